Context: an optimization exercise on an open-source flow, tuned for small area and a short achievable clock period. The choices shown serve that exercise and are no tape-out recipe. Where RTL was checked, it was by simulation tests only, not by an equivalence proof against the original. Order is by start time. A run may have started before the one above it ended, and the first run may already hold edits. The series may have gaps, and a smaller design here may also do less where the tests do not look. The RTL of runs 2 and 3 was laid out without a check of its function. Power is estimated from default activity; no workload was simulated.

==> flow/design.v <==
module dmem_wbuf #(
  parameter int DEPTH = 4,
  parameter int AW    = 6
) (
  input  logic                       clk,
  input  logic                       reset,
  input  logic                       MemWrite,
  input  logic                       MemRead,
  input  logic [31:0]                DataAdr,
  input  logic [31:0]                WriteData,
  output logic [31:0]                ReadData,
  output logic                       Stall,
  output logic                       Empty,
  output logic [$clog2(DEPTH):0]     BufCount
);
  localparam int PW = $clog2(DEPTH);
  localparam int CW = PW + 1;
  logic [AW-1:0] adrQ [DEPTH];
  logic [31:0]   datQ [DEPTH];
  logic [31:0]   ram  [2**AW];
  logic [PW-1:0] head, tail;
  logic [CW-1:0] count;
  logic [AW-1:0] idx;
  logic          drain, alloc, coalHit;
  logic          fwdHit;
  logic [31:0]   fwdData;
  logic [PW-1:0] fwdSlot;
  logic          unusedBits;
  assign idx   = DataAdr[AW+1:2];
  assign drain = (count != '0) && !MemRead;
  always_comb begin
    fwdHit  = 1'b0;
    fwdData = '0;
    fwdSlot = '0;
    for (int i = 0; i < DEPTH; i++) begin
      if ((CW'(i) < count) && (adrQ[head + PW'(i)] == idx)) begin
        fwdHit  = 1'b1;
        fwdData = datQ[head + PW'(i)];
        fwdSlot = head + PW'(i);
      end
    end
  end
  assign coalHit    = 1'b0;
  assign unusedBits = ^{DataAdr[31:AW+2], DataAdr[1:0], fwdSlot};
  assign Stall    = MemWrite && (count == CW'(DEPTH)) && !coalHit;
  assign alloc    = MemWrite && !Stall && !coalHit;
  assign ReadData = fwdHit ? fwdData : ram[idx];
  assign Empty    = (count == '0);
  assign BufCount = count;
  always_ff @(posedge clk) begin
    if (!reset) begin
      head  <= '0;
      tail  <= '0;
      count <= '0;
    end else begin
      if (alloc) begin
        adrQ[tail] <= idx;
        datQ[tail] <= WriteData;
        tail       <= tail + 1'b1;
      end
      if (drain) begin
        ram[adrQ[head]] <= datQ[head];
        head            <= head + 1'b1;
      end
      count <= count + CW'(alloc) - CW'(drain);
    end
  end
endmodule
==> flow/run.sh <==
#!/bin/bash
# synth_recipe.tcl (not shown) runs the flow's synth.tcl, then flattens the netlist and writes it again
# the make line also repeats each setting of config.mk as NAME=value (left out here)
make -C /OpenROAD-flow-scripts/flow DESIGN_CONFIG=/design/flow/config.mk WORK_HOME=/design/flow/orfs CLKGATE_MAP_FILE= SYNTH_SCRIPT=/design/flow/synth_recipe.tcl finish
==> flow/config.mk <==
export PLATFORM = sky130hd
export DESIGN_NAME = dmem_wbuf
export DESIGN_NICKNAME = dmem_wbuf
export VERILOG_FILES = /design/flow/design.v
export SDC_FILE = /design/flow/constraint.sdc
export NUM_CORES = 4
export LEC_CHECK = 0
export CAP_MARGIN = 20
export CORE_MARGIN = 2
export CORE_UTILIZATION = 40
export SETUP_SLACK_MARGIN = 0.2
export SLEW_MARGIN = 20
==> flow/constraint.sdc <==
create_clock -name core_clock -period 7.0 [get_ports {clk}]
set_input_delay 1.4000 -clock core_clock [delete_from_list [all_inputs] [get_ports {clk}]]
set_output_delay 1.4000 -clock core_clock [all_outputs]
set_load 0.01 [all_outputs]
==> impl_metrics.toml, run 1 <==
[clocking]
post_cts_buffers = 0
cts_tree = "done"
cts.htree.levels = 4
numCtsBuffers = 214
hold_buffers = 0
clk_latency_ps = 860
clockBufferDepth = 3
clk_pin_slew_ps = 60
cts_sinks = 2209
clk_root_buffer_cell = "clkbuf_16"

[critical_path]
setup.worst_path.start_class = "primary input"
worstSetupPathType = "in -> out"
cp.required_ps = 5600
arrival_ps = 5420
worst-path-max-fanout = 40
crit_path_end_kind = "primary output"

[grt]
grt_overflow = 0
grt_max_degree = 66
grt_pass1_vias = 43969
grt_usage_pct = 20.5
grt_pass1_wl_um = 329000
grt_antenna_before_repair = 15

[synthesis]
avgSynthCellArea_um2 = 22.0
yosysSeqAreaShare_pct = 75.2
synthCells = 4006
synth_top_cell_by_area = "edfxtp_1"
ys_async_sr_fraction_pct = 0
synthTopCellsByArea = "edfxtp_1 75%, mux4_2 16%, mux2i_1 1.5%, o22ai_1 0.86%, a211oi_1 0.54%"
synth.top_cell.area_share_pct = 75.0
yosys_warnings = 2
yosysUniqueCellTypes = 50
ys.flop_type = "edfxtp_1"
syn_area_um2 = 88100
synthesis.nets = 4091
ys_seq_elements = 2209
synth-edff-count = 2200

[flow_run]
drv_cap = 0

[layout]
area_delta_synth_final_pct = 14.9
fin_area_um2 = 101000
fill_cells = 18099
drive_above_1_share_pct = 29.5
num-nets-final = 4383
multiInputGateArea_um2 = 21100
layout_commonest_cell = "edfxtp_1"
seq_area_um2 = 66300
layout_common_cells = "2,200 x edfxtp_1, 641 x mux4_2, 219 x clkbuf_16"

[die]
die_area_um2 = 224000
initial_core_util_pct = 40.2
ios = 105
die_h_um = 473
row_count = 172
die_w_um = 473
core-area_um2 = 219000

[timing]
max-slew-margin-rel_pct = 24.4
setup_viol = 0
finalSetupTns_ps = 0
min_period_ps = 6820
hold_violations = 0
grt_setup_unrepaired = "yes"
fin_crit_sh_pct = 97.4
fin_worst_skew_ps = 44.8
worst_slew_pin_slew_ps = 1130
fmax_mhz = 147
slew_viol_final = 0

[routing]
via_per_inst = 5.94
drt_wl_total_um = 231000
ant_nets = 0
drt_iter0_markers = 5435
dr.pass1.iters = 9
drc = 0
dr_total_vias = 43715
wl_per_cell_um = 31.3

[pwr]
ir_drop_mv = 0.282
power_density_nw_per_um2 = 322
leakagePower_nw = 31.3

[place]
io_buffers = 78
dpl_cell_area_um2 = 94300
gp_congestion = 0.804
dp_hpwl_um = 135000

[run_status]
status = "no timing/DRC/antenna violations"

[min_path]
hp-class = "reg -> reg"
cells in the mapped netlist, drive strengths merged, types with 5 or more instances:
cell and n:
o311ai 30, and2 10, a222oi 23, mux4 641
nor2 104, a22oi 5, nor2b 8, buf 134
a22o 5, or3 32, o22ai 121, a21oi 67
inv 16, mux2i 134, a211o 27, o21ai 60
ha 16, edfxtp 2200, clkbuf 126, dfxtp 9
and3 9, nand2 49, xnor2 22, a211oi 63
mux2 27, nor3 5, nor4 30
registers in the layout, indices dropped and copies added, names as in the netlist, named ones only:
signal	count
count	3
adrQ	24
head	2
datQ	128
tail	2
ram	2048
final cells by class:
cell class / instances / share of cell area, %
multi-input combinational: 1520 / 20.9
timing repair buffer: 336 / 3.21
antenna: 9 / 0.0222
tap: 2871 / 3.55
sequential: 2209 / 65.4
inverter: 17 / 0.0630
clock inverter: 131 / 1.23
clock buffer: 269 / 5.60
critical path: stages:
cell and delay [ps]:
clkdlybuf4s50_1 580, buf_4 340, nand3b_1 200, buf_12 310
o22ai_1 180, a211oi_1 330, buf_4 210, nand2_1 300
o21ai_0 340, nor4_1 110, a211oi_1 440, clkdlybuf4s50_1 640
cell families (layout without fill, tap and decap cells):
group	count (synthesis)	count (layout)	synth area share [%]
mux	802	802	18.3
compound gates	409	409	3.12
other cells	0	9	0
buf+inv	277	753	1.42
fa+ha+maj	17	17	0.250
flops	2209	2209	75.2
simple gates	266	266	1.49
xor+xnor	26	26	0.259
stage by stage:
step           total power [mW]  hold WS, ps  utilization (%)  std cells  worst slack (ps)
3_5_place_dp               21.5          571             43.0       6953              45.6
6_report                   32.6          574             46.2       7362               184
2_1_floorplan              19.2          528                -       4006              1880
3_3_place_gp               21.3          547             43.0       6953              6.74
5_1_grt                    33.6          612             46.2       7355               180
4_1_cts                    32.8          582             46.1       7353               173
metal layers:
metal / up-vias / GRT usage (%) / part of all wire [%]
met1: 23801 / 28.3 / 41
met4: 0 / 5.85 / 2.8
met3: 327 / 3.53 / 7.1
met5: - / 0 / 0
met2: 1704 / 33.5 / 49
li1: 17883 / - / -
repair_timing:
action | 4_1_cts | 5_1_grt
gates cloned | 0 | 0
gates resized for setup | 5 | 4
setup endpoints to repair | 7 | 24
path summary, 6_finish.rpt:
path,startpoint,to,slack [ps],cells after the start
max,DataAdr[5],ReadData[12],180,12
max reg2reg,head[0],ram[48][8],2230,6
min reg2reg,tail[1],tail[1],570,2
min,tail[1],tail[1],570,2
report_power, final:
group          internal (mW)  switching [mW]
Clock                   6.41            4.99
Combinational           1.54            3.35
Sequential              16.1           0.147
==> run 2: changes to the inputs <==
==> flow/design.v (replaced) <==
module dmem_wbuf #(
  parameter int DEPTH = 4,
  parameter int AW    = 6
) (
  input  logic                       clk,
  input  logic                       reset,
  input  logic                       MemWrite,
  input  logic                       MemRead,
  input  logic [31:0]                DataAdr,
  input  logic [31:0]                WriteData,
  output logic [31:0]                ReadData,
  output logic                       Stall,
  output logic                       Empty,
  output logic [$clog2(DEPTH):0]     BufCount
);
  logic [5:0]  adrQ [4];
  logic [31:0] datQ [4];
  logic [3:0]  vld, shd;
  logic [3:0]  headOH, tailOH;    
  logic [2:0]  count;
  logic [2047:0] ram;
  logic [5:0]  idx;
  logic [3:0]  m, hit;
  logic        drain, alloc, full, anyHit;
  logic [31:0] fwd, ramOut;
  logic [63:0] sel, we;
  logic [5:0]  wAdr;
  logic [31:0] wDat;
  assign idx  = DataAdr[7:2];
  assign full = count[2];
  assign Empty    = (count == 3'd0);
  assign BufCount = count;
  assign Stall    = MemWrite & full;
  assign alloc    = MemWrite & ~full;
  assign drain    = ~Empty & ~MemRead & reset;
  always_comb begin
    fwd = '0;
    for (int i = 0; i < 4; i++) begin
      m[i]   = (adrQ[i] == idx);
      hit[i] = vld[i] & ~shd[i] & m[i];
      fwd    = fwd | ({32{hit[i]}} & datQ[i]);
    end
    anyHit = |hit;
  end
  always_comb begin
    for (int w = 0; w < 64; w++) sel[w] = (idx == 6'(w));
  end
  for (genvar b = 0; b < 32; b++) begin : g_rd
    logic [21:0] t;
    for (genvar k = 0; k < 21; k++) begin : g_c
      dmem_wbuf_aoi222 u (.a0(ram[(3*k)*32+b]), .a1(ram[(3*k+1)*32+b]), .a2(ram[(3*k+2)*32+b]),
                          .s0(sel[3*k]), .s1(sel[3*k+1]), .s2(sel[3*k+2]), .y(t[k]));
    end
    assign t[21] = ~(ram[63*32+b] & sel[63]);
    assign ramOut[b] = ~&t;
  end
  assign ReadData = fwd | ({32{~anyHit}} & ramOut);
  always_comb begin
    wAdr = '0;
    wDat = '0;
    for (int i = 0; i < 4; i++) begin
      wAdr = wAdr | ({6{headOH[i]}} & adrQ[i]);
      wDat = wDat | ({32{headOH[i]}} & datQ[i]);
    end
    for (int w = 0; w < 64; w++) we[w] = drain & (wAdr == 6'(w));
  end
  always_ff @(posedge clk) begin
    for (int w = 0; w < 64; w++)
      if (we[w]) ram[w*32 +: 32] <= wDat;
  end
  always_ff @(posedge clk) begin
    for (int i = 0; i < 4; i++)
      if (alloc && tailOH[i]) begin
        adrQ[i] <= idx;
        datQ[i] <= WriteData;
      end
  end
  always_ff @(posedge clk) begin
    if (!reset) begin
      vld    <= '0;
      headOH <= 4'b0001;
      tailOH <= 4'b0001;
      count  <= '0;
    end else begin
      for (int i = 0; i < 4; i++) begin
        if (alloc && tailOH[i]) begin
          vld[i] <= 1'b1;
          shd[i] <= 1'b0;
        end else begin
          if (drain && headOH[i]) vld[i] <= 1'b0;
          if (alloc && m[i]) shd[i] <= 1'b1;
        end
      end
      if (alloc) tailOH <= {tailOH[2:0], tailOH[3]};
      if (drain) headOH <= {headOH[2:0], headOH[3]};
      count <= count + 3'(alloc) - 3'(drain);
    end
  end
endmodule
module dmem_wbuf_aoi222 (
  input  logic a0, a1, a2, s0, s1, s2,
  output logic y
);
  assign y = ~((a0 & s0) | (a1 & s1) | (a2 & s2));
endmodule
--- a/flow/config.mk
+++ b/flow/config.mk
@@ -10,3 +10,5 @@
 export CORE_UTILIZATION = 40
 export SETUP_SLACK_MARGIN = 0.2
 export SLEW_MARGIN = 20
+export SYNTH_HIERARCHICAL = 1
+export SYNTH_MINIMUM_KEEP_SIZE = 0
==> impl_metrics.toml, run 2 <==
[run_status]
status = "no timing/DRC/antenna violations"

[synthesis]
synthTopCellsByArea = "edfxtp_1 85%, a222oi_1 8.6%, a22oi_1 1.1%, nand4_1 1.1%, nor2_1 0.76%"
yosysSeqAreaShare_pct = 85.1
synth.top_cells.by_count = "2,204 x edfxtp_1, 672 x a222oi_1, 158 x nor2_1"
ys_seq_elements = 2219
avgSynthCellArea_um2 = 20.8
synth-edff-count = 2204
synthesis.nets = 3823
synth_mux_area_share_pct = 0
synth_xor_area_share_pct = 0.292
yosys_warnings = 9
ys.flop_type = "edfxtp_1"
synth_top_cell_by_area = "edfxtp_1"
yosys.area_share.simple_pct = 3.65
syn_area_um2 = 78100
yosysMostFrequentCell = "edfxtp_1"
yosysUniqueCellTypes = 39
synth_compound_area_share_pct = 10.5
synthCells = 3752
ys_async_sr_fraction_pct = 0
synth.top_cell.area_share_pct = 84.7
synthAdderAreaFrac_pct = 0.0577
synth_comb_area_leader = "compound AO/OA/AOI/OAI gates"

[layout]
layout_commonest_cell = "edfxtp_1"
num-nets-final = 4428
finish.utilization_pct = 47.9
area_delta_synth_final_pct = 19.4
layout_common_cells = "2,204 x edfxtp_1, 672 x a222oi_1, 295 x buf_4"
drive_above_1_share_pct = 19.3
instances_no_fill = 7069
largest_reg_flops = 2048

[die]
core-area_um2 = 195000
initial_core_util_pct = 40.1
die_w_um = 446
ios = 105
die_area_um2 = 199000
row_count = 162
die_h_um = 446

[critical_path]
r2r-start = "count[2]"
cp.required_ps = 5600
worst-path-max-fanout = 14
cpMostUsedCell = "buf_4"
crit_family = "buffers and inverters"
cpMaxStageDelayCell = "clkdlybuf4s50_1"
worstSetupPathType = "in -> out"
crit_start = "DataAdr[4]"
arrival_ps = 5390
crit_path_end_kind = "primary output"
setup.worst_path.start_class = "primary input"
critPathBufInv = 7
max_stage_delay_ps = 560
path_cells = "clkdlybuf4s50_1 > buf_4 > nor2b_1 > nand2_2 > buf_4 > nor2_4 > buf_4 > buf_4 > a222oi_1 > nand4_1 > nor4_2 > buf_4 > nand3_1 > nand2_1 > nand3_1 > clkdlybuf4s50_1"

[routing]
dr.pass1.iters = 13
via_per_inst = 6.38
drt_iter0_markers = 8610
ant_nets = 0
drt_wl_total_um = 235000
drc = 0
wl_per_cell_um = 33.3
dr_total_vias = 45090

[clocking]
cts_sinks = 2219
numCtsBuffers = 207
clk_pin_slew_ps = 60
clockBufferDepth = 3
hold_buffers = 0
clk_root_buffer_cell = "clkbuf_16"
cts_tree = "done"
clk_latency_ps = 830
cts.htree.levels = 4

[grt]
grt_max_degree = 65
grt_pass1_wl_um = 327000
grt_overflow = 0
grt_antenna_before_repair = 13
grt_usage_pct = 23.1
grt_pass1_vias = 43255

[pwr]
ir_drop_mv = 0.262
power_density_nw_per_um2 = 323
p_total_mw = 30.1
leakagePower_nw = 29.1

[timing]
worst_slew_pin_slew_ps = 1170
setup_ws_ps = 206
finalSetupTns_ps = 0
fin_crit_sh_pct = 97.1
grt_setup_unrepaired = "yes"
slew_viol_final = 0
fmax_mhz = 147
hold_violations = 0
fin_worst_skew_ps = 45.0
setup_viol = 0
max-slew-margin-rel_pct = 21.7
min_period_ps = 6790

[min_path]
hold_start = "vld[1]"
hp-class = "reg -> reg"

[place]
dp_hpwl_um = 134000
io_buffers = 78
dp.cells = 6619
place_ws_ps = -80.2
gp_congestion = 0.868

[flow_run]
drv_cap = 0
==> run 2: cells by family (layout without fill, tap and decap cells) <==
logic type	count (synthesis)	in the layout
AND/OR/NAND/NOR	583	595
adder cells (fa/ha/maj)	3	3
flip-flops	2219	2219
other	0	5
AO/OA/AOI/OAI	860	860
XOR/XNOR	26	26
buffers and inverters	61	819
==> run 2: final timing paths <==
path | end | slack (ps) | cells after the start
setup / recovery | ReadData[26] | 210 | 16
hold / removal | vld[1] | 470 | 2
setup reg to reg | ram[1843] | 3110 | 7
hold reg to reg | vld[1] | 470 | 2
==> run 2: tightest hold or removal path, cell delays in order, from the launching register on <==
cell and delay, ps:
dfxtp_1 310, nand2_1 50, a21boi_0 70
==> run 2: cell type report <==
class | count | area [um^2]
clock inverters | 119 | 1070
fillers | 15808 | 101000
well taps | 2542 | 3180
repair buffers | 437 | 4360
inverters | 8 | 30.0
diodes | 5 | 12.5
multi-input cells | 1484 | 12600
clock buffers | 255 | 5490
flip-flops and latches | 2219 | 66500
==> run 2: report_power, final <==
part           internal, mW  switching (mW)  total, mW
Sequential             16.1          0.0660       16.1
Combinational         0.513            2.51       3.02
Clock                  6.17            4.78       11.0
==> run 2: through the flow <==
| step | instance area, um^2 | hold slack, ps |
|---|---|---|
| 4_1_cts | 92500 | 469 |
| 3_3_place_gp | 85000 | 457 |
| 2_1_floorplan | 78100 | 439 |
| 3_5_place_dp | 85700 | 460 |
| 5_1_grt | 93200 | 481 |
| 6_report | 93300 | 470 |
==> run 2: routing by layer <==
layer | global-route usage (%) | wire [um] | vias to the layer above | share of wire (%)
met5 | 0 | 33 | - | 0.014
met1 | 31.5 | 89300 | 23458 | 38
met3 | 5.37 | 27200 | 402 | 12
met4 | 8.74 | 9420 | 4 | 4.0
li1 | - | - | 18442 | -
met2 | 36.1 | 109000 | 2784 | 46
==> run 2: modules after synthesis (local to each module, per instance) <==
| module | cell area [um^2] | copies in the design | flip-flops and latches |
|---|---|---|---|
| dmem_wbuf_aoi222 | 10.0 | 672 | 0 |
| dmem_wbuf | 71400 | 1 | 2219 |
==> run 2: repair_timing <==
| action | in CTS | in global routing |
|---|---|---|
| gates resized for setup | 33 | 29 |
| hold endpoints to repair | 0 | 0 |
| endpoints found under the setup margin | 32 | 32 |
| gates cloned | 11 | 1 |
| pin swaps | 29 | 31 |
| setup buffers | 17 | 25 |
==> run 3: changes to the inputs <==
--- a/flow/config.mk
+++ b/flow/config.mk
@@ -8,7 +8,7 @@
 export CAP_MARGIN = 20
 export CORE_MARGIN = 2
 export CORE_UTILIZATION = 40
-export SETUP_SLACK_MARGIN = 0.2
+export SETUP_SLACK_MARGIN = 2.6
 export SLEW_MARGIN = 20
 export SYNTH_HIERARCHICAL = 1
 export SYNTH_MINIMUM_KEEP_SIZE = 0
==> impl_metrics.toml, run 3 <==
[clocking]
clk_latency_ps = 850
numCtsBuffers = 208
cts.htree.levels = 4
clockBufferDepth = 3
clk_root_buffer_cell = "clkbuf_16"
clk_pin_slew_ps = 60
cts_tree = "done"
cts_sinks = 2219

[layout]
largest_reg_flops = 2048
layout_common_cells = "2,204 x edfxtp_1, 672 x a222oi_1, 403 x buf_4"
area_delta_synth_final_pct = 23.8
layout_commonest_cell = "edfxtp_1"
num-nets-final = 4664
drive_above_1_share_pct = 26.3

[critical_path]
arrival_ps = 4520
worst-path-max-fanout = 6
path_cells = "buf_6 > buf_12 > nor2b_4 > buf_8 > nand3_4 > nor2_4 > buf_12 > buf_2 > a222oi_1 > nand4_1 > or4_4 > a2111oi_4 > o21ai_2 > buf_2"
cpMaxStageDelayCell = "or4_4"
setup.worst_path.start_class = "primary input"
cp.required_ps = 5600
max_stage_delay_ps = 730
worstSetupPathType = "in -> out"
crit_path_end_kind = "primary output"

[routing]
dr_total_vias = 47211
via_per_inst = 6.46
drc = 0
wl_per_cell_um = 34.8
ant_nets = 0
dr.pass1.iters = 11
drt_wl_total_um = 254000
drt_iter0_markers = 9863

[die]
row_count = 162
die_w_um = 446
die_area_um2 = 199000
ios = 105
die_h_um = 446
initial_core_util_pct = 40.1
core-area_um2 = 195000

[grt]
grt_pass1_wl_um = 347000
grt_overflow = 0
grt_usage_pct = 24.8
grt_pass1_vias = 44201
grt_antenna_before_repair = 17
grt_max_degree = 65

[synthesis]
synthCells = 3752
synth-edff-count = 2204
synthTopCellsByArea = "edfxtp_1 85%, a222oi_1 8.6%, a22oi_1 1.1%, nand4_1 1.1%, nor2_1 0.76%"
ys.flop_type = "edfxtp_1"
yosysMostFrequentCell = "edfxtp_1"
synth.top_cells.by_count = "2,204 x edfxtp_1, 672 x a222oi_1, 158 x nor2_1"
synthesis.nets = 3823
yosys_warnings = 9
yosysUniqueCellTypes = 39
synth_top_cell_by_area = "edfxtp_1"
yosysSeqAreaShare_pct = 85.1
syn_area_um2 = 78100
avgSynthCellArea_um2 = 20.8
synth.top_cell.area_share_pct = 84.7
ys_async_sr_fraction_pct = 0
ys_seq_elements = 2219

[timing]
max-slew-margin-rel_pct = 28.8
setup_ws_ps = 1080
worst_slew_pin_slew_ps = 1070
grt_setup_unrepaired = "yes"
min_period_ps = 5920
setup_viol = 0
fin_crit_sh_pct = 84.6
fin_worst_skew_ps = 41.2
fmax_mhz = 169
hold_violations = 0
slew_viol_final = 0

[pwr]
combinationalPowerShare_pct = 10.5
clock_power_share_pct = 36.4
p_total_mw = 30.4
sw_frac_of_total_pct = 24.9
power_density_nw_per_um2 = 314
leakagePower_nw = 30.7
ir_drop_mv = 0.265
p_int_mw = 22.8
p_sw_mw = 7.57
p_seq_share_pct = 53.1

[place]
gp_congestion = 0.896
dp_hpwl_um = 133000
place_ws_ps = -46.3
io_buffers = 78

[min_path]
hp-class = "reg -> reg"

[flow_run]
drv_cap = 0

[run_status]
status = "no timing/DRC/antenna violations"
-- run 3: changes by cell type in the layout (fill, tap and decap cells not counted), moves of 11 or more --
cell	before	now
nand2_1	112	91
buf_4	295	403
buf_8	2	18
nor2_4	125	156
nand3_2	1	21
nand3_1	75	30
a2111oi_4	1	15
buf_6	6	80
nand3_4	0	25
clkdlybuf4s50_1	71	40
buf_12	36	70
buf_2	0	16
buf_16	20	9
-- run 3: final timing paths --
path / end / slack (ps) / cells past startpoint / from
min: vld[0] / 480 / 2 / vld[0]
max: ReadData[18] / 1080 / 14 / DataAdr[2]
min reg2reg: vld[0] / 480 / 2 / vld[0]
max reg2reg: ram[858] / 3160 / 7 / headOH[2]
-- run 3: per-module statistics from Yosys (local to each module, per instance) --
module / times used / flip-flops and latches
dmem_wbuf: 1 / 2219
dmem_wbuf_aoi222: 672 / 0
-- run 3: kinds of logic after synthesis --
kind of cell / synth area share, %
buffers and inverters: 0.383
xor gates and xnor gates: 0.292
and+or+nand+nor: 3.65
DFF: 85.1
adders and majority gates: 0.0577
AOI/OAI and AO/OA: 10.5
-- run 3: metrics by stage --
stage	setup TNS (ps)	hold WS [ps]	utilization [%]	cell area, um^2	cells
finish	0	479	49.7	96700	7311
global route	0	500	49.7	96700	7307
CTS	0	481	49.1	95500	7210
detailed placement	-58.0	472	43.8	85200	6572
global placement	0	458	43.7	85100	6566
floorplan	0	439	-	78800	3752
-- run 3: critical path, delay by kind of cell --
kind                   cells  cell delay, ps
AOI/OAI and AO/OA          3             730
buffers and inverters      6             840
and+or+nand+nor            5            1510
-- run 3: power groups by stage --
stage	logic, mW	clock network (mW)	registers [mW]
final	3.19	11.1	16.1
after global routing	3.30	11.6	16.1
after detailed placement	2.92	0	16.4
after floorplan	1.17	0	16.4
after CTS	3.11	11.2	16.1
after global placement	2.82	0	16.4
-- run 3: what timing repair did --
action | in CTS | in global routing
endpoints found under the setup margin | 265 | 334
pin swaps | 274 | 162
gates resized for setup | 415 | 73
setup buffers | 211 | 90
hold endpoints to repair | 0 | 0
hold buffers | 0 | 0
cloned | 45 | 6
-- run 3: area by class of cell --
cell class	count	area, um^2
Tap cell	2542	3180
Inverter	8	30.0
Sequential cell	2219	66500
Timing Repair Buffer	642	6460
Multi-Input combinational cell	1514	13900
Clock buffer	246	5370
Clock inverter	136	1230
Fill cell	15566	97900
Antenna cell	4	10.0
-- run 3: per-layer routing --
metal / wire, um / share of wire (%) / GRT usage, % / vias to the layer above
met1: 93100 / 37 / 34.1 / 24275
met3: 34400 / 14 / 6.41 / 513
li1: - / - / - / 18937
met5: 69 / 0.027 / 0 / -
met2: 114000 / 45 / 37.5 / 3474
met4: 12600 / 4.9 / 10.7 / 12
==> run 4: changes to the inputs <==
--- a/flow/design.v
+++ b/flow/design.v
@@ -13,48 +13,65 @@
   output logic                       Empty,
   output logic [$clog2(DEPTH):0]     BufCount
 );
-  logic [5:0]  adrQ [4];
-  logic [31:0] datQ [4];
-  logic [3:0]  vld, shd;
-  logic [3:0]  headOH, tailOH;    
-  logic [2:0]  count;
-  logic [2047:0] ram;
+  logic [5:0]    adrQ [4];
+  logic [31:0]   datQ [4];
+  logic [3:0]    vld, shd;
+  logic [3:0]    headOH, tailOH;
+  logic [2:0]    count;
+  logic [2047:0] ram;              
   logic [5:0]  idx;
   logic [3:0]  m, hit;
-  logic        drain, alloc, full, anyHit;
-  logic [31:0] fwd, ramOut;
+  logic        drain, alloc, full, noHit;
   logic [63:0] sel, we;
   logic [5:0]  wAdr;
   logic [31:0] wDat;
-  assign idx  = DataAdr[7:2];
-  assign full = count[2];
+  assign idx      = DataAdr[7:2];
+  assign full     = count[2];
   assign Empty    = (count == 3'd0);
   assign BufCount = count;
   assign Stall    = MemWrite & full;
   assign alloc    = MemWrite & ~full;
   assign drain    = ~Empty & ~MemRead & reset;
   always_comb begin
-    fwd = '0;
     for (int i = 0; i < 4; i++) begin
       m[i]   = (adrQ[i] == idx);
       hit[i] = vld[i] & ~shd[i] & m[i];
-      fwd    = fwd | ({32{hit[i]}} & datQ[i]);
     end
-    anyHit = |hit;
+    noHit = ~|hit;
   end
-  always_comb begin
-    for (int w = 0; w < 64; w++) sel[w] = (idx == 6'(w));
+  logic [5:0] idxN;
+  logic [7:0] loN, hiN;
+  assign idxN = ~idx;
+  for (genvar i = 0; i < 8; i++) begin : g_pre
+    dmem_wbuf_nand3 ulo (.a(i[0] ? idx[0] : idxN[0]), .b(i[1] ? idx[1] : idxN[1]),
+                         .c(i[2] ? idx[2] : idxN[2]), .y(loN[i]));
+    dmem_wbuf_nand3 uhi (.a(i[0] ? idx[3] : idxN[3]), .b(i[1] ? idx[4] : idxN[4]),
+                         .c(i[2] ? idx[5] : idxN[5]), .y(hiN[i]));
+  end
+  for (genvar w = 0; w < 64; w++) begin : g_sel
+    dmem_wbuf_nor2 u (.a(loN[w % 8]), .b(hiN[w / 8]), .y(sel[w]));
   end
   for (genvar b = 0; b < 32; b++) begin : g_rd
     logic [21:0] t;
+    logic [5:0]  p;
+    logic [1:0]  q, f;
     for (genvar k = 0; k < 21; k++) begin : g_c
       dmem_wbuf_aoi222 u (.a0(ram[(3*k)*32+b]), .a1(ram[(3*k+1)*32+b]), .a2(ram[(3*k+2)*32+b]),
                           .s0(sel[3*k]), .s1(sel[3*k+1]), .s2(sel[3*k+2]), .y(t[k]));
     end
-    assign t[21] = ~(ram[63*32+b] & sel[63]);
-    assign ramOut[b] = ~&t;
+    dmem_wbuf_nand2 u63 (.a(ram[63*32+b]), .b(sel[63]), .y(t[21]));
+    dmem_wbuf_nand4 up0 (.a(t[0]),  .b(t[1]),  .c(t[2]),  .d(t[3]),  .y(p[0]));
+    dmem_wbuf_nand4 up1 (.a(t[4]),  .b(t[5]),  .c(t[6]),  .d(t[7]),  .y(p[1]));
+    dmem_wbuf_nand4 up2 (.a(t[8]),  .b(t[9]),  .c(t[10]), .d(t[11]), .y(p[2]));
+    dmem_wbuf_nand4 up3 (.a(t[12]), .b(t[13]), .c(t[14]), .d(t[15]), .y(p[3]));
+    dmem_wbuf_nand3 up4 (.a(t[16]), .b(t[17]), .c(t[18]), .y(p[4]));
+    dmem_wbuf_nand3 up5 (.a(t[19]), .b(t[20]), .c(t[21]), .y(p[5]));
+    dmem_wbuf_oai31 uq0 (.a0(p[0]), .a1(p[1]), .a2(p[2]), .b(noHit), .y(q[0]));
+    dmem_wbuf_oai31 uq1 (.a0(p[3]), .a1(p[4]), .a2(p[5]), .b(noHit), .y(q[1]));
+    dmem_wbuf_aoi22 uf0 (.a0(datQ[0][b]), .s0(hit[0]), .a1(datQ[1][b]), .s1(hit[1]), .y(f[0]));
+    dmem_wbuf_aoi22 uf1 (.a0(datQ[2][b]), .s0(hit[2]), .a1(datQ[3][b]), .s1(hit[3]), .y(f[1]));
+    dmem_wbuf_nand4 uo  (.a(q[0]), .b(q[1]), .c(f[0]), .d(f[1]), .y(ReadData[b]));
   end
-  assign ReadData = fwd | ({32{~anyHit}} & ramOut);
   always_comb begin
     wAdr = '0;
     wDat = '0;
@@ -97,9 +114,24 @@
     end
   end
 endmodule
-module dmem_wbuf_aoi222 (
-  input  logic a0, a1, a2, s0, s1, s2,
-  output logic y
-);
+module dmem_wbuf_aoi222 (input logic a0, a1, a2, s0, s1, s2, output logic y);
   assign y = ~((a0 & s0) | (a1 & s1) | (a2 & s2));
 endmodule
+module dmem_wbuf_aoi22 (input logic a0, a1, s0, s1, output logic y);
+  assign y = ~((a0 & s0) | (a1 & s1));
+endmodule
+module dmem_wbuf_oai31 (input logic a0, a1, a2, b, output logic y);
+  assign y = ~((a0 | a1 | a2) & b);
+endmodule
+module dmem_wbuf_nand2 (input logic a, b, output logic y);
+  assign y = ~(a & b);
+endmodule
+module dmem_wbuf_nand3 (input logic a, b, c, output logic y);
+  assign y = ~(a & b & c);
+endmodule
+module dmem_wbuf_nand4 (input logic a, b, c, d, output logic y);
+  assign y = ~(a & b & c & d);
+endmodule
+module dmem_wbuf_nor2 (input logic a, b, output logic y);
+  assign y = ~(a | b);
+endmodule
==> flow/flow/run.sh (new file) <==
#!/bin/bash
# Layout flow: the standard synthesis, then the standard ORFS steps with
# hooks that place the memory as two bit-column arrays (place_array.tcl), put
# the data pins next to their columns (pins.tcl), release most of the array
# and set starting drive strengths after global placement (post_gpl.tcl), and
# release the rest before detailed routing (route_pre.tcl).
set -euo pipefail
W=$PWD
F=$W/flow
bash standard.sh synth > $W/synth.log 2>&1
bash standard.sh \
  PRE_GLOBAL_PLACE_SKIP_IO_TCL=$F/place_array.tcl \
  PRE_IO_PLACEMENT_TCL=$F/pins.tcl \
  POST_GLOBAL_PLACE_TCL=$F/post_gpl.tcl \
  PRE_DETAIL_ROUTE_TCL=$F/route_pre.tcl \
  "GLOBAL_PLACEMENT_ARGS=-overflow 0.2" \
  finish > $W/layout.log 2>&1
==> flow/flow/pins.tcl (new file) <==
# Put each bit's ReadData and WriteData pins on the edge next to its column
# of the memory array (see place_array.tcl): bits 0-15 at the bottom, 16-31
# at the top.
set core [[ord::get_db_block] getCoreArea]
set cx0 [expr {[$core xMin] / 1000.0}]; set cx1 [expr {[$core xMax] / 1000.0}]
set pitch [expr {($cx1 - $cx0) / 16}]
for {set b 0} {$b < 32} {incr b} {
  set x0 [expr {$cx0 + ($b % 16) * $pitch}]
  set x1 [expr {$x0 + $pitch}]
  set side [expr {$b < 16 ? "bottom" : "top"}]
  set_io_pin_constraint -pin_names [list "ReadData\[$b\]" "WriteData\[$b\]"] -region "$side:$x0-$x1"
}
==> flow/flow/place_array.tcl (new file) <==
# Pre-place the memory as two arrays, bits 0-15 at the bottom of the core and
# bits 16-31 at the top: one column per data bit, one row per word, word 0
# at the outer edge. Each bit's flip-flops and its read tree sit in its
# column, the tree's last gates at the outer edge next to its pins.
set blk [ord::get_db_block]
set core [$blk getCoreArea]
set cx0 [$core xMin]; set cx1 [$core xMax]
set rows [lsort -command {apply {{a b} {expr {[lindex [$a getOrigin] 1] - [lindex [$b getOrigin] 1]}}}} [$blk getRows]]
set nrows [llength $rows]
set site_w [[[lindex $rows 0] getSite] getWidth]
array unset ::occ; array set ::occ {}
for {set r 0} {$r < $nrows} {incr r} { set ::occ($r) {} }
set rowy {}
foreach row $rows { lappend rowy [lindex [$row getOrigin] 1] }
foreach inst [$blk getInsts] {
  if {[$inst isPlaced]} {
    set bb [$inst getBBox]
    set ri [lsearch $rowy [$bb yMin]]
    if {$ri >= 0} { lappend ::occ($ri) [list [$bb xMin] [$bb xMax]] }
  }
}
proc free_at {r x w} {
  foreach iv $::occ($r) { if {$x < [lindex $iv 1] && [lindex $iv 0] < $x + $w} { return 0 } }
  return 1
}
proc put {inst r0 want {reach 16}} {
  foreach dr {0 1 -1 2 -2 3 -3} {
    if {[put_row $inst [expr {$r0 + $dr}] $want $reach]} { return }
  }
  puts "place_array: no room for [$inst getName]"
}
proc put_row {inst r want reach} {
  set row [lindex $::pa_rows $r]
  set wdt [[$inst getMaster] getWidth]
  set ox [lindex [$row getOrigin] 0]
  set want [expr {$ox + (($want - $ox) / $::pa_site) * $::pa_site}]
  set x ""
  for {set k 0} {$k < $reach && $x eq ""} {incr k} {
    foreach cand [list [expr {$want + $k*$::pa_site}] [expr {$want - $k*$::pa_site}]] {
      if {$cand >= $ox && $cand + $wdt <= $::pa_cx1 && [free_at $r $cand $wdt]} { set x $cand; break }
    }
  }
  if {$x eq ""} { return 0 }
  $inst setOrient [$row getOrient]
  $inst setLocation $x [lindex [$row getOrigin] 1]
  $inst setPlacementStatus FIRM
  lappend ::occ($r) [list $x [expr {$x + $wdt}]]
  return 1
}
set ::pa_rows $rows; set ::pa_site $site_w; set ::pa_cx1 $cx1
set nwords 64
set ncol 16
set pitch [expr {double($cx1 - $cx0) / $ncol}]
# row of tree level rel (word index, or negative for the root rows) of bit b
proc brow {b rel} {
  if {$b < 16} { return [expr {3 + $rel}] }
  return [expr {$::pa_nrows - 4 - $rel}]
}
set ::pa_nrows $nrows
proc driver {name} {
  set n [[ord::get_db_block] findNet $name]
  if {$n eq "NULL"} { return "" }
  foreach it [$n getITerms] { if {[$it isOutputSignal]} { return [$it getInst] } }
  return ""
}
set nff 0
foreach inst [$blk getInsts] {
  if {[regexp {^ram\\\[(\d+)\\\]} [$inst getName] -> n]} {
    set b [expr {$n % 32}]; set w [expr {$n / 32}]
    put $inst [brow $b $w] [expr {$cx0 + int(($b % $ncol) * $pitch)}] 40
    incr nff
  }
}
set ntree 0
for {set b 0} {$b < 32} {incr b} {
  set xl [expr {$cx0 + int(($b % $ncol) * $pitch) + 11500}]
  set cells {}
  for {set k 0} {$k < 21} {incr k} { lappend cells "g_rd\\\[$b\\\].g_c\\\[$k\\\].u.y" [expr {3*$k + 1}] }
  lappend cells "g_rd\\\[$b\\\].t\\\[21\\\]" 63
  foreach j {0 1 2 3} { lappend cells "g_rd\\\[$b\\\].p\\\[$j\\\]" [expr {12*$j + 6}] }
  lappend cells "g_rd\\\[$b\\\].p\\\[4\\\]" 51 "g_rd\\\[$b\\\].p\\\[5\\\]" 60
  lappend cells "g_rd\\\[$b\\\].q\\\[0\\\]" 12 "g_rd\\\[$b\\\].q\\\[1\\\]" 33
  lappend cells "g_rd\\\[$b\\\].uo.y" -1 "g_rd\\\[$b\\\].f\\\[0\\\]" -2 "g_rd\\\[$b\\\].f\\\[1\\\]" -2
  foreach {net r} $cells {
    set d [driver $net]
    if {$d eq ""} { puts "place_array: no driver for $net"; continue }
    put $d [brow $b $r] $xl 30
    incr ntree
  }
}
puts "place_array: $nff flops and $ntree tree cells placed, $nrows rows, column pitch [expr {$pitch/1000.0}] um"
==> flow/flow/post_gpl.tcl (new file) <==
# After global placement: release most cells place_array.tcl fixed, and give
# the ports and the word-select decoders drive strengths to start from.
set blk [ord::get_db_block]
set n 0
foreach inst [$blk getInsts] {
  set mn [[$inst getMaster] getName]
  # the flip-flops and the and-or-invert cells have no larger size to take;
  # they stay where place_array.tcl put them until routing (route_pre.tcl)
  if {[string match "*edfxtp*" $mn] || [string match "*a222oi*" $mn]} continue
  if {[$inst getPlacementStatus] eq "FIRM" && ![string match "*tap*" $mn]} {
    $inst setPlacementStatus PLACED
    incr n
  }
}
puts "post_gpl: $n cells released"
proc pg_drv {net} {
  foreach it [$net getITerms] { if {[$it isOutputSignal]} { return [$it getInst] } }
  return ""
}
set sized 0
foreach net [$blk getNets] {
  set nm [$net getName]
  set to ""
  if {[regexp {^g_pre\\\[\d+\\\]\.u(lo|hi)\.y$} $nm]} { set to sky130_fd_sc_hd__nand3_4 }
  if {[regexp {^g_sel\\\[\d+\\\]\.u\.y$} $nm]} { set to sky130_fd_sc_hd__nor2_4 }
  if {$to eq ""} continue
  set d [pg_drv $net]
  if {$d eq ""} continue
  replace_cell [get_cells [$d getName]] $to
  incr sized
}
foreach c [get_cells input*] { replace_cell $c sky130_fd_sc_hd__buf_6; incr sized }
foreach c [get_cells output*] { replace_cell $c sky130_fd_sc_hd__buf_4; incr sized }
puts "post_gpl: $sized cells resized"
==> flow/flow/route_pre.tcl (new file) <==
# Before detailed routing: release the cells place_array.tcl fixed.
set n 0
foreach inst [[ord::get_db_block] getInsts] {
  if {[$inst getPlacementStatus] eq "FIRM" && ![string match "*tap*" [[$inst getMaster] getName]]} {
    $inst setPlacementStatus PLACED
    incr n
  }
}
puts "route_pre: $n cells released"
==> flow/standard.sh (new file) <==
#!/bin/bash
# synth_recipe.tcl (not shown) runs the flow's synth.tcl, then flattens the netlist and writes it again
# the make line also repeats each setting of config.mk as NAME=value (left out here)
make -C /OpenROAD-flow-scripts/flow DESIGN_CONFIG=/design/flow/config.mk WORK_HOME=/design/flow/orfs CLKGATE_MAP_FILE= SYNTH_SCRIPT=/design/flow/synth_recipe.tcl "${@:-finish}"
--- a/flow/config.mk
+++ b/flow/config.mk
@@ -6,8 +6,11 @@
 export NUM_CORES = 4
 export LEC_CHECK = 0
 export CAP_MARGIN = 20
+export CORE_ASPECT_RATIO = 1.27
 export CORE_MARGIN = 2
-export CORE_UTILIZATION = 40
+export CORE_UTILIZATION = 60
+export CTS_CLUSTER_DIAMETER = 70
+export CTS_CLUSTER_SIZE = 30
 export SETUP_SLACK_MARGIN = 2.6
 export SLEW_MARGIN = 20
 export SYNTH_HIERARCHICAL = 1
removed: flow/run.sh
==> impl_metrics.toml, run 4 <==
[run_status]
status = "no timing/DRC/antenna violations"

[grt]
grt_antenna_before_repair = 2
grt_usage_pct = 31.2
grt_pass1_vias = 30868
grt_max_degree = 65
grt_pass1_wl_um = 280000
grt_overflow = 0

[pwr]
leakagePower_nw = 27.2
p_int_mw = 19.0
power_density_nw_per_um2 = 271
clock_power_share_pct = 24.5
ir_drop_mv = 0.300
sw_frac_of_total_pct = 21.7
p_seq_share_pct = 66.7
p_sw_mw = 5.26
combinationalPowerShare_pct = 8.8

[routing]
via_per_inst = 6.84
ant_nets = 0
dr_total_vias = 40618
drc = 0
dr.pass1.iters = 9
wl_per_cell_um = 35.6
drt_iter0_markers = 10884
drt_wl_total_um = 211000

[synthesis]
synth.top_cell.area_share_pct = 84.2
synth_comb_area_leader = "compound AO/OA/AOI/OAI gates"
ys_async_sr_fraction_pct = 0
synth_mux_area_share_pct = 0
yosysUniqueCellTypes = 39
synth_xor_area_share_pct = 0.290
ys_seq_elements = 2219
yosysSeqAreaShare_pct = 84.6
synth-edff-count = 2204
synthAdderAreaFrac_pct = 0.0573
synthTopCellsByArea = "edfxtp_1 84%, a222oi_1 8.6%, nand4_1 1.3%, a22oi_2 1.1%, o31ai_2 1.0%"
synth_top_cell_by_area = "edfxtp_1"
avgSynthCellArea_um2 = 21.2
synth_compound_area_share_pct = 11.6
yosysMostFrequentCell = "edfxtp_1"
yosys.area_share.simple_pct = 3.20
synthCells = 3701
syn_area_um2 = 78600
synth.top_cells.by_count = "2,204 x edfxtp_1, 672 x a222oi_1, 164 x nand4_1"
yosys_warnings = 11
ys.flop_type = "edfxtp_1"
synthesis.nets = 3772

[timing]
setup_viol = 0
hold_ws_ps = 531
fmax_mhz = 198
finalSetupTns_ps = 0
hold_violations = 0
fin_crit_sh_pct = 72.2
slew_viol_final = 0
worst_slew_pin_slew_ps = 1070
grt_setup_unrepaired = "yes"
max-slew-margin-rel_pct = 28.3
min_period_ps = 5060
fin_worst_skew_ps = 46.5

[die]
ios = 105
die_area_um2 = 134000
row_count = 149
initial_core_util_pct = 60.5
die_w_um = 325
core-area_um2 = 130000
die_h_um = 412

[clocking]
clockBufferDepth = 3
clk_root_buffer_cell = "clkbuf_16"
clk_latency_ps = 730
numCtsBuffers = 87
cts_tree = "done"
clk_pin_slew_ps = 110
cts.htree.levels = 3
cts_sinks = 2219

[layout]
finish.utilization_pct = 68.8
num-nets-final = 4245
antenna_cells = 0
drive_above_1_share_pct = 20.0
layout_common_cells = "2,204 x edfxtp_1, 672 x a222oi_1, 224 x buf_4"
largest_reg_flops = 2048
fill_cells = 8159
area_delta_synth_final_pct = 13.7
layout_commonest_cell = "edfxtp_1"

[critical_path]
rr_worst_depth = 7
setup.worst_path.start_class = "primary input"
crit_path_end_kind = "primary output"
cpMostUsedCell = "buf_4"
worst-path-max-fanout = 16
crit_family = "buffers and inverters"
cp.required_ps = 5600
r2r-start = "headOH[1]"
rrSetupSlack_ps = 2680
critPathBufInv = 5
max_stage_delay_ps = 400
worstSetupPathType = "in -> out"
path_cells = "buf_16 > clkinvlp_4 > buf_4 > nand3_4 > nor2_4 > buf_4 > a222oi_1 > nand3_1 > o31ai_4 > nand4_1 > buf_4"
r2r_end = "ram[907]"
arrival_ps = 3660
cpMaxStageDelayCell = "o31ai_4"

[place]
dp_hpwl_um = 158000
io_buffers = 78

[flow_run]
drv_cap = 0

[min_path]
whs_endpoint = "tailOH[0]"
hold_depth = 2
hp-class = "reg -> reg"
hold_start = "tailOH[0]"
run 4: changes by cell type after synthesis, sizes merged, moves of 17 or more:
| cell | before | now |
|---|---|---|
| a22oi | 112 | 136 |
| clkbuf | 29 | 11 |
| o21ai | 18 | 1 |
| o31ai | 0 | 64 |
| nand4 | 133 | 167 |
| nor2 | 158 | 131 |
| nand2 | 154 | 98 |
run 4: layout make-up:
| class | count | area [um^2] | area share (%) |
|---|---|---|---|
| Sequential cell | 2219 | 66500 | 74.4 |
| Multi-Input combinational cell | 1445 | 13600 | 15.2 |
| Timing Repair Buffer | 406 | 4510 | 5.05 |
| Clock buffer | 100 | 2290 | 2.56 |
| Tap cell | 1736 | 2170 | 2.43 |
| Clock inverter | 20 | 236 | 0.265 |
| Inverter | 15 | 78.8 | 0.0882 |
run 4: layer usage:
layer	share of wire, %	global-route usage (%)
met1	44	56.6
met2	34	34.3
met4	5.8	16.6
met5	0	0
met3	16	5.34
run 4: worst reg2reg max path: cells and delay by family (launching register included):
| family | cells | cell delay, ps |
|---|---|---|
| AND/OR/NAND/NOR | 3 | 1440 |
| flip-flops | 1 | 890 |
| AO/OA/AOI/OAI | 1 | 230 |
| buffers and inverters | 3 | 1380 |
run 4: power by group through the flow:
stage | clock, mW | combinational [mW] | sequential (mW)
2_1_floorplan | 0 | 1.18 | 16.5
3_3_place_gp | 0 | 1.99 | 16.4
3_5_place_dp | 0 | 2.00 | 16.4
4_1_cts | 6.04 | 2.09 | 16.1
5_1_grt | 6.53 | 2.27 | 16.2
6_report | 5.94 | 2.13 | 16.2
run 4: worst max-delay path by stage:
stage          startpoint      endpoint  depth (start not counted)
2_1_floorplan  DataAdr[6]   ReadData[0]                          7
3_3_place_gp   DataAdr[2]   ReadData[6]                         10
3_5_place_dp   DataAdr[5]   ReadData[9]                         11
4_1_cts        DataAdr[4]   ReadData[9]                         13
5_1_grt        DataAdr[3]  ReadData[17]                         13
6_report       DataAdr[3]   ReadData[0]                         11
run 4: cell families after synthesis:
kind of cell	count (synthesis)
AND/OR/NAND/NOR	507
adder cells (fa/ha/maj)	3
buffers and inverters	45
XOR/XNOR	26
AO/OA/AOI/OAI	901
flip-flops	2219
run 4: through the flow:
step                setup WS [ps]  area (um^2)  power [mW]  instances
floorplan                   -5360        78700        17.6       3701
global placement              469        84300        18.4       5721
detailed placement           1640        84500        18.4       5722
CTS                          2010        88900        24.3       5925
global route                 1890        89400        25.0       5941
finish                       1940        89400        24.2       5941
run 4: modules after synthesis (local to each module, per instance):
module	cells inside	copies in the design	area, um^2	flops+latches
dmem_wbuf	2565	1	68500	2219
dmem_wbuf_aoi22	1	64	12.5	0
dmem_wbuf_oai31	1	64	12.5	0
dmem_wbuf_aoi222	1	672	10.0	0
dmem_wbuf_nand4	1	160	6.26	0
dmem_wbuf_nand3	1	80	5.00	0
dmem_wbuf_nand2	1	32	3.75	0
dmem_wbuf_nor2	1	64	3.75	0
run 4: repair_timing:
item                                    in CTS  in global routing
pin swaps                                  181                130
gates cloned                                13                  7
endpoints found under the setup margin      32                 32
setup buffers                               70                  9
gates resized for setup                    203                 51
hold buffers                                 0                  0
==> run 5: changes to the inputs <==
--- a/flow/design.v
+++ b/flow/design.v
@@ -39,27 +39,44 @@
     end
     noHit = ~|hit;
   end
-  logic [5:0] idxN;
-  logic [7:0] loN, hiN;
-  assign idxN = ~idx;
+  logic [7:0]  lo, hi;
+  logic [63:0] selB;
   for (genvar i = 0; i < 8; i++) begin : g_pre
-    dmem_wbuf_nand3 ulo (.a(i[0] ? idx[0] : idxN[0]), .b(i[1] ? idx[1] : idxN[1]),
-                         .c(i[2] ? idx[2] : idxN[2]), .y(loN[i]));
-    dmem_wbuf_nand3 uhi (.a(i[0] ? idx[3] : idxN[3]), .b(i[1] ? idx[4] : idxN[4]),
-                         .c(i[2] ? idx[5] : idxN[5]), .y(hiN[i]));
+    if (i == 0) begin : g_k0
+      dmem_wbuf_nor3  ulo (.a(idx[0]), .b(idx[1]), .c(idx[2]), .y(lo[i]));
+      dmem_wbuf_nor3  uhi (.a(idx[3]), .b(idx[4]), .c(idx[5]), .y(hi[i]));
+    end else if (i == 7) begin : g_k3
+      dmem_wbuf_and3  ulo (.a(idx[0]), .b(idx[1]), .c(idx[2]), .y(lo[i]));
+      dmem_wbuf_and3  uhi (.a(idx[3]), .b(idx[4]), .c(idx[5]), .y(hi[i]));
+    end else if (i == 1 || i == 2 || i == 4) begin : g_k1
+      localparam int S = (i == 1) ? 0 : (i == 2) ? 1 : 2;
+      localparam int Z0 = (S == 0) ? 1 : 0;
+      localparam int Z1 = (S == 2) ? 1 : 2;
+      dmem_wbuf_nor2a ulo (.a(idx[Z0]), .b(idx[Z1]), .c(idx[S]), .y(lo[i]));
+      dmem_wbuf_nor2a uhi (.a(idx[3+Z0]), .b(idx[3+Z1]), .c(idx[3+S]), .y(hi[i]));
+    end else begin : g_k2
+      localparam int Z = (i == 6) ? 0 : (i == 5) ? 1 : 2;
+      localparam int S0 = (Z == 0) ? 1 : 0;
+      localparam int S1 = (Z == 2) ? 1 : 2;
+      dmem_wbuf_and2n ulo (.an(idx[Z]), .b(idx[S0]), .c(idx[S1]), .y(lo[i]));
+      dmem_wbuf_and2n uhi (.an(idx[3+Z]), .b(idx[3+S0]), .c(idx[3+S1]), .y(hi[i]));
+    end
   end
   for (genvar w = 0; w < 64; w++) begin : g_sel
-    dmem_wbuf_nor2 u (.a(loN[w % 8]), .b(hiN[w / 8]), .y(sel[w]));
+    dmem_wbuf_and2 u  (.a(lo[w % 8]), .b(hi[w / 8]), .y(sel[w]));
+    dmem_wbuf_and2 ub (.a(lo[w % 8]), .b(hi[w / 8]), .y(selB[w]));
   end
   for (genvar b = 0; b < 32; b++) begin : g_rd
     logic [21:0] t;
     logic [5:0]  p;
     logic [1:0]  q, f;
+    logic [63:0] s;
+    assign s = (b < 16) ? sel : selB;
     for (genvar k = 0; k < 21; k++) begin : g_c
       dmem_wbuf_aoi222 u (.a0(ram[(3*k)*32+b]), .a1(ram[(3*k+1)*32+b]), .a2(ram[(3*k+2)*32+b]),
-                          .s0(sel[3*k]), .s1(sel[3*k+1]), .s2(sel[3*k+2]), .y(t[k]));
+                          .s0(s[3*k]), .s1(s[3*k+1]), .s2(s[3*k+2]), .y(t[k]));
     end
-    dmem_wbuf_nand2 u63 (.a(ram[63*32+b]), .b(sel[63]), .y(t[21]));
+    dmem_wbuf_nand2 u63 (.a(ram[63*32+b]), .b(s[63]), .y(t[21]));
     dmem_wbuf_nand4 up0 (.a(t[0]),  .b(t[1]),  .c(t[2]),  .d(t[3]),  .y(p[0]));
     dmem_wbuf_nand4 up1 (.a(t[4]),  .b(t[5]),  .c(t[6]),  .d(t[7]),  .y(p[1]));
     dmem_wbuf_nand4 up2 (.a(t[8]),  .b(t[9]),  .c(t[10]), .d(t[11]), .y(p[2]));
@@ -135,3 +152,18 @@
 module dmem_wbuf_nor2 (input logic a, b, output logic y);
   assign y = ~(a | b);
 endmodule
+module dmem_wbuf_nor3 (input logic a, b, c, output logic y);
+  assign y = ~(a | b | c);
+endmodule
+module dmem_wbuf_and3 (input logic a, b, c, output logic y);
+  assign y = a & b & c;
+endmodule
+module dmem_wbuf_nor2a (input logic a, b, c, output logic y);
+  assign y = ~a & ~b & c;
+endmodule
+module dmem_wbuf_and2n (input logic an, b, c, output logic y);
+  assign y = ~an & b & c;
+endmodule
+module dmem_wbuf_and2 (input logic a, b, output logic y);
+  assign y = a & b;
+endmodule
--- a/flow/flow/post_gpl.tcl
+++ b/flow/flow/post_gpl.tcl
@@ -17,17 +17,23 @@
   foreach it [$net getITerms] { if {[$it isOutputSignal]} { return [$it getInst] } }
   return ""
 }
+proc pg_up4 {inst} {
+  set m [[$inst getMaster] getName]
+  regsub {_\d+$} $m {_4} to
+  if {$to ne $m} { replace_cell [get_cells [$inst getName]] $to }
+}
 set sized 0
 foreach net [$blk getNets] {
-  set nm [$net getName]
-  set to ""
-  if {[regexp {^g_pre\\\[\d+\\\]\.u(lo|hi)\.y$} $nm]} { set to sky130_fd_sc_hd__nand3_4 }
-  if {[regexp {^g_sel\\\[\d+\\\]\.u\.y$} $nm]} { set to sky130_fd_sc_hd__nor2_4 }
-  if {$to eq ""} continue
+  if {![regexp {^g_pre\\\[\d+\\\]\..*\.u(lo|hi)\.y$} [$net getName]]} continue
   set d [pg_drv $net]
   if {$d eq ""} continue
-  replace_cell [get_cells [$d getName]] $to
+  pg_up4 $d
   incr sized
+  # the word selects this predecoder output feeds
+  foreach it [$net getITerms] {
+    set c [$it getInst]
+    if {[string match "*__and2_*" [[$c getMaster] getName]]} { pg_up4 $c; incr sized }
+  }
 }
 foreach c [get_cells input*] { replace_cell $c sky130_fd_sc_hd__buf_6; incr sized }
 foreach c [get_cells output*] { replace_cell $c sky130_fd_sc_hd__buf_4; incr sized }
==> impl_metrics.toml, run 5 <==
[clocking]
cts.htree.levels = 3
cts_tree = "done"
numCtsBuffers = 88
clk_pin_slew_ps = 110
clk_latency_ps = 740
clockBufferDepth = 3
clk_root_buffer_cell = "clkbuf_16"
hold_buffers = 0
cts_sinks = 2219

[layout]
fill_cells = 8465
drive_above_1_share_pct = 19.8
instances_no_fill = 5956
finish.utilization_pct = 67.8
multiInputGateArea_um2 = 13900
seq_area_um2 = 66500
layout_commonest_cell = "edfxtp_1"
area_delta_synth_final_pct = 12.4
largest_reg_flops = 2048
num-nets-final = 4243
layout_common_cells = "2,204 x edfxtp_1, 672 x a222oi_1, 214 x buf_4"

[routing]
ant_nets = 0
wl_per_cell_um = 34.3
drt_wl_total_um = 204000
drt_iter0_markers = 11077
via_per_inst = 6.83
dr.pass1.iters = 9
dr_total_vias = 40695
drc = 0

[timing]
fin_worst_skew_ps = 35.6
setup_viol = 0
slew_viol_final = 0
finalSetupTns_ps = 0
grt_setup_unrepaired = "yes"
setup_ws_ps = 1930
fmax_mhz = 197
hold_violations = 0
max-slew-margin-rel_pct = 19.0
worst_slew_pin_slew_ps = 1210
fin_crit_sh_pct = 72.4
min_period_ps = 5070

[synthesis]
yosysUniqueCellTypes = 41
ys_async_sr_fraction_pct = 0
synth.top_cells.by_count = "2,204 x edfxtp_1, 672 x a222oi_1, 166 x nand4_1"
syn_area_um2 = 79200
yosysSeqAreaShare_pct = 83.9
synth.top_cell.area_share_pct = 83.5
synthTopCellsByArea = "edfxtp_1 84%, a222oi_1 8.5%, nand4_1 1.3%, and2_1 1.1%, a22oi_2 1.0%"
synth-edff-count = 2204
ys.flop_type = "edfxtp_1"
synth_top_cell_by_area = "edfxtp_1"
ys_seq_elements = 2219
synthesis.nets = 3824
yosysMostFrequentCell = "edfxtp_1"
yosys_warnings = 11
avgSynthCellArea_um2 = 21.1
synthCells = 3753

[grt]
grt_pass1_wl_um = 270000
grt_max_degree = 65
grt_pass1_vias = 30595
grt_usage_pct = 29.6
grt_antenna_before_repair = 6
grt_overflow = 0

[die]
core-area_um2 = 131000
die_w_um = 326
die_h_um = 414
row_count = 150
die_area_um2 = 135000
initial_core_util_pct = 60.3
ios = 105

[min_path]
hold_depth = 2
hp-class = "reg -> reg"
hold_start = "vld[0]"
whs_endpoint = "vld[0]"

[place]
dp.cells = 5779
dp_hpwl_um = 154000
place_ws_ps = 1610
io_buffers = 78

[critical_path]
r2r_end = "ram[1581]"
rrSetupSlack_ps = 2640
crit_path_end_kind = "primary output"
r2r-start = "headOH[2]"
arrival_ps = 3670
cp.required_ps = 5600
worst-path-max-fanout = 16
worstSetupPathType = "in -> out"
setup.worst_path.start_class = "primary input"
rr_worst_depth = 6

[pwr]
leakagePower_nw = 27.3
p_seq_share_pct = 66.4
p_int_mw = 19.0
clock_power_share_pct = 24.8
power_density_nw_per_um2 = 273
ir_drop_mv = 0.234
combinationalPowerShare_pct = 8.8
p_total_mw = 24.3
p_sw_mw = 5.29
sw_frac_of_total_pct = 21.8

[flow_run]
drv_cap = 0

[run_status]
status = "no timing/DRC/antenna violations"
[run 5: changes by cell type after synthesis, sizes merged, moves of 3 or more]
| cell | before | now |
|---|---|---|
| buf | 19 | 15 |
| and3b | 0 | 6 |
| nor2 | 131 | 67 |
| nand2 | 98 | 93 |
| inv | 15 | 9 |
| nor4 | 3 | 0 |
| nand3 | 87 | 71 |
| and2 | 12 | 142 |
| nor3b | 0 | 6 |
[run 5: final cells by class]
cell class,count,share of cell area (%)
flip-flops and latches,2219,74.7
multi-input cells,1506,15.6
repair buffers,348,4.23
clock buffers,95,2.55
well taps,1748,2.46
clock inverters,26,0.378
inverters,9,0.0379
diodes,5,0.0141
[run 5: worst max path at each step]
stage | cells past startpoint | end | from | slack, ps
floorplan | 7 | ReadData[0] | DataAdr[3] | -10790
global placement | 9 | ReadData[29] | DataAdr[5] | 380
detailed placement | 10 | ReadData[9] | DataAdr[2] | 1610
CTS | 12 | ReadData[4] | DataAdr[2] | 2000
global route | 10 | ReadData[4] | DataAdr[7] | 1880
finish | 11 | ReadData[27] | DataAdr[2] | 1930
[run 5: timing repair]
action / in CTS / in global routing
setup buffers: 15 / 14
endpoints found under the hold margin: 0 / 0
resized for setup: 100 / 59
cloned: 7 / 12
setup endpoints to repair: 32 / 32
pin swaps: 99 / 117
[run 5: cell families after synthesis]
kind of cell	after synthesis	synth area share (%)
simple gates	566	3.97
buf+inv	37	0.226
compound gates	902	11.6
flops	2219	83.9
fa+ha+maj	3	0.0568
xor+xnor	26	0.287
[run 5: Yosys stat by module (local to each module, per instance), a selection]
module | copies in the design | flops+latches | cell area [um^2] | cells
dmem_wbuf_aoi22 | 64 | 0 | 12.5 | 1
dmem_wbuf_nand4 | 160 | 0 | 6.26 | 1
dmem_wbuf_nor2a | 6 | 0 | 12.5 | 1
dmem_wbuf_oai31 | 64 | 0 | 12.5 | 1
dmem_wbuf_and2n | 6 | 0 | 8.76 | 1
dmem_wbuf_nand3 | 64 | 0 | 5.00 | 1
dmem_wbuf_nand2 | 32 | 0 | 3.75 | 1
dmem_wbuf_aoi222 | 672 | 0 | 10.0 | 1
dmem_wbuf | 1 | 2219 | 68500 | 2553
[run 5: stage by stage]
stage	area, um^2	hold slack (ps)
6_report	89000	487
5_1_grt	89000	501
4_1_cts	88400	484
3_5_place_dp	85000	470
3_3_place_gp	84600	474
2_1_floorplan	79300	452
[run 5: power groups by stage]
| stage | sequential [mW] | combinational (mW) | clock (mW) |
|---|---|---|---|
| floorplan | 16.5 | 1.18 | 0 |
| global placement | 16.4 | 2.02 | 0 |
| detailed placement | 16.4 | 2.04 | 0 |
| CTS | 16.1 | 2.09 | 6.16 |
| global route | 16.1 | 2.29 | 6.62 |
| finish | 16.1 | 2.14 | 6.02 |
[run 5: metal layers]
layer  GRT usage [%]  share of wire, %
met5               0             0.017
met4            11.4               4.1
met3            4.66                17
met2            31.2                34
met1            57.0                45
[run 5: worst max-delay path, cell delays in order]
cell,delay (ps)
buf_12,100
buf_12,130
and3b_4,280
buf_6,160
and2_4,160
buf_8,160
a222oi_1,350
nand4_1,210
o31ai_2,340
nand4_1,170
buf_4,190
==> run 6: changes to the inputs <==
--- a/flow/config.mk
+++ b/flow/config.mk
@@ -8,7 +8,7 @@
 export CAP_MARGIN = 20
 export CORE_ASPECT_RATIO = 1.27
 export CORE_MARGIN = 2
-export CORE_UTILIZATION = 60
+export CORE_UTILIZATION = 66
 export CTS_CLUSTER_DIAMETER = 70
 export CTS_CLUSTER_SIZE = 30
 export SETUP_SLACK_MARGIN = 2.6
==> impl_metrics.toml, run 6 <==
[timing]
setup_ws_ps = 2000
fmax_mhz = 200
min_period_ps = 5000
setup_viol = 0
hold_violations = 0
worst_slew_pin_slew_ps = 1260
slew_viol_final = 0
fin_worst_skew_ps = 54.9
fin_crit_sh_pct = 71.5
grt_setup_unrepaired = "yes"
max-slew-margin-rel_pct = 15.9

[synthesis]
yosys_warnings = 11
yosysMostFrequentCell = "edfxtp_1"
yosysUniqueCellTypes = 41
synthTopCellsByArea = "edfxtp_1 84%, a222oi_1 8.5%, nand4_1 1.3%, and2_1 1.1%, a22oi_2 1.0%"
yosysSeqAreaShare_pct = 83.9
syn_area_um2 = 79200
synth_top_cell_by_area = "edfxtp_1"
synth.top_cell.area_share_pct = 83.5
synth-edff-count = 2204
ys_async_sr_fraction_pct = 0
avgSynthCellArea_um2 = 21.1
synth.top_cells.by_count = "2,204 x edfxtp_1, 672 x a222oi_1, 166 x nand4_1"
synthesis.nets = 3824
ys_seq_elements = 2219
ys.flop_type = "edfxtp_1"
synthCells = 3753

[die]
row_count = 143
ios = 105
die_area_um2 = 123000
initial_core_util_pct = 66.4
die_w_um = 311
die_h_um = 394
core-area_um2 = 119000

[grt]
grt_overflow = 0
grt_usage_pct = 33.2
grt_pass1_vias = 32052
grt_antenna_before_repair = 4
grt_pass1_wl_um = 277000
grt_max_degree = 65

[min_path]
hp-class = "reg -> reg"

[routing]
drc = 0
ant_nets = 0
drt_iter0_markers = 9983
wl_per_cell_um = 35.8
drt_wl_total_um = 208000
via_per_inst = 7.17
dr_total_vias = 41744
dr.pass1.iters = 10

[layout]
num-nets-final = 4255
finish.utilization_pct = 74.8
instances_no_fill = 5821
area_delta_synth_final_pct = 12.7
layout_common_cells = "2,204 x edfxtp_1, 672 x a222oi_1, 208 x buf_4"
largest_reg_flops = 2048
drive_above_1_share_pct = 20.4
layout_commonest_cell = "edfxtp_1"
fin_area_um2 = 89300

[place]
dp_hpwl_um = 152000
io_buffers = 78
dp.cells = 5624
dpl_cell_area_um2 = 84600
place_ws_ps = 1270

[flow_run]
drv_cap = 0

[critical_path]
crit_path_end_kind = "primary output"
arrival_ps = 3600
worst-path-max-fanout = 16
setup.worst_path.start_class = "primary input"
worstSetupPathType = "in -> out"
cp.required_ps = 5600

[clocking]
clockBufferDepth = 3
clk_pin_slew_ps = 90
clk_root_buffer_cell = "clkbuf_16"
clk_latency_ps = 730
cts.htree.levels = 3
numCtsBuffers = 87
hold_buffers = 0
cts_tree = "done"
cts_sinks = 2219

[pwr]
ir_drop_mv = 0.235
power_density_nw_per_um2 = 272
p_total_mw = 24.3
leakagePower_nw = 27.6

[run_status]
status = "no timing/DRC/antenna violations"
==> run 6: routing by layer <==
layer | wire length [um] | up-vias | GRT usage (%)
met2 | 74600 | 4072 | 37.6
met5 | 26 | - | 0
met3 | 38800 | 239 | 7.65
met4 | 6430 | 4 | 10.6
li1 | - | 17993 | -
met1 | 88400 | 19436 | 61.6
==> run 6: per-module statistics from Yosys, one instance, submodules excluded <==
module / area (um^2) / cells / flops+latches
dmem_wbuf_aoi222: 10.0 / 1 / 0
dmem_wbuf_and2: 6.26 / 1 / 0
dmem_wbuf_nor2a: 12.5 / 1 / 0
dmem_wbuf_and2n: 8.76 / 1 / 0
dmem_wbuf_nor3: 10.0 / 1 / 0
dmem_wbuf_nand3: 5.00 / 1 / 0
dmem_wbuf_nand2: 3.75 / 1 / 0
dmem_wbuf_and3: 6.26 / 1 / 0
dmem_wbuf_nand4: 6.26 / 1 / 0
dmem_wbuf_aoi22: 12.5 / 1 / 0
dmem_wbuf: 68500 / 2553 / 2219
dmem_wbuf_oai31: 12.5 / 1 / 0
==> run 6: path summary, 6_finish.rpt <==
| check | cells past startpoint | slack [ps] | end | from |
|---|---|---|---|---|
| max reg2reg | 6 | 2820 | ram[159] | headOH[2] |
| min | 2 | 540 | tailOH[3] | tailOH[3] |
| min reg2reg | 2 | 540 | tailOH[3] | tailOH[3] |
| max | 10 | 2000 | ReadData[11] | DataAdr[2] |
==> run 6: timing repair <==
item	in CTS	in global routing
cloned	14	9
setup buffers	32	9
endpoints found under the setup margin	32	32
gates resized for setup	178	46
pin swaps	169	132
==> run 6: logic make-up after synthesis <==
kind of cell | Yosys count | synth area share (%)
buffers and inverters | 37 | 0.226
xor gates and xnor gates | 26 | 0.287
AOI/OAI and AO/OA | 902 | 11.6
DFF | 2219 | 83.9
adders and majority gates | 3 | 0.0568
and+or+nand+nor | 566 | 3.97
==> run 6: critical path, stage by stage <==
cell	delay (ps)
buf_12	120
nor3b_4	160
buf_12	150
and2_4	160
buf_6	180
a222oi_1	470
nand3_2	260
o31ai_4	370
nand4_1	150
buf_4	170
==> run 6: area by class of cell <==
class	count	area [um^2]
Tap cell	1595	2000
Inverter	9	33.8
Antenna cell	6	15.0
Clock buffer	108	2370
Timing Repair Buffer	368	4210
Multi-Input combinational cell	1499	14000
Fill cell	6544	30100
Clock inverter	17	199
Sequential cell	2219	66500
==> run 6: report_power, final <==
group | internal (mW) | total [mW] | switching (mW)
Combinational | 0.465 | 2.19 | 1.73
Sequential | 16.0 | 16.1 | 0.0700
Clock | 2.49 | 6.01 | 3.52
==> run 6: through the flow <==
stage,setup TNS [ps],hold WS [ps]
6_report,0,540
4_1_cts,0,520
2_1_floorplan,-344620,452
5_1_grt,0,561
3_3_place_gp,0,478
3_5_place_dp,0,499
==> run 7: changes to the inputs <==
--- a/flow/design.v
+++ b/flow/design.v
@@ -69,7 +69,9 @@
   for (genvar b = 0; b < 32; b++) begin : g_rd
     logic [21:0] t;
     logic [5:0]  p;
-    logic [1:0]  q, f;
+    logic [2:0]  q;
+    logic [1:0]  f;
+    logic        fa;
     logic [63:0] s;
     assign s = (b < 16) ? sel : selB;
     for (genvar k = 0; k < 21; k++) begin : g_c
@@ -83,11 +85,13 @@
     dmem_wbuf_nand4 up3 (.a(t[12]), .b(t[13]), .c(t[14]), .d(t[15]), .y(p[3]));
     dmem_wbuf_nand3 up4 (.a(t[16]), .b(t[17]), .c(t[18]), .y(p[4]));
     dmem_wbuf_nand3 up5 (.a(t[19]), .b(t[20]), .c(t[21]), .y(p[5]));
-    dmem_wbuf_oai31 uq0 (.a0(p[0]), .a1(p[1]), .a2(p[2]), .b(noHit), .y(q[0]));
-    dmem_wbuf_oai31 uq1 (.a0(p[3]), .a1(p[4]), .a2(p[5]), .b(noHit), .y(q[1]));
+    dmem_wbuf_oai21 uq0 (.a0(p[0]), .a1(p[1]), .b(noHit), .y(q[0]));
+    dmem_wbuf_oai21 uq1 (.a0(p[2]), .a1(p[3]), .b(noHit), .y(q[1]));
+    dmem_wbuf_oai21 uq2 (.a0(p[4]), .a1(p[5]), .b(noHit), .y(q[2]));
     dmem_wbuf_aoi22 uf0 (.a0(datQ[0][b]), .s0(hit[0]), .a1(datQ[1][b]), .s1(hit[1]), .y(f[0]));
     dmem_wbuf_aoi22 uf1 (.a0(datQ[2][b]), .s0(hit[2]), .a1(datQ[3][b]), .s1(hit[3]), .y(f[1]));
-    dmem_wbuf_nand4 uo  (.a(q[0]), .b(q[1]), .c(f[0]), .d(f[1]), .y(ReadData[b]));
+    dmem_wbuf_and2  ufa (.a(f[0]), .b(f[1]), .y(fa));
+    dmem_wbuf_nand4 uo  (.a(q[0]), .b(q[1]), .c(q[2]), .d(fa), .y(ReadData[b]));
   end
   always_comb begin
     wAdr = '0;
@@ -137,8 +141,8 @@
 module dmem_wbuf_aoi22 (input logic a0, a1, s0, s1, output logic y);
   assign y = ~((a0 & s0) | (a1 & s1));
 endmodule
-module dmem_wbuf_oai31 (input logic a0, a1, a2, b, output logic y);
-  assign y = ~((a0 | a1 | a2) & b);
+module dmem_wbuf_oai21 (input logic a0, a1, b, output logic y);
+  assign y = ~((a0 | a1) & b);
 endmodule
 module dmem_wbuf_nand2 (input logic a, b, output logic y);
   assign y = ~(a & b);
--- a/flow/flow/place_array.tcl
+++ b/flow/flow/place_array.tcl
@@ -79,8 +79,8 @@
   lappend cells "g_rd\\\[$b\\\].t\\\[21\\\]" 63
   foreach j {0 1 2 3} { lappend cells "g_rd\\\[$b\\\].p\\\[$j\\\]" [expr {12*$j + 6}] }
   lappend cells "g_rd\\\[$b\\\].p\\\[4\\\]" 51 "g_rd\\\[$b\\\].p\\\[5\\\]" 60
-  lappend cells "g_rd\\\[$b\\\].q\\\[0\\\]" 12 "g_rd\\\[$b\\\].q\\\[1\\\]" 33
-  lappend cells "g_rd\\\[$b\\\].uo.y" -1 "g_rd\\\[$b\\\].f\\\[0\\\]" -2 "g_rd\\\[$b\\\].f\\\[1\\\]" -2
+  lappend cells "g_rd\\\[$b\\\].q\\\[0\\\]" 12 "g_rd\\\[$b\\\].q\\\[1\\\]" 36 "g_rd\\\[$b\\\].q\\\[2\\\]" 56
+  lappend cells "g_rd\\\[$b\\\].uo.y" -1 "g_rd\\\[$b\\\].fa" -2 "g_rd\\\[$b\\\].f\\\[0\\\]" -2 "g_rd\\\[$b\\\].f\\\[1\\\]" -3
   foreach {net r} $cells {
     set d [driver $net]
     if {$d eq ""} { puts "place_array: no driver for $net"; continue }
--- a/flow/config.mk
+++ b/flow/config.mk
@@ -8,7 +8,7 @@
 export CAP_MARGIN = 20
 export CORE_ASPECT_RATIO = 1.27
 export CORE_MARGIN = 2
-export CORE_UTILIZATION = 66
+export CORE_UTILIZATION = 60
 export CTS_CLUSTER_DIAMETER = 70
 export CTS_CLUSTER_SIZE = 30
 export SETUP_SLACK_MARGIN = 2.6
==> impl_metrics.toml, run 7 <==
[clocking]
hold_buffers = 0
cts.htree.levels = 3
cts_sinks = 2219
numCtsBuffers = 89
clk_pin_slew_ps = 100
clockBufferDepth = 3
clk_root_buffer_cell = "clkbuf_16"
cts_tree = "done"
clk_latency_ps = 730

[run_status]
status = "no timing/DRC/antenna violations"

[die]
die_area_um2 = 135000
core-area_um2 = 131000
die_w_um = 326
initial_core_util_pct = 60.3
row_count = 150
die_h_um = 413
ios = 105

[routing]
dr.pass1.iters = 13
via_per_inst = 6.75
ant_nets = 0
drt_wl_total_um = 206000
dr_total_vias = 40894
wl_per_cell_um = 34.0
drc = 0
drt_iter0_markers = 11152

[synthesis]
ys_async_sr_fraction_pct = 0
avgSynthCellArea_um2 = 20.7
ys_seq_elements = 2219
synthTopCellsByArea = "edfxtp_1 84%, a222oi_1 8.5%, and2_1 1.4%, nand4_1 1.3%, a22oi_2 1.1%"
ys.flop_type = "edfxtp_1"
synthCells = 3817
synth.top_cell.area_share_pct = 83.6
yosysMostFrequentCell = "edfxtp_1"
syn_area_um2 = 79100
yosysSeqAreaShare_pct = 84.0
yosys_warnings = 11
synth_top_cell_by_area = "edfxtp_1"
synthesis.nets = 3888
synth.top_cells.by_count = "2,204 x edfxtp_1, 672 x a222oi_1, 173 x and2_1"
yosysUniqueCellTypes = 45
synth-edff-count = 2204

[grt]
grt_antenna_before_repair = 5
grt_pass1_wl_um = 274000
grt_overflow = 0
grt_pass1_vias = 31393
grt_max_degree = 65
grt_usage_pct = 29.9

[layout]
fill_cells = 8198
num-nets-final = 4339
layout_commonest_cell = "edfxtp_1"
fin_area_um2 = 89600
drive_above_1_share_pct = 20.4
largest_reg_flops = 2048
layout_common_cells = "2,204 x edfxtp_1, 672 x a222oi_1, 250 x buf_4"
area_delta_synth_final_pct = 13.3

[pwr]
leakagePower_nw = 27.6
power_density_nw_per_um2 = 271
ir_drop_mv = 0.302
p_total_mw = 24.3

[flow_run]
drv_cap = 0

[critical_path]
worst-path-max-fanout = 16
arrival_ps = 3650
rr_worst_depth = 6
crit_path_end_kind = "primary output"
rrSetupSlack_ps = 3130
setup.worst_path.start_class = "primary input"
worstSetupPathType = "in -> out"
path_cells = "buf_12 > buf_12 > and3b_2 > and2_4 > buf_4 > a222oi_1 > nand4_1 > o21ai_4 > nand4_1 > buf_4"
cp.required_ps = 5600
cpMaxStageDelayCell = "a222oi_1"
max_stage_delay_ps = 380

[timing]
hold_violations = 0
min_period_ps = 5050
slew_viol_final = 0
fmax_mhz = 198
setup_ws_ps = 1950
max-slew-margin-rel_pct = 15.9
grt_setup_unrepaired = "yes"
setup_viol = 0
fin_crit_sh_pct = 72.2
fin_worst_skew_ps = 43.0
worst_slew_pin_slew_ps = 1260

[place]
io_buffers = 78
place_ws_ps = 1610
dp_hpwl_um = 154000
dpl_cell_area_um2 = 85000

[min_path]
hp-class = "reg -> reg"
hold_depth = 2
-- run 7: path summary, 6_finish.rpt --
kind | end | startpoint
setup / recovery | ReadData[18] | DataAdr[2]
hold / removal | vld[0] | vld[0]
setup reg to reg | ram[1679] | headOH[2]
hold reg to reg | vld[0] | vld[0]
-- run 7: cell families after synthesis --
group	synth area share [%]
flip-flops	84.0
buffers and inverters	0.209
AND/OR/NAND/NOR	4.25
adder cells (fa/ha/maj)	0.0569
AO/OA/AOI/OAI	11.2
XOR/XNOR	0.288
-- run 7: critical path, delay by kind of cell --
kind | cells | cell delay, ps
AO/OA/AOI/OAI | 2 | 660
buffers and inverters | 4 | 630
AND/OR/NAND/NOR | 4 | 940
-- run 7: Yosys stat by module, one instance, submodules excluded --
module | flip-flops and latches | cell area (um^2) | cells
dmem_wbuf | 2219 | 68500 | 2553
dmem_wbuf_and2 | 0 | 6.26 | 1
dmem_wbuf_and2n | 0 | 8.76 | 1
dmem_wbuf_and3 | 0 | 6.26 | 1
dmem_wbuf_aoi22 | 0 | 12.5 | 1
dmem_wbuf_aoi222 | 0 | 10.0 | 1
dmem_wbuf_nand2 | 0 | 3.75 | 1
dmem_wbuf_nand3 | 0 | 5.00 | 1
dmem_wbuf_nand4 | 0 | 6.26 | 1
dmem_wbuf_nor2a | 0 | 12.5 | 1
dmem_wbuf_nor3 | 0 | 10.0 | 1
dmem_wbuf_oai21 | 0 | 5.00 | 1
-- run 7: area by class of cell --
class                      count  area, um^2  area share [%]
multi-input combinational   1564       14100            15.8
clock buffer                  98        2300            2.57
inverter                       9        33.8          0.0377
clock inverter                26         307           0.342
sequential                  2219       66500            74.2
antenna                        5        12.5          0.0140
tap                         1748        2190            2.44
timing repair buffer         385        4190            4.68
-- run 7: power by group --
group	total [mW]	switching [mW]	internal, mW	leakage (nW)
registers	16.1	0.0756	16.0	20.0
logic	2.15	1.70	0.448	6.36
clock network	6.04	3.54	2.50	1.28
total	24.3	5.32	19.0	27.6
-- run 7: through the flow --
| step | utilization (%) | cells | hold slack (ps) | setup TNS (ps) |
|---|---|---|---|---|
| after global routing | 68.3 | 6049 | 533 | 0 |
| final | 68.3 | 6054 | 495 | 0 |
| after CTS | 67.8 | 6024 | 494 | 0 |
| after detailed placement | 64.8 | 5871 | 477 | 0 |
| after global placement | 64.5 | 5865 | 473 | 0 |
| after floorplan | - | 3817 | 452 | -197290 |
-- run 7: layer usage --
| metal | up-vias | wire length [um] | GRT usage (%) |
|---|---|---|---|
| met5 | - | 27 | 0 |
| met4 | 4 | 7620 | 11.2 |
| met3 | 239 | 35800 | 5.18 |
| met2 | 3435 | 70500 | 32.0 |
| met1 | 19015 | 91900 | 57.1 |
| li1 | 18201 | - | - |
-- run 7: what timing repair did --
action,4_1_cts,5_1_grt
pin swaps,52,102
setup endpoints to repair,32,32
setup buffers,20,12
gates cloned,9,11
gates resized for setup,175,66
==> run 8: changes to the inputs <==
--- a/flow/design.v
+++ b/flow/design.v
@@ -39,32 +39,40 @@
     end
     noHit = ~|hit;
   end
-  logic [7:0]  lo, hi;
+  logic [7:0]  lo, hi, loB, hiB;
   logic [63:0] selB;
   for (genvar i = 0; i < 8; i++) begin : g_pre
     if (i == 0) begin : g_k0
       dmem_wbuf_nor3  ulo (.a(idx[0]), .b(idx[1]), .c(idx[2]), .y(lo[i]));
+      dmem_wbuf_nor3  ulob(.a(idx[0]), .b(idx[1]), .c(idx[2]), .y(loB[i]));
       dmem_wbuf_nor3  uhi (.a(idx[3]), .b(idx[4]), .c(idx[5]), .y(hi[i]));
+      dmem_wbuf_nor3  uhib(.a(idx[3]), .b(idx[4]), .c(idx[5]), .y(hiB[i]));
     end else if (i == 7) begin : g_k3
       dmem_wbuf_and3  ulo (.a(idx[0]), .b(idx[1]), .c(idx[2]), .y(lo[i]));
+      dmem_wbuf_and3  ulob(.a(idx[0]), .b(idx[1]), .c(idx[2]), .y(loB[i]));
       dmem_wbuf_and3  uhi (.a(idx[3]), .b(idx[4]), .c(idx[5]), .y(hi[i]));
+      dmem_wbuf_and3  uhib(.a(idx[3]), .b(idx[4]), .c(idx[5]), .y(hiB[i]));
     end else if (i == 1 || i == 2 || i == 4) begin : g_k1
       localparam int S = (i == 1) ? 0 : (i == 2) ? 1 : 2;
       localparam int Z0 = (S == 0) ? 1 : 0;
       localparam int Z1 = (S == 2) ? 1 : 2;
       dmem_wbuf_nor2a ulo (.a(idx[Z0]), .b(idx[Z1]), .c(idx[S]), .y(lo[i]));
+      dmem_wbuf_nor2a ulob(.a(idx[Z0]), .b(idx[Z1]), .c(idx[S]), .y(loB[i]));
       dmem_wbuf_nor2a uhi (.a(idx[3+Z0]), .b(idx[3+Z1]), .c(idx[3+S]), .y(hi[i]));
+      dmem_wbuf_nor2a uhib(.a(idx[3+Z0]), .b(idx[3+Z1]), .c(idx[3+S]), .y(hiB[i]));
     end else begin : g_k2
       localparam int Z = (i == 6) ? 0 : (i == 5) ? 1 : 2;
       localparam int S0 = (Z == 0) ? 1 : 0;
       localparam int S1 = (Z == 2) ? 1 : 2;
       dmem_wbuf_and2n ulo (.an(idx[Z]), .b(idx[S0]), .c(idx[S1]), .y(lo[i]));
+      dmem_wbuf_and2n ulob(.an(idx[Z]), .b(idx[S0]), .c(idx[S1]), .y(loB[i]));
       dmem_wbuf_and2n uhi (.an(idx[3+Z]), .b(idx[3+S0]), .c(idx[3+S1]), .y(hi[i]));
+      dmem_wbuf_and2n uhib(.an(idx[3+Z]), .b(idx[3+S0]), .c(idx[3+S1]), .y(hiB[i]));
     end
   end
   for (genvar w = 0; w < 64; w++) begin : g_sel
     dmem_wbuf_and2 u  (.a(lo[w % 8]), .b(hi[w / 8]), .y(sel[w]));
-    dmem_wbuf_and2 ub (.a(lo[w % 8]), .b(hi[w / 8]), .y(selB[w]));
+    dmem_wbuf_and2 ub (.a(loB[w % 8]), .b(hiB[w / 8]), .y(selB[w]));
   end
   for (genvar b = 0; b < 32; b++) begin : g_rd
     logic [21:0] t;
--- a/flow/flow/post_gpl.tcl
+++ b/flow/flow/post_gpl.tcl
@@ -24,7 +24,7 @@
 }
 set sized 0
 foreach net [$blk getNets] {
-  if {![regexp {^g_pre\\\[\d+\\\]\..*\.u(lo|hi)\.y$} [$net getName]]} continue
+  if {![regexp {^g_pre\\\[\d+\\\]\..*\.u(lo|hi)b?\.y$} [$net getName]]} continue
   set d [pg_drv $net]
   if {$d eq ""} continue
   pg_up4 $d
@@ -36,5 +36,19 @@
   }
 }
 foreach c [get_cells input*] { replace_cell $c sky130_fd_sc_hd__buf_6; incr sized }
+# the word-address inputs each feed the predecoders and the buffer compares
+for {set k 2} {$k < 8} {incr k} {
+  set net [$blk findNet "DataAdr\[$k\]"]
+  if {$net eq "NULL"} continue
+  foreach it [$net getITerms] { replace_cell [get_cells [[$it getInst] getName]] sky130_fd_sc_hd__buf_12; incr sized }
+}
+# the forwarded-data cells are off the critical path: smallest size
+foreach net [$blk getNets] {
+  if {![regexp {^g_rd\\\[\d+\\\]\.f\\\[\d\\\]$} [$net getName]]} continue
+  set d [pg_drv $net]
+  if {$d ne "" && [string match "*a22oi_2" [[$d getMaster] getName]]} {
+    replace_cell [get_cells [$d getName]] sky130_fd_sc_hd__a22oi_1; incr sized
+  }
+}
 foreach c [get_cells output*] { replace_cell $c sky130_fd_sc_hd__buf_4; incr sized }
 puts "post_gpl: $sized cells resized"
--- a/flow/config.mk
+++ b/flow/config.mk
@@ -8,9 +8,9 @@
 export CAP_MARGIN = 20
 export CORE_ASPECT_RATIO = 1.27
 export CORE_MARGIN = 2
-export CORE_UTILIZATION = 60
-export CTS_CLUSTER_DIAMETER = 70
-export CTS_CLUSTER_SIZE = 30
+export CORE_UTILIZATION = 66
+export CTS_CLUSTER_DIAMETER = 65
+export CTS_CLUSTER_SIZE = 26
 export SETUP_SLACK_MARGIN = 2.6
 export SLEW_MARGIN = 20
 export SYNTH_HIERARCHICAL = 1
==> impl_metrics.toml, run 8 <==
[routing]
via_per_inst = 7.07
dr.pass1.iters = 10
drt_wl_total_um = 200000
drt_iter0_markers = 9786
wl_per_cell_um = 34.0
drc = 0
ant_nets = 0
dr_total_vias = 41619

[timing]
worst_slew_pin_slew_ps = 1190
slew_viol_final = 0
fin_crit_sh_pct = 71.5
finalSetupTns_ps = 0
hold_violations = 0
min_period_ps = 5010
fin_worst_skew_ps = 34.9
max-slew-margin-rel_pct = 20.3
grt_setup_unrepaired = "yes"
setup_ws_ps = 1990
setup_viol = 0
fmax_mhz = 200

[critical_path]
cp.required_ps = 5600
crit_path_end_kind = "primary output"
setup.worst_path.start_class = "primary input"
arrival_ps = 3610
worstSetupPathType = "in -> out"
worst-path-max-fanout = 7
rrSetupSlack_ps = 3000

[layout]
largest_reg_flops = 2048
layout_common_cells = "2,204 x edfxtp_1, 672 x a222oi_1, 226 x buf_4"
fill_cells = 6781
drive_above_1_share_pct = 19.4
layout_commonest_cell = "edfxtp_1"
area_delta_synth_final_pct = 12.4
num-nets-final = 4313

[die]
die_area_um2 = 123000
die_h_um = 395
core-area_um2 = 119000
initial_core_util_pct = 66.4
row_count = 143
ios = 105
die_w_um = 312

[synthesis]
synth_compound_area_share_pct = 11.2
synth-edff-count = 2204
avgSynthCellArea_um2 = 20.7
synth_comb_area_leader = "compound AO/OA/AOI/OAI gates"
synth_mux_area_share_pct = 0
synthAdderAreaFrac_pct = 0.0568
synth_xor_area_share_pct = 0.287
synthesis.nets = 3904
yosysUniqueCellTypes = 45
synth_top_cell_by_area = "edfxtp_1"
ys_seq_elements = 2219
yosys.area_share.simple_pct = 4.44
synthTopCellsByArea = "edfxtp_1 83%, a222oi_1 8.5%, and2_1 1.4%, nand4_1 1.3%, a22oi_2 1.1%"
yosysMostFrequentCell = "edfxtp_1"
synthCells = 3833
yosys_warnings = 11
synth.top_cells.by_count = "2,204 x edfxtp_1, 672 x a222oi_1, 173 x and2_1"
ys.flop_type = "edfxtp_1"
syn_area_um2 = 79300
yosysSeqAreaShare_pct = 83.8
synth.top_cell.area_share_pct = 83.5
ys_async_sr_fraction_pct = 0

[clocking]
clk_latency_ps = 750
cts.htree.levels = 3
numCtsBuffers = 102
cts_sinks = 2219
clockBufferDepth = 3
cts_tree = "done"
clk_root_buffer_cell = "clkbuf_16"
clk_pin_slew_ps = 90

[grt]
grt_pass1_vias = 32372
grt_overflow = 0
grt_pass1_wl_um = 268000
grt_usage_pct = 31.8
grt_max_degree = 65
grt_antenna_before_repair = 3

[run_status]
status = "no timing/DRC/antenna violations"

[min_path]
hp-class = "reg -> reg"

[place]
dp_hpwl_um = 149000
place_ws_ps = 1500
io_buffers = 78

[flow_run]
drv_cap = 0

[pwr]
ir_drop_mv = 0.249
leakagePower_nw = 27.6
power_density_nw_per_um2 = 278
run 8: final timing paths:
path,startpoint,end,depth (start not counted)
worst min register to register,tailOH[1],tailOH[1],2
worst max-delay path,DataAdr[5],ReadData[16],13
worst max register to register,headOH[2],ram[1012],7
worst min-delay path,tailOH[1],tailOH[1],2
run 8: cell families after synthesis:
kind of cell / after synthesis
buf+inv: 37
compound gates: 934
xor+xnor: 26
flops: 2219
fa+ha+maj: 3
simple gates: 614
run 8: layer usage:
metal / up-vias / wire length [um] / global-route usage (%) / share of wire (%)
li1: 18193 / - / - / -
met1: 19094 / 85400 / 60.3 / 43
met2: 4009 / 67700 / 33.5 / 34
met3: 316 / 37000 / 6.47 / 18
met4: 7 / 10000 / 13.9 / 5.0
met5: - / 268 / 0 / 0.13
run 8: final cells by class:
cell class | instances | area, um^2 | share of cell area [%]
Multi-Input combinational cell | 1577 | 14100 | 15.8
Timing Repair Buffer | 333 | 3500 | 3.93
Clock buffer | 112 | 2630 | 2.95
Inverter | 9 | 33.8 | 0.0379
Clock inverter | 35 | 350 | 0.393
Tap cell | 1595 | 2000 | 2.24
Antenna cell | 7 | 17.5 | 0.0197
Sequential cell | 2219 | 66500 | 74.6
run 8: power breakdown:
group / switching [mW] / internal [mW]
sequential: 0.0688 / 16.0
combinational: 1.70 / 0.451
clock: 3.65 / 2.83
total: 5.42 / 19.3
run 8: worst max-delay path: stages:
cell and delay [ps]:
buf_16 120, buf_8 150, xnor2_4 160, nand4_1 90
buf_4 170, nor4b_4 370, a2111oi_4 110, clkbuf_16 230
buf_12 160, buf_16 160, o21ai_4 120, nand4_1 130
buf_4 160
run 8: what timing repair did:
action / CTS / global route
resized for setup: 99 / 113
setup buffers: 19 / 8
hold buffers: 0 / 0
pin swaps: 15 / 83
setup endpoints to repair: 32 / 32
gates cloned: 9 / 7
run 8: modules after synthesis, one instance, submodules excluded:
module	cells	area, um^2	copies in the design
dmem_wbuf_nand2	1	3.75	32
dmem_wbuf_aoi22	1	12.5	64
dmem_wbuf_nor3	1	10.0	4
dmem_wbuf_nor2a	1	12.5	12
dmem_wbuf_and2	1	6.26	160
dmem_wbuf_nand4	1	6.26	160
dmem_wbuf_aoi222	1	10.0	672
dmem_wbuf	2553	68500	1
dmem_wbuf_nand3	1	5.00	64
dmem_wbuf_oai21	1	5.00	96
dmem_wbuf_and3	1	6.26	4
dmem_wbuf_and2n	1	8.76	12
run 8: through the flow:
step                hold WS, ps  instance area (um^2)  util, %  cells  total power [mW]
floorplan                   452                 79300        -   3833              17.6
global placement            472                 84100     70.5   5685              18.4
detailed placement          478                 84400     70.7   5690              18.4
CTS                         494                 88300     74.0   5865              24.8
global route                540                 89100     74.6   5880              25.5
finish                      529                 89100     74.7   5887              24.7
==> run 9: changes to the inputs <==
--- a/flow/flow/run.sh
+++ b/flow/flow/run.sh
@@ -3,7 +3,8 @@
 # hooks that place the memory as two bit-column arrays (place_array.tcl), put
 # the data pins next to their columns (pins.tcl), release most of the array
 # and set starting drive strengths after global placement (post_gpl.tcl), and
-# release the rest before detailed routing (route_pre.tcl).
+# release the rest before detailed routing (route_pre.tcl). Clock tree
+# synthesis uses smaller leaf buffers over smaller clusters and no dummy loads.
 set -euo pipefail
 W=$PWD
 F=$W/flow
@@ -14,4 +15,5 @@
   POST_GLOBAL_PLACE_TCL=$F/post_gpl.tcl \
   PRE_DETAIL_ROUTE_TCL=$F/route_pre.tcl \
   "GLOBAL_PLACEMENT_ARGS=-overflow 0.2" \
+  "CTS_ARGS=-sink_clustering_enable -repair_clock_nets -sink_clustering_size 18 -sink_clustering_max_diameter 50 -dont_use_dummy_load -buf_list sky130_fd_sc_hd__clkbuf_8" \
   finish > $W/layout.log 2>&1
--- a/flow/config.mk
+++ b/flow/config.mk
@@ -9,8 +9,6 @@
 export CORE_ASPECT_RATIO = 1.27
 export CORE_MARGIN = 2
 export CORE_UTILIZATION = 66
-export CTS_CLUSTER_DIAMETER = 65
-export CTS_CLUSTER_SIZE = 26
 export SETUP_SLACK_MARGIN = 2.6
 export SLEW_MARGIN = 20
 export SYNTH_HIERARCHICAL = 1
==> impl_metrics.toml, run 9 <==
[run_status]
status = "no timing/DRC/antenna violations"

[synthesis]
ys.flop_type = "edfxtp_1"
synth_top_cell_by_area = "edfxtp_1"
avgSynthCellArea_um2 = 20.7
ys_async_sr_fraction_pct = 0
synthCells = 3833
yosysSeqAreaShare_pct = 83.8
yosys_warnings = 11
synthesis.nets = 3904
synth-edff-count = 2204
ys_seq_elements = 2219
yosysUniqueCellTypes = 45
synthTopCellsByArea = "edfxtp_1 83%, a222oi_1 8.5%, and2_1 1.4%, nand4_1 1.3%, a22oi_2 1.1%"
yosysMostFrequentCell = "edfxtp_1"
syn_area_um2 = 79300
synth.top_cells.by_count = "2,204 x edfxtp_1, 672 x a222oi_1, 173 x and2_1"
synth.top_cell.area_share_pct = 83.5

[die]
core-area_um2 = 119000
initial_core_util_pct = 66.4
row_count = 143
ios = 105
die_h_um = 395
die_area_um2 = 123000
die_w_um = 312

[critical_path]
cp.required_ps = 5600
setup.worst_path.start_class = "primary input"
crit_path_end_kind = "primary output"
arrival_ps = 3610
worstSetupPathType = "in -> out"
worst-path-max-fanout = 8

[routing]
dr_total_vias = 41429
drc = 0
dr.pass1.iters = 12
via_per_inst = 7.03
ant_nets = 0
drt_wl_total_um = 196000
drt_iter0_markers = 9772
wl_per_cell_um = 33.3

[timing]
fmax_mhz = 200
fin_crit_sh_pct = 71.6
hold_violations = 0
setup_ws_ps = 1990
slew_viol_final = 0
fin_worst_skew_ps = 69.3
worst_slew_pin_slew_ps = 1170
min_period_ps = 5010
grt_setup_unrepaired = "yes"
finalSetupTns_ps = 0
setup_viol = 0
max-slew-margin-rel_pct = 22.1

[clocking]
clk_pin_slew_ps = 100
cts_sinks = 2219
clk_latency_ps = 920
clockBufferDepth = 3
hold_buffers = 0
cts.htree.levels = 4
clk_root_buffer_cell = "clkbuf_8"
cts_tree = "done"
numCtsBuffers = 150

[layout]
num-nets-final = 4362
fill_cells = 6926
fin_area_um2 = 88000
layout_commonest_cell = "edfxtp_1"
drive_above_1_share_pct = 20.0
layout_common_cells = "2,204 x edfxtp_1, 672 x a222oi_1, 233 x buf_4"
largest_reg_flops = 2048
finish.utilization_pct = 73.8
area_delta_synth_final_pct = 11.0

[grt]
grt_pass1_wl_um = 266000
grt_pass1_vias = 32505
grt_antenna_before_repair = 3
grt_usage_pct = 31.7
grt_max_degree = 65
grt_overflow = 0

[place]
place_ws_ps = 1500
dp_hpwl_um = 149000
io_buffers = 78
dpl_cell_area_um2 = 84400

[pwr]
p_total_mw = 23.6
power_density_nw_per_um2 = 268
leakagePower_nw = 27.1
ir_drop_mv = 0.227

[flow_run]
drv_cap = 0

[min_path]
hp-class = "reg -> reg"
==> run 9: cell counts after synthesis <==
Identical to the previous run, type by type.
==> run 9: modules after synthesis, one instance, submodules excluded <==
module            flip-flops and latches  cell area [um^2]  times used
dmem_wbuf_and2n                        0              8.76          12
dmem_wbuf_nand3                        0              5.00          64
dmem_wbuf_aoi222                       0              10.0         672
dmem_wbuf_and3                         0              6.26           4
dmem_wbuf_and2                         0              6.26         160
dmem_wbuf_nand2                        0              3.75          32
dmem_wbuf_nor2a                        0              12.5          12
dmem_wbuf_nand4                        0              6.26         160
dmem_wbuf_oai21                        0              5.00          96
dmem_wbuf                           2219             68500           1
dmem_wbuf_nor3                         0              10.0           4
dmem_wbuf_aoi22                        0              12.5          64
==> run 9: path summary, 6_finish.rpt <==
kind,start,slack (ps),depth (start not counted),end
setup / recovery,DataAdr[7],1990,12,ReadData[10]
hold / removal,tailOH[2],510,2,tailOH[2]
setup reg to reg,headOH[2],2960,7,ram[1012]
hold reg to reg,tailOH[2],510,2,tailOH[2]
==> run 9: through the flow <==
step / hold WS, ps / cells
finish: 510 / 5890
global route: 533 / 5885
CTS: 494 / 5864
detailed placement: 478 / 5690
global placement: 472 / 5685
floorplan: 452 / 3833
==> run 9: what timing repair did <==
action	CTS	global route
setup buffers	18	14
setup endpoints to repair	32	32
resized for setup	84	113
pin swaps	3	105
cloned	6	6
==> run 9: area by class of cell <==
class                   count  area [um^2]  share of cell area [%]
diodes                      6         15.0                  0.0171
clock buffers             150         2060                    2.35
inverters                   9         33.8                  0.0384
multi-input cells        1577        14000                    15.9
flip-flops and latches   2219        66500                    75.5
well taps                1595         2000                    2.27
repair buffers            334         3410                    3.87
==> run 9: cell families (layout without fill, tap and decap cells) <==
logic type / count (synthesis) / in the layout / share of synthesized area (%)
AOI/OAI and AO/OA: 934 / 934 / 11.2
DFF: 2219 / 2219 / 83.8
other: 0 / 6 / 0
buffers and inverters: 37 / 493 / 0.208
and+or+nand+nor: 614 / 614 / 4.44
adders and majority gates: 3 / 3 / 0.0568
xor gates and xnor gates: 26 / 26 / 0.287
==> run 9: metal layers <==
metal | wire length [um] | GRT usage, % | vias to the layer above
li1 | - | - | 18217
met3 | 35000 | 7.09 | 326
met1 | 86000 | 59.5 | 19025
met2 | 66300 | 33.5 | 3861
met5 | 0 | 0 | -
met4 | 9070 | 13.8 | 0
==> run 9: power by group <==
group | internal (mW) | leakage (nW) | switching, mW
Clock | 1.92 | 1.08 | 3.40
Combinational | 0.455 | 6.04 | 1.69
Sequential | 16.0 | 20.0 | 0.0681
Total | 18.4 | 27.1 | 5.16
==> run 9: critical path: stages <==
cell and delay (ps):
buf_16 130, buf_8 140, xnor2_2 140, nand4_1 250, nor4b_4 430, a2111oi_4 110
clkbuf_16 240, buf_12 160, buf_16 160, o21ai_4 100, nand4_1 140, buf_4 170
==> run 10: changes to the inputs <==
--- a/flow/design.v
+++ b/flow/design.v
@@ -32,13 +32,27 @@
   assign Stall    = MemWrite & full;
   assign alloc    = MemWrite & ~full;
   assign drain    = ~Empty & ~MemRead & reset;
-  always_comb begin
-    for (int i = 0; i < 4; i++) begin
-      m[i]   = (adrQ[i] == idx);
-      hit[i] = vld[i] & ~shd[i] & m[i];
-    end
-    noHit = ~|hit;
-  end
+  always_comb
+    for (int i = 0; i < 4; i++) m[i] = (adrQ[i] == idx);
+  logic [3:0] eqA, eqB, hitB;
+  logic [1:0] zA, zB;
+  logic       noHitB;
+  for (genvar i = 0; i < 4; i++) begin : g_hit
+    logic [5:0] x;
+    for (genvar k = 0; k < 6; k++) begin : g_x
+      dmem_wbuf_xnor2 ux (.a(adrQ[i][k]), .b(idx[k]), .y(x[k]));
+    end
+    dmem_wbuf_nand4 ua  (.a(x[0]), .b(x[1]), .c(x[2]), .d(vld[i] & ~shd[i]), .y(eqA[i]));
+    dmem_wbuf_nand3 ub  (.a(x[3]), .b(x[4]), .c(x[5]), .y(eqB[i]));
+    dmem_wbuf_nor2  uh  (.a(eqA[i]), .b(eqB[i]), .y(hit[i]));
+    dmem_wbuf_nor2  uhb (.a(eqA[i]), .b(eqB[i]), .y(hitB[i]));
+  end
+  dmem_wbuf_oai22 uz0  (.a0(eqA[0]), .a1(eqB[0]), .b0(eqA[1]), .b1(eqB[1]), .y(zA[0]));
+  dmem_wbuf_oai22 uz1  (.a0(eqA[2]), .a1(eqB[2]), .b0(eqA[3]), .b1(eqB[3]), .y(zA[1]));
+  dmem_wbuf_nor2  unh  (.a(zA[0]), .b(zA[1]), .y(noHit));
+  dmem_wbuf_oai22 uz0b (.a0(eqA[0]), .a1(eqB[0]), .b0(eqA[1]), .b1(eqB[1]), .y(zB[0]));
+  dmem_wbuf_oai22 uz1b (.a0(eqA[2]), .a1(eqB[2]), .b0(eqA[3]), .b1(eqB[3]), .y(zB[1]));
+  dmem_wbuf_nor2  unhb (.a(zB[0]), .b(zB[1]), .y(noHitB));
   logic [7:0]  lo, hi, loB, hiB;
   logic [63:0] selB;
   for (genvar i = 0; i < 8; i++) begin : g_pre
@@ -93,11 +107,15 @@
     dmem_wbuf_nand4 up3 (.a(t[12]), .b(t[13]), .c(t[14]), .d(t[15]), .y(p[3]));
     dmem_wbuf_nand3 up4 (.a(t[16]), .b(t[17]), .c(t[18]), .y(p[4]));
     dmem_wbuf_nand3 up5 (.a(t[19]), .b(t[20]), .c(t[21]), .y(p[5]));
-    dmem_wbuf_oai21 uq0 (.a0(p[0]), .a1(p[1]), .b(noHit), .y(q[0]));
-    dmem_wbuf_oai21 uq1 (.a0(p[2]), .a1(p[3]), .b(noHit), .y(q[1]));
-    dmem_wbuf_oai21 uq2 (.a0(p[4]), .a1(p[5]), .b(noHit), .y(q[2]));
-    dmem_wbuf_aoi22 uf0 (.a0(datQ[0][b]), .s0(hit[0]), .a1(datQ[1][b]), .s1(hit[1]), .y(f[0]));
-    dmem_wbuf_aoi22 uf1 (.a0(datQ[2][b]), .s0(hit[2]), .a1(datQ[3][b]), .s1(hit[3]), .y(f[1]));
+    logic       nh;
+    logic [3:0] h;
+    assign nh = (b < 16) ? noHit : noHitB;
+    assign h  = (b < 16) ? hit : hitB;
+    dmem_wbuf_oai21 uq0 (.a0(p[0]), .a1(p[1]), .b(nh), .y(q[0]));
+    dmem_wbuf_oai21 uq1 (.a0(p[2]), .a1(p[3]), .b(nh), .y(q[1]));
+    dmem_wbuf_oai21 uq2 (.a0(p[4]), .a1(p[5]), .b(nh), .y(q[2]));
+    dmem_wbuf_aoi22 uf0 (.a0(datQ[0][b]), .s0(h[0]), .a1(datQ[1][b]), .s1(h[1]), .y(f[0]));
+    dmem_wbuf_aoi22 uf1 (.a0(datQ[2][b]), .s0(h[2]), .a1(datQ[3][b]), .s1(h[3]), .y(f[1]));
     dmem_wbuf_and2  ufa (.a(f[0]), .b(f[1]), .y(fa));
     dmem_wbuf_nand4 uo  (.a(q[0]), .b(q[1]), .c(q[2]), .d(fa), .y(ReadData[b]));
   end
@@ -179,3 +197,9 @@
 module dmem_wbuf_and2 (input logic a, b, output logic y);
   assign y = a & b;
 endmodule
+module dmem_wbuf_xnor2 (input logic a, b, output logic y);
+  assign y = ~(a ^ b);
+endmodule
+module dmem_wbuf_oai22 (input logic a0, a1, b0, b1, output logic y);
+  assign y = ~((a0 | a1) & (b0 | b1));
+endmodule
==> impl_metrics.toml, run 10 <==
[run_status]
status = "no timing/DRC/antenna violations"

[clocking]
cts_tree = "done"
clk_root_buffer_cell = "clkbuf_8"
hold_buffers = 0
cts_sinks = 2219
clk_latency_ps = 900
clockBufferDepth = 3
clk_pin_slew_ps = 100
cts.htree.levels = 4
numCtsBuffers = 148

[synthesis]
yosysSeqAreaShare_pct = 83.6
synth.top_cell.area_share_pct = 83.3
ys_async_sr_fraction_pct = 0
syn_area_um2 = 79500
yosys.area_share.simple_pct = 4.44
synth_compound_area_share_pct = 11.1
ys.flop_type = "edfxtp_1"
avgSynthCellArea_um2 = 20.5
synthAdderAreaFrac_pct = 0.0567
synth-edff-count = 2204
synth.top_cells.by_count = "2,204 x edfxtp_1, 672 x a222oi_1, 169 x and2_1"
synth_top_cell_by_area = "edfxtp_1"
synthesis.nets = 3941
yosysMostFrequentCell = "edfxtp_1"
synthTopCellsByArea = "edfxtp_1 83%, a222oi_1 8.5%, and2_1 1.3%, nand4_1 1.3%, a22oi_2 1.0%"
ys_seq_elements = 2219
yosysUniqueCellTypes = 38
yosys_warnings = 11
synth_comb_area_leader = "compound AO/OA/AOI/OAI gates"
synth_mux_area_share_pct = 0
synth_xor_area_share_pct = 0.551
synthCells = 3870

[critical_path]
worst-path-max-fanout = 16
critPathBufInv = 4
cpMaxStageDelayCell = "a222oi_1"
r2r_end = "ram[1378]"
cp.required_ps = 5600
arrival_ps = 3590
rr_worst_depth = 6
max_stage_delay_ps = 400
r2r-start = "count[2]"
worst-path-stages = 10
setup.worst_path.start_class = "primary input"
crit_start = "DataAdr[4]"
rrSetupSlack_ps = 2760
path_cells = "buf_16 > buf_4 > and3b_4 > and2_4 > buf_4 > a222oi_1 > nand4_1 > o21ai_2 > nand4_1 > buf_4"
crit_family = "simple AND/OR/NAND/NOR gates"
cpMostUsedCell = "buf_4"
worstSetupPathType = "in -> out"
crit_path_end_kind = "primary output"
crit_end = "ReadData[28]"

[timing]
hold_ws_ps = 518
grt_setup_unrepaired = "yes"
setup_ws_ps = 2010
slew_viol_final = 0
hold_violations = 0
worst_slew_pin_slew_ps = 1200
max-slew-margin-rel_pct = 19.6
fin_crit_sh_pct = 71.3
setup_viol = 0
min_period_ps = 4990
finalSetupTns_ps = 0
fin_worst_skew_ps = 69.5
fmax_mhz = 200

[grt]
grt_pass1_vias = 32850
grt_pass1_wl_um = 272000
grt_overflow = 0
grt_antenna_before_repair = 3
grt_usage_pct = 32.4
grt_max_degree = 65

[pwr]
power_density_nw_per_um2 = 265
leakagePower_nw = 27.3
ir_drop_mv = 0.216
p_total_mw = 23.6

[die]
die_area_um2 = 123000
die_w_um = 312
row_count = 143
initial_core_util_pct = 66.5
ios = 105
die_h_um = 395
core-area_um2 = 120000

[layout]
drive_above_1_share_pct = 20.1
fill_cells = 6638
largest_reg_flops = 2048
finish.utilization_pct = 74.4
layout_commonest_cell = "edfxtp_1"
area_delta_synth_final_pct = 11.8
num-nets-final = 4431
layout_common_cells = "2,204 x edfxtp_1, 672 x a222oi_1, 212 x buf_4"

[routing]
wl_per_cell_um = 33.9
drt_wl_total_um = 202000
dr.pass1.iters = 14
dr_total_vias = 42580
drt_iter0_markers = 9881
drc = 0
ant_nets = 0
via_per_inst = 7.15

[place]
dp_hpwl_um = 150000
place_ws_ps = 1560
io_buffers = 78

[min_path]
hp-class = "reg -> reg"

[flow_run]
drv_cap = 0
## run 10: changes by cell type in the layout (fill, tap and decap cells not counted), sizes merged, moves of 6 or more
cell	delta
buf	+35
nor2	+14
xor2	+14
xnor2	+10
a31oi	+7
o21ai	+6
clkbuf	-7
## run 10: layout make-up
cell class,count,area [um^2],share of cell area (%)
Tap cell,1595,2000,2.25
Timing Repair Buffer,364,4050,4.55
Inverter,9,33.8,0.0380
Antenna cell,5,12.5,0.0141
Multi-Input combinational cell,1618,14300,16.0
Sequential cell,2219,66500,74.8
Clock buffer,148,2040,2.29
## run 10: what timing repair did
| item | CTS | global route |
|---|---|---|
| cloned | 7 | 2 |
| gates resized for setup | 200 | 47 |
| setup buffers | 25 | 20 |
| setup endpoints to repair | 32 | 32 |
| pin swaps | 141 | 79 |
## run 10: power breakdown
part | leakage (nW) | switching (mW) | internal (mW) | total, mW
Clock | 1.06 | 3.41 | 1.90 | 5.30
Combinational | 6.27 | 1.71 | 0.461 | 2.17
Sequential | 20.0 | 0.0763 | 16.0 | 16.1
## run 10: per-layer routing
metal  vias to the layer above  routed length, um  GRT usage, %
met4                         0               8000          12.8
met5                         -                  0             0
met1                     19604              86100          60.9
met3                       314              37900          6.52
li1                      18407                  -             -
met2                      4255              70100          35.4
## run 10: metrics by stage
stage,area (um^2),std cells
floorplan,79500,3870
global placement,84700,5746
detailed placement,85000,5750
CTS,88400,5930
global route,88900,5954
finish,88900,5958
## run 10: worst min path at each step
stage | start | end | cells past startpoint
final | vld[2] | vld[2] | 1
after global routing | tailOH[0] | tailOH[0] | 2
after CTS | tailOH[0] | tailOH[0] | 2
after detailed placement | vld[2] | vld[2] | 1
after global placement | vld[2] | vld[2] | 1
after floorplan | tailOH[1] | tailOH[1] | 2
## run 10: modules after synthesis, one instance, submodules excluded, excerpt
module	cells inside	area [um^2]	times used	flip-flops and latches
dmem_wbuf_and2	1	6.26	160	0
dmem_wbuf_nor2	1	3.75	10	0
dmem_wbuf_aoi22	1	12.5	64	0
dmem_wbuf_nor2a	1	12.5	12	0
dmem_wbuf_nor3	1	10.0	4	0
dmem_wbuf_and2n	1	8.76	12	0
dmem_wbuf_oai22	1	6.26	4	0
dmem_wbuf	2544	68400	1	2219
## run 10: cells by family after synthesis
| kind of cell | count (synthesis) |
|---|---|
| and+or+nand+nor | 625 |
| DFF | 2219 |
| xor gates and xnor gates | 50 |
| buffers and inverters | 34 |
| AOI/OAI and AO/OA | 939 |
| adders and majority gates | 3 |
## run 10: worst register-to-register path, cell delays in order (launching register included)
cell     delay (ps)
dfxtp_1         430
nor3_2          110
nor2_1          820
nand4_2         840
buf_16          420
nor2_4          790
buf_4           470
==> run 11: changes to the inputs <==
==> flow/design.v: back to that of run 8 <==
--- a/flow/flow/run.sh
+++ b/flow/flow/run.sh
@@ -15,5 +15,5 @@
   POST_GLOBAL_PLACE_TCL=$F/post_gpl.tcl \
   PRE_DETAIL_ROUTE_TCL=$F/route_pre.tcl \
   "GLOBAL_PLACEMENT_ARGS=-overflow 0.2" \
-  "CTS_ARGS=-sink_clustering_enable -repair_clock_nets -sink_clustering_size 18 -sink_clustering_max_diameter 50 -dont_use_dummy_load -buf_list sky130_fd_sc_hd__clkbuf_8" \
+  "CTS_ARGS=-sink_clustering_enable -repair_clock_nets -sink_clustering_size 20 -sink_clustering_max_diameter 52 -dont_use_dummy_load -buf_list sky130_fd_sc_hd__clkbuf_8" \
   finish > $W/layout.log 2>&1
--- a/flow/flow/post_gpl.tcl
+++ b/flow/flow/post_gpl.tcl
@@ -35,7 +35,16 @@
     if {[string match "*__and2_*" [[$c getMaster] getName]]} { pg_up4 $c; incr sized }
   }
 }
-foreach c [get_cells input*] { replace_cell $c sky130_fd_sc_hd__buf_6; incr sized }
+# port buffers: the write data only loads the buffer entries, so a small
+# buffer will do; the other inputs fan out more
+foreach c [get_cells input*] {
+  set to sky130_fd_sc_hd__buf_6
+  foreach it [[[ord::get_db_block] findInst [get_full_name $c]] getITerms] {
+    set n [$it getNet]
+    if {$n ne "NULL" && [string match "WriteData*" [$n getName]]} { set to sky130_fd_sc_hd__buf_2 }
+  }
+  replace_cell $c $to; incr sized
+}
 # the word-address inputs each feed the predecoders and the buffer compares
 for {set k 2} {$k < 8} {incr k} {
   set net [$blk findNet "DataAdr\[$k\]"]
@@ -50,5 +59,12 @@
     replace_cell [get_cells [$d getName]] sky130_fd_sc_hd__a22oi_1; incr sized
   }
 }
-foreach c [get_cells output*] { replace_cell $c sky130_fd_sc_hd__buf_4; incr sized }
+foreach c [get_cells output*] {
+  set to sky130_fd_sc_hd__buf_2
+  foreach it [[[ord::get_db_block] findInst [get_full_name $c]] getITerms] {
+    set n [$it getNet]
+    if {$n ne "NULL" && [string match "ReadData*" [$n getName]]} { set to sky130_fd_sc_hd__buf_4 }
+  }
+  replace_cell $c $to; incr sized
+}
 puts "post_gpl: $sized cells resized"
==> impl_metrics.toml, run 11 <==
[grt]
grt_max_degree = 65
grt_antenna_before_repair = 2
grt_pass1_vias = 32407
grt_usage_pct = 32.3
grt_pass1_wl_um = 270000
grt_overflow = 0

[layout]
layout_commonest_cell = "edfxtp_1"
area_delta_synth_final_pct = 11.6
layout_common_cells = "2,204 x edfxtp_1, 672 x a222oi_1, 218 x buf_4"
fill_cells = 6857
drive_above_1_share_pct = 20.4
fin_area_um2 = 88500
multiInputGateArea_um2 = 14400
instances_no_fill = 5895
num-nets-final = 4369
seq_area_um2 = 66500
largest_reg_flops = 2048

[critical_path]
critPathBufInv = 5
crit_path_end_kind = "primary output"
cpMaxStageDelayCell = "nor4b_4"
cp.required_ps = 5600
arrival_ps = 3640
max_stage_delay_ps = 460
worstSetupPathType = "in -> out"
crit_family = "simple AND/OR/NAND/NOR gates"
setup.worst_path.start_class = "primary input"
worst-path-max-fanout = 8
path_cells = "buf_16 > buf_8 > xnor2_2 > nand4_1 > nor4b_4 > buf_4 > buf_6 > a22oi_1 > and2_1 > nand4_1 > buf_4"

[synthesis]
avgSynthCellArea_um2 = 20.7
ys_async_sr_fraction_pct = 0
ys.flop_type = "edfxtp_1"
yosysSeqAreaShare_pct = 83.8
synth-edff-count = 2204
synthesis.nets = 3904
yosysUniqueCellTypes = 45
ys_seq_elements = 2219
yosysMostFrequentCell = "edfxtp_1"
syn_area_um2 = 79300
yosys_warnings = 11
synthTopCellsByArea = "edfxtp_1 83%, a222oi_1 8.5%, and2_1 1.4%, nand4_1 1.3%, a22oi_2 1.1%"
synthCells = 3833
synth.top_cells.by_count = "2,204 x edfxtp_1, 672 x a222oi_1, 173 x and2_1"
synth.top_cell.area_share_pct = 83.5
synth_top_cell_by_area = "edfxtp_1"

[timing]
fin_crit_sh_pct = 72.0
setup_viol = 0
hold_violations = 0
fmax_mhz = 198
max-slew-margin-rel_pct = 20.2
worst_slew_pin_slew_ps = 1190
grt_setup_unrepaired = "yes"
slew_viol_final = 0
min_period_ps = 5040
hold_ws_ps = 501
fin_worst_skew_ps = 69.5

[routing]
drc = 0
dr_total_vias = 41791
drt_iter0_markers = 9690
dr.pass1.iters = 14
ant_nets = 0
via_per_inst = 7.09
drt_wl_total_um = 202000
wl_per_cell_um = 34.2

[clocking]
cts.htree.levels = 4
clk_pin_slew_ps = 100
cts_tree = "done"
cts_sinks = 2219
clockBufferDepth = 3
clk_root_buffer_cell = "clkbuf_8"
numCtsBuffers = 142
clk_latency_ps = 910

[die]
die_area_um2 = 123000
core-area_um2 = 119000
row_count = 143
ios = 105
initial_core_util_pct = 66.4
die_w_um = 312
die_h_um = 395

[pwr]
leakagePower_nw = 27.3
power_density_nw_per_um2 = 265
p_total_mw = 23.5
ir_drop_mv = 0.230

[place]
dpl_cell_area_um2 = 84200
dp_hpwl_um = 149000
io_buffers = 78
dp.cells = 5690

[flow_run]
drv_cap = 0

[min_path]
hp-class = "reg -> reg"

[run_status]
status = "no timing/DRC/antenna violations"
[run 11: cell count changes after synthesis, moves of 6 or more]
cell     delta
a31oi_1     -7
xnor2_1    -10
nor2_1     -15
o21ai_0     -6
buf_2       +7
nand3_1     -6
xor2_1     -14
[run 11: path summary, 6_finish.rpt]
check                                 from            to  slack [ps]  cells past startpoint
worst max-delay path            DataAdr[7]  ReadData[24]        1960                     11
worst min-delay path             tailOH[2]     tailOH[2]         500                      2
worst max register to register   headOH[2]     ram[1012]        2890                      7
worst min register to register   tailOH[2]     tailOH[2]         500                      2
[run 11: kinds of logic after synthesis]
group	count (synthesis)	synth area share [%]
AO/OA/AOI/OAI	934	11.2
XOR/XNOR	26	0.287
adder cells (fa/ha/maj)	3	0.0568
buffers and inverters	37	0.208
flip-flops	2219	83.8
AND/OR/NAND/NOR	614	4.44
[run 11: Yosys stat by module (local to each module, per instance)]
module	flip-flops and latches	cell area, um^2	cells
dmem_wbuf_nand4	0	6.26	1
dmem_wbuf_aoi222	0	10.0	1
dmem_wbuf_nor2a	0	12.5	1
dmem_wbuf_and2n	0	8.76	1
dmem_wbuf_oai21	0	5.00	1
dmem_wbuf_nand3	0	5.00	1
dmem_wbuf_nor3	0	10.0	1
dmem_wbuf_and3	0	6.26	1
dmem_wbuf	2219	68500	2553
dmem_wbuf_aoi22	0	12.5	1
dmem_wbuf_and2	0	6.26	1
dmem_wbuf_nand2	0	3.75	1
[run 11: worst reg2reg max path, cell delays in order, from the launching register on]
cell and delay, ps:
dfxtp_2 330, buf_4 720, a22oi_1 310, nand2_1 190
nand4_2 560, buf_16 410, nor2_4 730, buf_4 470
[run 11: cell type report]
type,count,area share [%]
Tap cell,1595,2.26
Antenna cell,4,0.0113
Sequential cell,2219,75.1
Clock buffer,142,2.21
Multi-Input combinational cell,1578,16.2
Timing Repair Buffer,348,4.10
Inverter,9,0.0382
[run 11: metrics by stage]
step | worst slack, ps | util [%] | TNS [ps]
detailed placement | 1510 | 70.6 | 0
floorplan | -6170 | - | -197290
global route | 1950 | 74.1 | 0
global placement | 233 | 70.5 | 0
finish | 1960 | 74.1 | 0
CTS | 1990 | 73.6 | 0
[run 11: timing repair]
item                       CTS  global route
pin swaps                   58            80
setup endpoints to repair   32            32
setup buffers               24            14
resized for setup          222            60
gates cloned                13             8
hold buffers                 0             0
[run 11: per-layer routing]
metal / up-vias / GRT usage (%) / wire length [um]
met3: 327 / 7.34 / 37400
li1: 18233 / - / -
met1: 19257 / 60.6 / 87000
met2: 3974 / 33.9 / 67900
met4: 0 / 14.4 / 9400
met5: - / 0 / 0
[run 11: where the power goes]
| group | internal [mW] | switching [mW] |
|---|---|---|
| sequential | 16.0 | 0.0686 |
| clock | 1.83 | 3.37 |
| combinational | 0.448 | 1.71 |
==> run 12: changes to the inputs <==
--- a/flow/flow/run.sh
+++ b/flow/flow/run.sh
@@ -15,5 +15,5 @@
   POST_GLOBAL_PLACE_TCL=$F/post_gpl.tcl \
   PRE_DETAIL_ROUTE_TCL=$F/route_pre.tcl \
   "GLOBAL_PLACEMENT_ARGS=-overflow 0.2" \
-  "CTS_ARGS=-sink_clustering_enable -repair_clock_nets -sink_clustering_size 20 -sink_clustering_max_diameter 52 -dont_use_dummy_load -buf_list sky130_fd_sc_hd__clkbuf_8" \
+  "CTS_ARGS=-sink_clustering_enable -repair_clock_nets -sink_clustering_size 18 -sink_clustering_max_diameter 50 -dont_use_dummy_load -buf_list sky130_fd_sc_hd__clkbuf_8" \
   finish > $W/layout.log 2>&1
--- a/flow/flow/post_gpl.tcl
+++ b/flow/flow/post_gpl.tcl
@@ -35,16 +35,7 @@
     if {[string match "*__and2_*" [[$c getMaster] getName]]} { pg_up4 $c; incr sized }
   }
 }
-# port buffers: the write data only loads the buffer entries, so a small
-# buffer will do; the other inputs fan out more
-foreach c [get_cells input*] {
-  set to sky130_fd_sc_hd__buf_6
-  foreach it [[[ord::get_db_block] findInst [get_full_name $c]] getITerms] {
-    set n [$it getNet]
-    if {$n ne "NULL" && [string match "WriteData*" [$n getName]]} { set to sky130_fd_sc_hd__buf_2 }
-  }
-  replace_cell $c $to; incr sized
-}
+foreach c [get_cells input*] { replace_cell $c sky130_fd_sc_hd__buf_6; incr sized }
 # the word-address inputs each feed the predecoders and the buffer compares
 for {set k 2} {$k < 8} {incr k} {
   set net [$blk findNet "DataAdr\[$k\]"]
@@ -59,12 +50,5 @@
     replace_cell [get_cells [$d getName]] sky130_fd_sc_hd__a22oi_1; incr sized
   }
 }
-foreach c [get_cells output*] {
-  set to sky130_fd_sc_hd__buf_2
-  foreach it [[[ord::get_db_block] findInst [get_full_name $c]] getITerms] {
-    set n [$it getNet]
-    if {$n ne "NULL" && [string match "ReadData*" [$n getName]]} { set to sky130_fd_sc_hd__buf_4 }
-  }
-  replace_cell $c $to; incr sized
-}
+foreach c [get_cells output*] { replace_cell $c sky130_fd_sc_hd__buf_4; incr sized }
 puts "post_gpl: $sized cells resized"
--- a/flow/config.mk
+++ b/flow/config.mk
@@ -8,7 +8,7 @@
 export CAP_MARGIN = 20
 export CORE_ASPECT_RATIO = 1.27
 export CORE_MARGIN = 2
-export CORE_UTILIZATION = 66
+export CORE_UTILIZATION = 70
 export SETUP_SLACK_MARGIN = 2.6
 export SLEW_MARGIN = 20
 export SYNTH_HIERARCHICAL = 1
==> impl_metrics.toml, run 12 <==
[clocking]
clockBufferDepth = 3
numCtsBuffers = 144
clk_latency_ps = 900
cts_sinks = 2219
clk_root_buffer_cell = "clkbuf_8"
clk_pin_slew_ps = 90
hold_buffers = 0
cts_tree = "done"
cts.htree.levels = 4

[min_path]
hold_depth = 2
hp-class = "reg -> reg"
hold_start = "tailOH[3]"
whs_endpoint = "tailOH[3]"

[synthesis]
ys.flop_type = "edfxtp_1"
ys_async_sr_fraction_pct = 0
synthTopCellsByArea = "edfxtp_1 83%, a222oi_1 8.5%, and2_1 1.4%, nand4_1 1.3%, a22oi_2 1.1%"
yosys_warnings = 11
synth.top_cell.area_share_pct = 83.5
synth.top_cells.by_count = "2,204 x edfxtp_1, 672 x a222oi_1, 173 x and2_1"
synthCells = 3833
synthesis.nets = 3904
ys_seq_elements = 2219
syn_area_um2 = 79300
yosysSeqAreaShare_pct = 83.8
yosysMostFrequentCell = "edfxtp_1"
yosysUniqueCellTypes = 45
avgSynthCellArea_um2 = 20.7
synth_top_cell_by_area = "edfxtp_1"
synth-edff-count = 2204

[critical_path]
worst-path-max-fanout = 7
worstSetupPathType = "in -> out"
rr_worst_depth = 5
crit_path_end_kind = "primary output"
rrSetupSlack_ps = 3260
r2r_end = "ram[51]"
cp.required_ps = 5600
arrival_ps = 3820
r2r-start = "adrQ[0][4]"
setup.worst_path.start_class = "primary input"

[pwr]
leakagePower_nw = 27.0
ir_drop_mv = 0.310
p_total_mw = 23.5
power_density_nw_per_um2 = 268

[grt]
grt_max_degree = 65
grt_usage_pct = 34.0
grt_pass1_wl_um = 265000
grt_antenna_before_repair = 6
grt_pass1_vias = 32455
grt_overflow = 0

[timing]
fin_worst_skew_ps = 54.9
fmax_mhz = 192
setup_ws_ps = 1780
slew_viol_final = 0
grt_setup_unrepaired = "yes"
max-slew-margin-rel_pct = 23.0
worst_slew_pin_slew_ps = 1150
fin_crit_sh_pct = 74.5
hold_violations = 0
min_period_ps = 5220
setup_viol = 0

[routing]
via_per_inst = 7.31
dr_total_vias = 42093
dr.pass1.iters = 13
drc = 0
drt_wl_total_um = 201000
wl_per_cell_um = 35.0
drt_iter0_markers = 12390
ant_nets = 0

[place]
dp_hpwl_um = 148000
io_buffers = 78
dpl_cell_area_um2 = 84100
dp.cells = 5557
place_ws_ps = 1470

[layout]
area_delta_synth_final_pct = 10.8
layout_commonest_cell = "edfxtp_1"
drive_above_1_share_pct = 19.6
layout_common_cells = "2,204 x edfxtp_1, 672 x a222oi_1, 233 x buf_4"
instances_no_fill = 5756
num-nets-final = 4341
largest_reg_flops = 2048
fin_area_um2 = 87900

[die]
core-area_um2 = 113000
die_h_um = 383
initial_core_util_pct = 70.4
ios = 105
row_count = 139
die_w_um = 303
die_area_um2 = 116000

[flow_run]
drv_cap = 0

[run_status]
status = "no timing/DRC/antenna violations"
==> run 12: cell type report <==
class / instances / area [um^2]
flip-flops and latches: 2219 / 66500
fillers: 5971 / 24800
multi-input cells: 1577 / 14200
repair buffers: 319 / 3250
clock buffers: 144 / 1980
well taps: 1480 / 1850
inverters: 9 / 33.8
diodes: 8 / 20.0
==> run 12: worst max path at each step <==
| stage | cells after the start | slack (ps) | endpoint | start |
|---|---|---|---|---|
| floorplan | 7 | -6170 | ReadData[0] | DataAdr[3] |
| global placement | 11 | 390 | ReadData[0] | DataAdr[6] |
| detailed placement | 11 | 1470 | ReadData[11] | DataAdr[3] |
| CTS | 14 | 1980 | ReadData[29] | DataAdr[3] |
| global route | 15 | 1800 | ReadData[18] | DataAdr[5] |
| finish | 15 | 1780 | ReadData[29] | DataAdr[5] |
==> run 12: per-module statistics from Yosys, one instance, submodules excluded <==
module            cells  flops+latches  area, um^2
dmem_wbuf_aoi222      1              0        10.0
dmem_wbuf          2553           2219       68500
dmem_wbuf_and3        1              0        6.26
dmem_wbuf_oai21       1              0        5.00
dmem_wbuf_nor3        1              0        10.0
dmem_wbuf_and2n       1              0        8.76
dmem_wbuf_nand4       1              0        6.26
dmem_wbuf_nor2a       1              0        12.5
dmem_wbuf_and2        1              0        6.26
dmem_wbuf_nand2       1              0        3.75
dmem_wbuf_aoi22       1              0        12.5
dmem_wbuf_nand3       1              0        5.00
==> run 12: worst max-delay path, cell delays in order <==
cell and delay, ps:
buf_16 120, buf_8 140, buf_12 130, xnor2_2 170
nand4_1 200, buf_6 200, nor4b_4 300, a2111oi_4 70
buf_4 180, buf_16 160, buf_12 170, buf_6 120
o21ai_4 100, nand4_1 150, buf_4 170
==> run 12: power breakdown <==
part	total, mW	internal [mW]	switching [mW]
Sequential	16.1	16.0	0.0945
Clock	5.22	1.85	3.37
Combinational	2.17	0.445	1.72
Total	23.5	18.3	5.19
==> run 12: kinds of logic after synthesis <==
group | count (synthesis) | share of synthesized area (%)
flip-flops | 2219 | 83.8
AO/OA/AOI/OAI | 934 | 11.2
AND/OR/NAND/NOR | 614 | 4.44
buffers and inverters | 37 | 0.208
XOR/XNOR | 26 | 0.287
adder cells (fa/ha/maj) | 3 | 0.0568
==> run 12: layer usage <==
layer  wire, um  share of wire, %  vias to the layer above  global-route usage, %
met5         48             0.024                        -                      0
met4      10200               5.0                        6                   14.1
met3      40600                20                      395                   8.81
met2      67900                34                     4287                   36.4
met1      82700                41                    19241                   63.6
li1           -                 -                    18164                      -
==> run 12: repair_timing <==
action | in CTS | in global routing
setup buffers | 23 | 5
resized for setup | 142 | 67
pin swaps | 13 | 43
endpoints found under the setup margin | 32 | 32
cloned | 7 | 9
==> run 12: through the flow <==
| step | hold slack (ps) | util, % | setup TNS (ps) |
|---|---|---|---|
| 3_3_place_gp | 473 | 74.4 | 0 |
| 2_1_floorplan | 452 | - | -197290 |
| 5_1_grt | 514 | 78.0 | 0 |
| 3_5_place_dp | 484 | 74.6 | 0 |
| 4_1_cts | 498 | 77.3 | 0 |
| 6_report | 499 | 78.0 | 0 |

separate check: timing with driven ports:
How much do the figures lean on ideal ports? The routed layouts below were timed once more, with nothing changed but the port constraints.
Step 1 sets driving cells, clkbuf_16 on the clock port and buf_2 on the other inputs (assumed; they add their load-dependent delay and slew).
Step 2 adds t to the input delays and takes it off the output delays; t is the mean of the earliest and latest rising clock arrival at the registers after step 1. Input paths then give back, and output paths get back, about the clock's delay inside the block.
Three values: ideal, step 1, step 2; two values: the first two.
run	shift t [ns]	slack for setup (ns)	hold WS [ns]	worst setup path after step 2	slew at the worst register clock pin (ns)
run 1	0.927	0.184 / 0.153 / 0.153	0.574 / 0.574 / 0.574	input to output	0.07 / 0.07
run 2	0.894	0.206 / 0.174 / 0.174	0.470 / 0.470 / 0.470	input to output	0.07 / 0.07
run 3	0.914	1.081 / 1.050 / 1.050	0.479 / 0.479 / 0.479	input to output	0.07 / 0.07
run 4	0.790	1.945 / 1.741 / 1.741	0.531 / 0.531 / 0.531	input to output	0.11 / 0.11
run 5	0.804	1.929 / 1.752 / 1.752	0.487 / 0.487 / 0.487	input to output	0.11 / 0.11
run 6	0.774	1.996 / 1.825 / 1.825	0.540 / 0.540 / 0.540	input to output	0.12 / 0.12
run 7	0.786	1.948 / 1.839 / 1.839	0.495 / 0.495 / 0.495	input to output	0.11 / 0.11
run 8	0.795	1.994 / 1.886 / 1.886	0.529 / 0.529 / 0.529	input to output	0.10 / 0.10
run 9	0.950	1.990 / 1.853 / 1.853	0.510 / 0.510 / 0.510	input to output	0.10 / 0.10
run 10	0.941	2.009 / 1.897 / 1.750	0.518 / 0.518 / 0.518	input to register	0.11 / 0.11
run 11	0.942	1.960 / 1.874 / 1.874	0.501 / 0.501 / 0.501	input to output	0.11 / 0.11
run 12	0.944	1.785 / 1.694 / 1.694	0.499 / 0.499 / 0.499	input to output	0.11 / 0.11
After both steps setup and hold are still met in every run listed. For run 10, which loses most, drivers alone change the setup slack by -0.112 ns; drivers and shift together by -0.259 ns.
